What follows belongs to an exercise in optimizing a design on an open flow for small area, a short achievable clock period and few clock cycles per item; a production flow would make more cautious choices.
In this exercise RTL edits were held to simulation tests only and were not proved equivalent to the original.
The runs stand in the order in which they began. Some may have run side by side, so a run need not build on the results above it, and the first need not be the original design.
The series may have gaps, and a smaller design here may also do less where the tests do not look.
Power figures rest on the tool's default switching activity, not on a simulated workload.

--- flow/config.mk ---
export PLATFORM = sky130hd
export DESIGN_NAME = lfu_page_replacement_unit
export DESIGN_NICKNAME = lfu_page_replacement_unit
export VERILOG_FILES = /design/flow/design.v
export SDC_FILE = /design/flow/constraint.sdc
export NUM_CORES = 4
export LEC_CHECK = 0
export CAP_MARGIN = 40
export CORE_MARGIN = 2
export CORE_UTILIZATION = 25
export PLACE_DENSITY = 0.3
export SLEW_MARGIN = 40
--- flow/constraint.sdc ---
create_clock -name core_clock -period 7.0 [get_ports {clk}]
set_input_delay 1.4000 -clock core_clock [delete_from_list [all_inputs] [get_ports {clk}]]
set_output_delay 1.4000 -clock core_clock [all_outputs]
set_load 0.01 [all_outputs]
--- flow/design.v ---
`default_nettype none
package lfupr_pkg;
	localparam int ENTRIES     = 32;
	localparam int IDX_W       = 5;
	localparam int OCC_W       = 6;
	localparam int FREQ_LEVELS = 16;
	localparam int CNT_W       = 5;
	localparam int PAGE_BITS   = 48;
	localparam int CAP_W       = 7;
	typedef enum logic [1:0] {
		K_NONE   = 2'd0,
		K_HIT    = 2'd1,
		K_INS    = 2'd2,
		K_INS_EV = 2'd3
	} kind_t;
	typedef struct packed {
		logic                 apply;
		kind_t                kind;
		logic [PAGE_BITS-1:0] page;
		logic [CNT_W-1:0]     c_old;
		logic [IDX_W-1:0]     r_old;
		logic [CNT_W-1:0]     c_new;
		logic [IDX_W-1:0]     new_rank;
		logic [CNT_W-1:0]     c_min;
	} cmd_t;
	typedef struct packed {
		logic hit;
		logic free;
		logic vic;
	} sel_t;
	typedef struct packed {
		logic                 free;
		logic [PAGE_BITS-1:0] page;
		logic [CNT_W-1:0]     cnt;
		logic [IDX_W-1:0]     rank;
	} chain_t;
endpackage
`default_nettype wire
`default_nettype none
module lfupr_cell (
	input  wire                     clk,
	input  wire                     arst_n,
	input  lfupr_pkg::cmd_t         cmd,
	input  lfupr_pkg::sel_t         sel,
	input  lfupr_pkg::chain_t       chain_i,
	output lfupr_pkg::chain_t       chain_o,
	output logic                    match,
	output logic                    first_free,
	output logic                    vic_cand
);
	logic                            valid_q;
	logic [lfupr_pkg::PAGE_BITS-1:0] page_q;
	logic [lfupr_pkg::CNT_W-1:0]     count_q;
	logic [lfupr_pkg::IDX_W-1:0]     rank_q;
	logic                            dec;
	assign match      = valid_q && (page_q == cmd.page);
	assign vic_cand   = valid_q && (count_q == cmd.c_min) && (rank_q == '0);
	assign first_free = !valid_q && !chain_i.free;
	assign dec        = valid_q && (count_q == cmd.c_old) && (rank_q > cmd.r_old);
	always_comb begin
		chain_o.free = chain_i.free | ~valid_q;
		chain_o.page = chain_i.page | (sel.vic ? page_q : '0);
		chain_o.cnt  = chain_i.cnt | (match ? count_q : '0);
		chain_o.rank = chain_i.rank | (match ? rank_q : '0);
	end
	always_ff @(posedge clk or negedge arst_n) begin
		if (!arst_n) begin
			valid_q <= 1'b0;
		end else if (cmd.apply) begin
			if ((cmd.kind == lfupr_pkg::K_INS || cmd.kind == lfupr_pkg::K_INS_EV)
			    && sel.free) begin
				valid_q <= 1'b1;
			end else if (cmd.kind == lfupr_pkg::K_INS_EV && sel.vic) begin
				valid_q <= 1'b0;
			end
		end
	end
	always_ff @(posedge clk) begin
		if (cmd.apply) begin
			case (cmd.kind)
				lfupr_pkg::K_HIT: begin
					if (sel.hit) begin
						count_q <= cmd.c_new;
						rank_q  <= cmd.new_rank;
					end else if (dec) begin
						rank_q <= rank_q - 1'b1;
					end
				end
				lfupr_pkg::K_INS, lfupr_pkg::K_INS_EV: begin
					if (sel.free) begin
						page_q  <= cmd.page;
						count_q <= lfupr_pkg::CNT_W'(1);
						rank_q  <= cmd.new_rank;
					end else if (cmd.kind == lfupr_pkg::K_INS_EV && !sel.vic && dec) begin
						rank_q <= rank_q - 1'b1;
					end
				end
				default: ;
			endcase
		end
	end
endmodule
`default_nettype wire
`default_nettype none
module lfu_page_replacement_unit (
	input  wire         clk,
	input  wire         arst_n,
	input  wire         s_tvalid,
	output logic        s_tready,
	input  wire  [47:0] s_tdata,    
	input  wire  [0:0]  s_tuser,    
	output logic        m_tvalid,
	input  wire         m_tready,
	output logic [55:0] m_tdata,    
	input  wire         cfg_valid,
	output logic        cfg_ready,
	input  wire  [6:0]  cfg_data    
);
	localparam int E  = lfupr_pkg::ENTRIES;
	localparam int PB = lfupr_pkg::PAGE_BITS;
	localparam int CW = lfupr_pkg::CNT_W;
	localparam int IW = lfupr_pkg::IDX_W;
	localparam int OW = lfupr_pkg::OCC_W;
	typedef enum logic [2:0] {
		ST_IDLE = 3'b001,
		ST_LOOK = 3'b010,
		ST_UPD  = 3'b100
	} state_t;
	state_t                   state_q;
	logic [lfupr_pkg::CAP_W-1:0] capacity_q;
	logic                     wr_q;
	logic [PB-1:0]            page_q;
	logic [E-1:0]             hit_vec_q, free_vec_q, vic_vec_q;
	logic                     hit_q;
	logic [CW-1:0]            c_old_q;
	logic [CW-1:0]            c_min_q;
	logic [IW-1:0]            r_old_q;
	logic [OW-1:0]            size_q [0:lfupr_pkg::FREQ_LEVELS];
	logic [OW-1:0]            occ_q;
	logic                     out_valid_q;
	logic [55:0]              out_data_q;
	logic [E-1:0]             match_vec, first_free_vec, vic_cand_vec;
	localparam int CHW = 1 + PB + CW + IW;
	logic [(E+1)*CHW-1:0]     chain_v;
	lfupr_pkg::chain_t        chain_end;
	lfupr_pkg::cmd_t          cmd;
	logic                     upd_go;
	logic [CW-1:0]            c_new;
	logic [CW-1:0]            c_min;
	logic [OW-1:0]            cap;
	logic                     need_ev;
	logic                     ev_new;
	logic [55:0]              res_data;
	assign cfg_ready = 1'b1;
	assign s_tready  = (state_q == ST_IDLE);
	assign m_tvalid  = out_valid_q;
	assign m_tdata   = out_data_q;
	assign upd_go  = (state_q == ST_UPD) && (!out_valid_q || m_tready);
	assign c_new   = (c_old_q == CW'(lfupr_pkg::FREQ_LEVELS)) ? c_old_q : c_old_q + 1'b1;
	assign cap     = (capacity_q > OW'(E)) ? OW'(E) : OW'(capacity_q);
	assign need_ev = ({1'b0, occ_q} + 1'b1) >= {1'b0, cap};
	assign ev_new  = need_ev && (occ_q == '0);
	always_comb begin
		c_min = '0;
		for (int c = lfupr_pkg::FREQ_LEVELS; c >= 1; c--) begin
			if (size_q[c] != '0) c_min = CW'(c);
		end
	end
	assign chain_v[CHW-1:0] = '0;
	assign chain_end = chain_v[E*CHW +: CHW];
	always_comb begin
		cmd.apply    = upd_go && !wr_q;
		cmd.page     = page_q;
		cmd.c_old    = c_old_q;
		cmd.r_old    = r_old_q;
		cmd.c_new    = c_new;
		cmd.kind     = lfupr_pkg::K_NONE;
		cmd.new_rank = '0;
		cmd.c_min    = c_min;
		if (hit_q) begin
			cmd.kind     = lfupr_pkg::K_HIT;
			cmd.new_rank = (c_new == c_old_q) ? IW'(size_q[c_old_q] - 1'b1)
			                                  : IW'(size_q[c_new]);
		end else if (need_ev) begin
			cmd.kind     = ev_new ? lfupr_pkg::K_NONE : lfupr_pkg::K_INS_EV;
			cmd.c_old    = c_min_q;
			cmd.r_old    = '0;
			cmd.new_rank = (c_min_q == CW'(1)) ? IW'(size_q[1] - 1'b1) : IW'(size_q[1]);
		end else begin
			cmd.kind     = lfupr_pkg::K_INS;
			cmd.new_rank = IW'(size_q[1]);
		end
	end
	always_comb begin
		res_data = '0;
		if (!wr_q) begin
			if (hit_q) begin
				res_data[0] = 1'b1;
			end else if (need_ev) begin
				res_data[1]    = 1'b1;
				res_data[49:2] = ev_new ? page_q : chain_end.page;
			end
		end
	end
	for (genvar g = 0; g < E; g++) begin : g_cell
		lfupr_pkg::sel_t sel;
		assign sel.hit  = hit_vec_q[g];
		assign sel.free = free_vec_q[g];
		assign sel.vic  = vic_vec_q[g];
		lfupr_cell u_cell (
			.clk       (clk),
			.arst_n    (arst_n),
			.cmd       (cmd),
			.sel       (sel),
			.chain_i   (chain_v[g*CHW +: CHW]),
			.chain_o   (chain_v[(g+1)*CHW +: CHW]),
			.match     (match_vec[g]),
			.first_free(first_free_vec[g]),
			.vic_cand  (vic_cand_vec[g])
		);
	end
	always_ff @(posedge clk or negedge arst_n) begin
		if (!arst_n) begin
			state_q     <= ST_IDLE;
			capacity_q  <= lfupr_pkg::CAP_W'(64);
			occ_q       <= '0;
			out_valid_q <= 1'b0;
			for (int i = 0; i <= lfupr_pkg::FREQ_LEVELS; i++) begin
				size_q[i] <= '0;
			end
		end else begin
			if (cfg_valid) begin
				capacity_q <= cfg_data;
			end
			if (upd_go) begin
				out_valid_q <= 1'b1;
			end else if (m_tready) begin
				out_valid_q <= 1'b0;
			end
			unique case (state_q)
				ST_IDLE: if (s_tvalid) state_q <= ST_LOOK;
				ST_LOOK: state_q <= ST_UPD;
				ST_UPD: begin
					if (upd_go) begin
						state_q <= ST_IDLE;
						if (!wr_q) begin
							if (hit_q) begin
								if (c_new != c_old_q) begin
									size_q[c_old_q] <= size_q[c_old_q] - 1'b1;
									size_q[c_new]   <= size_q[c_new] + 1'b1;
								end
							end else if (!need_ev) begin
								size_q[1] <= size_q[1] + 1'b1;
								occ_q     <= occ_q + 1'b1;
							end else if (!ev_new && c_min_q != CW'(1)) begin
								size_q[c_min_q] <= size_q[c_min_q] - 1'b1;
								size_q[1]       <= size_q[1] + 1'b1;
							end
						end
					end
				end
				default: state_q <= ST_IDLE;
			endcase
		end
	end
	always_ff @(posedge clk) begin
		if (s_tvalid && s_tready) begin
			wr_q   <= s_tuser[0];
			page_q <= s_tdata;
		end
		if (state_q == ST_LOOK) begin
			hit_vec_q  <= match_vec;
			hit_q      <= |match_vec;
			c_old_q    <= chain_end.cnt;
			c_min_q    <= c_min;
			r_old_q    <= chain_end.rank;
			free_vec_q <= first_free_vec;
			vic_vec_q  <= vic_cand_vec;
		end
		if (upd_go) begin
			out_data_q <= res_data;
		end
	end
endmodule
`default_nettype wire
--- flow/run.sh ---
#!/bin/bash
# synth_recipe.tcl (not shown) runs the flow's synth.tcl, then flattens the netlist and writes it again
# the make line also repeats each setting of config.mk as NAME=value (left out here)
make -C /OpenROAD-flow-scripts/flow DESIGN_CONFIG=/design/flow/config.mk WORK_HOME=/design/flow/orfs CLKGATE_MAP_FILE= SYNTH_SCRIPT=/design/flow/synth_recipe.tcl finish
==> results of run 1 <==
==> registers in the layout, indices dropped and copies added (netlist names), 7 cells and up <==
name / cells
capacity_q: 7
free_vec_q: 32
g_cell.u_cell.count_q: 160
g_cell.u_cell.page_q: 1536
g_cell.u_cell.rank_q: 160
g_cell.u_cell.valid_q: 32
hit_vec_q: 32
m_tdata: 50
page_q: 48
size_q: 102
vic_vec_q: 32
==> worst reg2reg max path: stages, from the launching register on <==
cell and delay [ns]:
edfxtp_1 0.61, buf_4 0.38, xnor2_1 0.66, nand4_1 0.66, nor4_1 0.45, nand3_1 0.73
nor4_2 0.71, buf_4 0.37, a22oi_1 0.26, nand3_1 0.18, or4_1 0.31
==> cells in the final DEF, fill, tap and decap left out, types with 32 or more instances in the layout <==
cell type,netlist,final
a22oi_1,517,514
a221oi_1,246,236
nor4_2,2,86
clkinv_2,0,42
a31oi_1,40,40
clkbuf_1,395,72
or4_1,50,50
a211oi_1,72,58
o21a_1,36,36
xor2_1,1184,1115
nor2_1,379,364
nand2b_1,48,47
mux2_2,41,41
and3_4,0,32
clkdlybuf4s50_1,0,111
nor4_1,411,300
nand3_1,196,195
inv_1,162,160
buf_4,11,575
diode_2,0,71
o22ai_1,52,51
mux2i_1,141,133
a21oi_1,224,214
clkinv_1,6,75
dfrtp_1,149,144
edfxtp_1,2067,2067
ha_1,244,244
nor3_1,170,154
xnor2_2,1,41
o21ai_0,187,183
a21o_1,50,50
buf_12,0,117
nor2b_1,48,43
a22o_1,241,241
xor2_2,0,61
nand4_1,362,362
xnor2_1,687,640
clkbuf_16,0,305
nand2_1,322,315
==> where the power goes <==
group / total [uW] / switching, uW / internal, uW
clock network: 15600 / 6920 / 8640
registers: 16800 / 1190 / 15600
logic: 14800 / 11300 / 3580
==> metal layers <==
metal,track usage [%],up-vias
li1,-,37073
met1,47.9,53131
met2,60.3,7251
met3,7.24,1868
met4,30.9,20
met5,0,-
==> cell usage after synthesis (all sizes together), types with 42 or more instances <==
library cell  count
a22o            241
nor3            172
edfxtp         2067
a221oi          246
xor2           1184
mux2             45
ha              244
nand3           196
or4              50
xnor2           688
nor2b            48
o21ai           190
o22ai            52
clkbuf          395
a21oi           225
inv             163
nor2            380
a21o             50
a211oi           75
nor4            414
and3             42
mux2i           142
dfrtp           149
nand4           362
a22oi           518
buf             215
nand2b           48
nand2           322
==> how the worst max path moves through the flow <==
stage | cells past startpoint | from | slack, ns | end
2_1_floorplan | 2 | state_q[2] | 1.22 | c_min_q[0]
3_3_place_gp | 10 | page_q[28] | 1.39 | c_old_q[0]
3_5_place_dp | 13 | capacity_q[5] | 1.59 | g_cell[29].u_cell.rank_q[1]
4_1_cts | 13 | capacity_q[5] | 1.58 | g_cell[29].u_cell.rank_q[1]
5_1_grt | 18 | capacity_q[5] | 1.36 | g_cell[12].u_cell.rank_q[3]
6_report | 10 | page_q[36] | 1.39 | c_old_q[4]
==> logic make-up after synthesis <==
group                      count (synthesis)
and+or+nand+nor                         2118
xor gates and xnor gates                1872
AOI/OAI and AO/OA                       1887
other                                      2
muxes                                    192
DFF                                     2218
adders and majority gates                244
buffers and inverters                    779
==> layout make-up <==
cell class	count	share of cell area [%]
antenna	71	0.125
tap	6149	5.43
multi-input combinational	6320	35.0
clock buffer	394	5.74
timing repair buffer	853	5.92
sequential	2218	46.5
clock inverter	148	0.866
inverter	169	0.450
==> per-stage QoR <==
| step | setup WS [ns] | hold slack, ns |
|---|---|---|
| after floorplan | 1.22 | 0.472 |
| after global placement | 1.39 | 0.462 |
| after detailed placement | 1.59 | 0.475 |
| after CTS | 1.58 | 0.392 |
| after global routing | 1.36 | 0.463 |
| final | 1.39 | 0.433 |
==> results.txt, run 1 <==
- met5 — highest metal layer with signal wires
- 5.61 ns — shortest period the worst path allows
- 0 — DRC violations left
- 99 — Netlist cell types
- XOR/XNOR gates — largest family of logic cells by synthesized area
- 0 — Finish-stage setup viols
- 9.73% — share of synthesized cell area in and, or, nand and nor gates
- 12.4 sq um — synthesized area per cell
- 7.71 ns — data required time of the critical path
- 12.1% — post-synthesis compound-gate area fraction
- 300 — number of buffers created by CTS
- 46621 — Filler cells
- 65900 sq um — storage element area
- 0 — antenna-violating nets left
- in2async — path class of the lowest-slack min-delay path
- 0.0480 uW — LEAKAGE
- page_q[36] — startpoint of the worst register-to-register path
- 53.7% — area fraction of the dominant cell type after synthesis
- 72400 um — met3 wire len
- 0 — number of hold violations in the final report
- 417000 um — length of routed met2 wiring
- 1.39 ns — R2R setup slack
- 49500 sq um — area of the multi-input gates
- 6.33 ns — arrival time at the worst endpoint
- 112 — port bufs
- built — clock tree from TritonCTS
- 333 nW/um^2 — cell area power density
- 99343 — routed via count
- 460000 sq um — placeable core region
- 3 — total of warnings raised by yosys
- 5 — number of levels in the clock H-tree
- clkbuf_16 — root buffer selected by CTS
- 57.9 um — Routed WL per cell
- 10167 — nets@finish
- 0.122 ns — maximum clock skew at final layout
- 15700 — placed instance count
- reg2reg — type of the setup path with the least slack
- c_old_q[4] — terminus of the critical flop-to-flop path
- 0 — hold bufs inserted after CTS
- 1160000 um — first-pass GRT wire length
- 91908 — via count of the first global-routing pass
- 364000 um — detailed-route wire length on metal 1
- 0 ns — summed negative setup slack over all endpoints
- 16322 — final non-filler cell total
- 120 — I/O Pins
- 116000 sq um — summed instance area of the synthesized netlist
- 80.2% — ratio of final minimum period to clock period
- 2218 — count of state elements after synthesis
- 1.77% — post-synthesis mux area share
- 0.178 GHz — Fmax
- 0 — setup bufs post-CTS
- timing/DRC/antenna clean — run status
- 16792 — 1st-iter DRT viols
- 2 — number of buffer and inverter instances along the worst setup path
- 132000 sq um — placed cell area
- 0.06 ns — Clk pin slew, worst setup/hold paths
- 10 — Register-to-Register Path Depth
- 945000 um — detailed-route wire length
- 219 uV — Peak VDD IR
- 6.09 — vias per cell
- 0 — post-cts sizing count
- 39.0% — total routing resource utilization after global routing
- 0 — count of maximum capacitance violations
- 684 um — width of the chip
- 714000 um — dpl hpwl
- flip-flop — kind of launch point of the worst setup path
- 23.8% — Max-Slew Margin vs Limit
- 47200 uW — total power
- 1.14 ns — slew at the pin closest to its max-slew limit
- 1.04 — gp weighted congestion
- 6.81% — async set-reset flop share out of synthesis
- 4 — Clock Path Buffers
- 56.9% — sequential area share after synthesis
- buf_4 -> xnor2_1 -> nand4_1 -> nor4_1 -> nand3_1 -> nor4_2 -> buf_4 -> a22oi_1 -> nand3_1 -> or4_1 — cell chain of the critical path
- 0 — number of max-slew violations in the final report
- 2.64% — area share of fa/ha/maj cells after synthesis
- edfxtp_1 54%, xor2_1 9.0%, xnor2_1 5.2% — dominant cells by area after synthesis
- edfxtp_1 — top cell type by total area after synthesis
- edfxtp_1 — most used flip-flop cell after synthesis
- 16.1% — fraction of final layout cells sized beyond drive strength 1
- 130 — number of antenna violations at the first check in global routing
- 684 um — overall die height
- 0.73 ns — maximum cell stage delay along the critical path
- 249 — Placement Rows
- 2067 — number of flops mapped to enable cells by yosys
- 8 — detailed-routing iteration count for the pre-antenna-repair pass
- 1.04 ns — worst skew pair latency
- 468000 sq um — die area
- 14.2% — parity-gate share of the synthesized area counting xor and xnor cells
- 2218 — sinks on the clock net
- simple AND/OR/NAND/NOR gates — cell family with the largest share of critical-path delay
- 0 — total global routing overflow
- 97 — maximum number of pins on one net before global-route repair
- 17 — Max FO, Critical Path
- 30.8% — core utilization of the finished layout
- nand3_1 — Critical-path top delay cell
- 22.4% — area added between synthesis and finish
- 25.1% — Initial Util
- 9312 — Cells after Synth
- no — RSZ-0062 raised after global routing
- flip-flop — critical path endpoint category
- 142000 sq um — final instance area
Testbench counts, summed over its fixed seeds: cycles 48,016, items 16,000.
==> run 2: changes to the inputs <==
==> flow/design.v (replaced) <==
`default_nettype none
package lfupr_pkg;
	localparam int ENTRIES   = 31;
	localparam int RANK_W    = 5;    
	localparam int CNT_W     = 4;    
	localparam int OCC_W     = 5;
	localparam int PAGE_BITS = 48;
	localparam int CAP_W     = 6;    
endpackage
`default_nettype wire
`default_nettype none
module lfupr_cell (
	input  wire                              clk,
	input  wire                              arst_n,
	input  wire  [lfupr_pkg::PAGE_BITS-1:0]  req_page,   
	input  wire  [lfupr_pkg::PAGE_BITS-1:0]  wr_page,    
	input  wire  [lfupr_pkg::CNT_W-1:0]      c_min,
	input  wire                              go,         
	input  wire                              tgt,        
	input  wire  [lfupr_pkg::CNT_W-1:0]      c_add,
	input  wire  [lfupr_pkg::RANK_W-1:0]     r_add,
	input  wire                              rm_en,
	input  wire  [lfupr_pkg::CNT_W-1:0]      c_rm,
	input  wire  [lfupr_pkg::RANK_W-1:0]     r_rm,
	output logic                             valid,
	output logic                             match,
	output logic                             vic,
	output logic [lfupr_pkg::PAGE_BITS-1:0]  page,
	output logic [lfupr_pkg::CNT_W-1:0]      cnt,
	output logic [lfupr_pkg::RANK_W-1:0]     rank
);
	logic                            valid_q;
	logic [lfupr_pkg::PAGE_BITS-1:0] page_q;
	logic [lfupr_pkg::CNT_W-1:0]     cnt_q;
	logic [lfupr_pkg::RANK_W-1:0]    rank_q;
	logic                            dec;
	assign valid = valid_q;
	assign page  = page_q;
	assign cnt   = cnt_q;
	assign rank  = rank_q;
	assign match = valid_q && (page_q == req_page);
	assign vic   = valid_q && (cnt_q == c_min) && (rank_q == '0);
	assign dec   = rm_en && (cnt_q == c_rm) && (rank_q > r_rm);
	always_ff @(posedge clk or negedge arst_n) begin
		if (!arst_n) begin
			valid_q <= 1'b0;
		end else if (go && tgt) begin
			valid_q <= 1'b1;
		end
	end
	always_ff @(posedge clk) begin
		if (go) begin
			if (tgt) begin
				cnt_q  <= c_add;
				rank_q <= r_add;
				page_q <= wr_page;   
			end else if (dec) begin
				rank_q <= rank_q - 1'b1;
			end
		end
	end
endmodule
`default_nettype wire
`default_nettype none
module lfu_page_replacement_unit (
	input  wire         clk,
	input  wire         arst_n,
	input  wire         s_tvalid,
	output logic        s_tready,
	input  wire  [47:0] s_tdata,    
	input  wire  [0:0]  s_tuser,    
	output logic        m_tvalid,
	input  wire         m_tready,
	output logic [55:0] m_tdata,    
	input  wire         cfg_valid,
	output logic        cfg_ready,
	input  wire  [6:0]  cfg_data    
);
	localparam int E  = lfupr_pkg::ENTRIES;
	localparam int PB = lfupr_pkg::PAGE_BITS;
	localparam int CW = lfupr_pkg::CNT_W;
	localparam int RW = lfupr_pkg::RANK_W;
	localparam int OW = lfupr_pkg::OCC_W;
	localparam int AW = lfupr_pkg::CAP_W;
	localparam int NL = 1 << CW;
	logic [E-1:0]     valid_v, match_v, vic_v;
	logic [PB-1:0]    page_a [E];
	logic [CW-1:0]    cnt_a  [E];
	logic [RW-1:0]    rank_a [E];
	logic [RW-1:0]    size_q [NL];
	logic [CW-1:0]    c_min_q;
	logic [OW-1:0]    occ_q;
	logic [AW-1:0]    cap_q;
	logic             x_valid_q, x_wr_q;
	logic [PB-1:0]    x_page_q;
	logic [E-1:0]     x_match_q;
	logic             o_valid_q;
	logic [49:0]      o_data_q;
	logic             go, take;
	logic             hit, miss, full, ev, ev_new, ins, stores;
	logic [CW-1:0]    c_old, c_new, c_add, c_rm;
	logic [RW-1:0]    r_old, r_rm, r_add;
	logic             rm_en;
	logic [E-1:0]     free_first, slot_v, tgt_v;
	logic [PB-1:0]    vic_page;
	logic             same_page;
	assign cfg_ready = 1'b1;
	assign go        = x_valid_q && (!o_valid_q || m_tready);
	assign s_tready  = !x_valid_q || go;
	assign take      = s_tvalid && s_tready;
	assign m_tvalid  = o_valid_q;
	assign m_tdata   = {6'd0, o_data_q};
	assign hit    = !x_wr_q && (|x_match_q);
	assign miss   = !x_wr_q && !(|x_match_q);
	assign full   = ({1'b0, occ_q} + 1'b1) >= cap_q;
	assign ev     = miss && full && (occ_q != '0);
	assign ev_new = miss && full && (occ_q == '0);
	assign ins    = miss && !full;
	assign stores = ev || ins;
	always_comb begin
		c_old = '0;
		r_old = '0;
		for (int j = 0; j < E; j++) begin
			c_old |= x_match_q[j] ? cnt_a[j]  : '0;
			r_old |= x_match_q[j] ? rank_a[j] : '0;
		end
	end
	assign c_new = (c_old == CW'(NL - 1)) ? c_old : c_old + 1'b1;
	always_comb begin
		logic seen;
		seen = 1'b0;
		for (int j = 0; j < E; j++) begin
			free_first[j] = !valid_v[j] && !seen;
			seen |= !valid_v[j];
		end
	end
	assign slot_v = full ? vic_v : free_first;
	assign tgt_v  = hit ? x_match_q : (stores ? slot_v : '0);
	assign c_add = hit ? c_new : '0;
	assign rm_en = hit || ev;
	assign c_rm  = hit ? c_old : c_min_q;
	assign r_rm  = hit ? r_old : '0;
	assign r_add = size_q[c_add] - RW'(rm_en && (c_add == c_rm));
	always_comb begin
		vic_page = '0;
		for (int j = 0; j < E; j++)
			vic_page |= vic_v[j] ? page_a[j] : '0;
	end
	for (genvar g = 0; g < E; g++) begin : g_cell
		lfupr_cell u_cell (
			.clk     (clk),
			.arst_n  (arst_n),
			.req_page(s_tdata),
			.wr_page (x_page_q),
			.c_min   (c_min_q),
			.go      (go),
			.tgt     (tgt_v[g]),
			.c_add   (c_add),
			.r_add   (r_add),
			.rm_en   (rm_en),
			.c_rm    (c_rm),
			.r_rm    (r_rm),
			.valid   (valid_v[g]),
			.match   (match_v[g]),
			.vic     (vic_v[g]),
			.page    (page_a[g]),
			.cnt     (cnt_a[g]),
			.rank    (rank_a[g])
		);
	end
	assign same_page = (s_tdata == x_page_q);
	always_ff @(posedge clk or negedge arst_n) begin
		if (!arst_n) begin
			x_valid_q <= 1'b0;
			o_valid_q <= 1'b0;
			occ_q     <= '0;
			c_min_q   <= '0;
			cap_q     <= AW'(32);
			for (int c = 0; c < NL; c++) size_q[c] <= '0;
		end else begin
			if (cfg_valid)
				cap_q <= (cfg_data > 7'd32) ? AW'(32) : AW'(cfg_data);
			if (take)
				x_valid_q <= 1'b1;
			else if (go)
				x_valid_q <= 1'b0;
			if (go)
				o_valid_q <= 1'b1;
			else if (m_tready)
				o_valid_q <= 1'b0;
			if (go) begin
				if (ins)
					occ_q <= occ_q + 1'b1;
				if (stores)
					c_min_q <= '0;
				else if (hit && c_old == c_min_q && c_old != CW'(NL - 1) && size_q[c_min_q] == RW'(1))
					c_min_q <= c_min_q + 1'b1;
				for (int c = 0; c < NL; c++) begin
					if (rm_en && CW'(c) == c_rm && !(CW'(c) == c_add))
						size_q[c] <= size_q[c] - 1'b1;
					else if ((hit || stores) && CW'(c) == c_add && !(rm_en && CW'(c) == c_rm))
						size_q[c] <= size_q[c] + 1'b1;
				end
			end
		end
	end
	always_ff @(posedge clk) begin
		if (take) begin
			x_wr_q    <= s_tuser[0];
			x_page_q  <= s_tdata;
			x_match_q <= (match_v & ~((go && stores) ? slot_v : '0))
			           | ((go && stores && same_page) ? slot_v : '0);
		end
		if (go) begin
			o_data_q <= '0;
			if (hit)
				o_data_q[0] <= 1'b1;
			else if (ev || ev_new) begin
				o_data_q[1]    <= 1'b1;
				o_data_q[49:2] <= ev_new ? x_page_q : vic_page;
			end
		end
	end
endmodule
`default_nettype wire
==> run 2 against run 1 <==
Effect of this change:
- power is 28% lower
- design area is 7.7% lower
- synthesized area is 8.7% lower
- setup slack worse by 1.2 ns
- count of clock-buffer cells in the layout is 54 lower
- largest power group unchanged
==> results.txt, run 2 <==
- g_cell.u_cell.page_q — Reg with most FFs, unchanged
- flip-flop — critical path endpoint category, unchanged
- 0 — Finish-stage setup viols, unchanged
- 0 — number of hold violations in the final report, unchanged
- in2async — path class of the lowest-slack min-delay path, unchanged
- edfxtp_1 54%, xor2_1 8.6%, xnor2_1 6.2% — dominant cells by area after synthesis, was edfxtp_1 54%, xor2_1 9.0%, xnor2_1 5.2%
- 654 um — width of the chip, was 684 um
- 12.6 sq um — synthesized area per cell, was 12.4 sq um
- 4 — Clock Path Buffers, unchanged
- 7.36 ns — arrival time at the worst endpoint, was 6.33 ns
- or4_1 — Critical-path top delay cell, was nand3_1
- 63.1 um — Routed WL per cell, was 57.9 um
- 12 — CP Depth, was 10
- 238 — Placement Rows, was 249
- 7.58 ns — data required time of the critical path, was 7.71 ns
- 259 nW/um^2 — cell area power density, was 333 nW/um^2
- 0.06 ns — Clk pin slew, worst setup/hold paths, about the same
- clkbuf_16 — root buffer selected by CTS, unchanged
- g_cell[26].u_cell.page_q[36] — terminus of the critical flop-to-flop path, was c_old_q[4]
- 0 — DRC violations left, unchanged
- 420000 sq um — placeable core region, was 460000 sq um
- simple AND/OR/NAND/NOR gates — cell family with the largest share of critical-path delay, unchanged
- 0 — count of maximum capacitance violations, unchanged
- 0.0444 uW — LEAKAGE, was 0.0480 uW
- 5 — number of levels in the clock H-tree, unchanged
- 9276 — nets@finish, was 10167
- 84592 — via count of the first global-routing pass, was 91908
- 2025 — count of state elements after synthesis, was 2218
- 718000 um — dpl hpwl, was 714000 um
- 0.23 ns — R2R setup slack, was 1.39 ns
- 6.22 — vias per cell, was 6.09
- 96.7% — ratio of final minimum period to clock period, was 80.2%
- 92 — Netlist cell types, was 99
- 106000 sq um — summed instance area of the synthesized netlist, was 116000 sq um
- 9 — detailed-routing iteration count for the pre-antenna-repair pass, was 8
- 0.0898 ns — maximum clock skew at final layout, was 0.122 ns
- reg2reg — type of the setup path with the least slack, unchanged
- edfxtp_1 — most used flip-flop cell after synthesis, unchanged
- 198 uV — Peak VDD IR, was 219 uV
- 2 — number of buffer and inverter instances along the worst setup path, unchanged
- built — clock tree from TritonCTS, unchanged
- g_cell.u_cell.page_q: 1488 flops, g_cell.u_cell.rank_q: 155 flops, g_cell.u_cell.cnt_q: 124 flops — Regs by FF count, was g_cell.u_cell.page_q: 1536 flops, g_cell.u_cell.count_q: 160 flops, g_cell.u_cell.rank_q: 160 flops
- 0 — setup bufs post-CTS, unchanged
- 0 — antenna-violating nets left, unchanged
- 57.0% — sequential area share after synthesis, was 56.9%
- 1488 — number of flip-flops in the largest register, was 1536
- 2025 — sinks on the clock net, was 2218
- timing/DRC/antenna clean — run status, unchanged
- 42.8% — total routing resource utilization after global routing, was 39.0%
- 939000 um — detailed-route wire length, was 945000 um
- 92444 — routed via count, was 99343
- flip-flop — kind of launch point of the worst setup path, unchanged
- g_cell[2].u_cell.valid_q — startpoint of the worst register-to-register path, was page_q[36]
- 1.12 ns — slew at the pin closest to its max-slew limit, was 1.14 ns
- 25.1% — Initial Util, about the same
- 1.01 ns — worst skew pair latency, was 1.04 ns
- 0 — post-cts sizing count, unchanged
- 53.9% — area fraction of the dominant cell type after synthesis, was 53.7%
- 0 — hold bufs inserted after CTS, unchanged
- 1897 x edfxtp_1, 874 x xor2_1, 673 x xnor2_1 — highest-count cells in the layout ignoring fill and taps, was 2067 x edfxtp_1, 1115 x xor2_1, 640 x xnor2_1
- 1897 x edfxtp_1, 1033 x xor2_1, 750 x xnor2_1, 392 x clkbuf_1, 388 x nand4_1 — top cell types by occurrence after synthesis, was 2067 x edfxtp_1, 1184 x xor2_1, 687 x xnor2_1, 517 x a22oi_1, 411 x nor4_1
- 6.77 ns — shortest period the worst path allows, was 5.61 ns
- 0.78 ns — maximum cell stage delay along the critical path, was 0.73 ns
- 1140000 um — first-pass GRT wire length, was 1160000 um
- 112 — port bufs, unchanged
- 0 — total global routing overflow, unchanged
- 52 — Max FO, Critical Path, was 17
- 654 um — overall die height, was 684 um
- 33900 uW — total power, was 47200 uW
- 16165 — 1st-iter DRT viols, was 16792
- 428000 sq um — die area, was 468000 sq um
- 23.8% — area added between synthesis and finish, was 22.4%
- 0 ns — summed negative setup slack over all endpoints, unchanged
- 80 — maximum number of pins on one net before global-route repair, was 97
- 8356 — Cells after Synth, was 9312
- 120 — I/O Pins, unchanged
- 0 — number of max-slew violations in the final report, unchanged
- 18.6% — fraction of final layout cells sized beyond drive strength 1, was 16.1%
- 1.06 — gp weighted congestion, was 1.04
- 7 — total of warnings raised by yosys, was 3
- no — RSZ-0062 raised after global routing, unchanged
- 272 — number of buffers created by CTS, was 300
- 25.1% — Max-Slew Margin vs Limit, was 23.8%
- 0.148 GHz — Fmax, was 0.178 GHz
- edfxtp_1 — most common cell after layout, fill and taps aside, unchanged
- 6.32% — async set-reset flop share out of synthesis, was 6.81%
- 136 — number of antenna violations at the first check in global routing, was 130
- and4_1 -> and4_1 -> nand4_1 -> or3_1 -> nor2_1 -> nand4_1 -> or4_1 -> o21ai_0 -> a22o_1 -> nand2_1 -> inv_4 -> buf_12 — cell chain of the critical path, was buf_4 -> xnor2_1 -> nand4_1 -> nor4_1 -> nand3_1 -> nor4_2 -> buf_4 -> a22oi_1 -> nand3_1 -> or4_1
- edfxtp_1 — most frequent cell after synthesis, unchanged
- 12 — Register-to-Register Path Depth, was 10
- 1897 — number of flops mapped to enable cells by yosys, was 2067
- edfxtp_1 — top cell type by total area after synthesis, unchanged
run 2: cell types whose count changed after synthesis, sizes merged, moves of 62 or more:
cell | before | now
xnor2 | 688 | 750
a221oi | 246 | 375
a22oi | 518 | 147
nor4 | 414 | 295
nand3 | 196 | 85
a211oi | 75 | 9
nand2 | 322 | 213
nor2 | 380 | 210
xor2 | 1184 | 1033
a22o | 241 | 363
edfxtp | 2067 | 1897
mux2i | 142 | 54
inv | 163 | 265
run 2: per-stage QoR:
step	utilization (%)	worst slack [ns]	std cells	area, sq um	hold WS, ns
after global placement	28.4	0.247	14286	119000	0.483
after CTS	31.0	0.448	14791	130000	0.395
after global routing	31.1	0.373	14806	131000	0.456
final	31.1	0.229	14874	131000	0.422
after detailed placement	29.0	0.469	14310	122000	0.481
after floorplan	-	0.995	8361	106000	0.455
run 2: how the worst max path moves through the flow:
stage,from,to,slack (ns)
2_1_floorplan,occ_q[0],g_cell[28].u_cell.cnt_q[0],1.0
3_3_place_gp,x_match_q[16],g_cell[20].u_cell.page_q[38],0.25
3_5_place_dp,g_cell[0].u_cell.valid_q,g_cell[26].u_cell.page_q[45],0.47
4_1_cts,g_cell[0].u_cell.valid_q,g_cell[26].u_cell.page_q[23],0.45
5_1_grt,g_cell[0].u_cell.valid_q,g_cell[26].u_cell.page_q[23],0.37
6_report,g_cell[2].u_cell.valid_q,g_cell[26].u_cell.page_q[36],0.23
run 2: area by class of cell:
class,count,area (sq um)
sequential,2025,60200
multi-input combinational,5519,46200
fill,42347,290000
tap,5640,7060
timing repair buffer,861,7630
antenna,77,193
clock inverter,141,1210
inverter,271,1090
clock buffer,340,7220
run 2: where the power goes:
| part | internal (uW) | switching [uW] | leakage (uW) |
|---|---|---|---|
| sequential | 13800 | 670 | 0.0189 |
| combinational | 1300 | 3980 | 0.0214 |
| clock | 7850 | 6310 | 0.00411 |
| total | 22900 | 11000 | 0.0444 |
run 2: cells by family (layout without fill, tap and decap cells):
group | after synthesis | count (layout) | share of synthesized area [%]
flops | 2025 | 2025 | 57.0
compound gates | 1761 | 1761 | 12.8
other cells | 2 | 84 | 0.00711
fa+ha+maj | 265 | 265 | 3.25
mux | 71 | 71 | 0.693
simple gates | 1632 | 1632 | 8.53
buf+inv | 817 | 1613 | 2.98
xor+xnor | 1783 | 1783 | 14.8
run 2: metal layers:
| metal | wire length [um] | vias to the layer above | part of all wire [%] | GRT usage, % |
|---|---|---|---|---|
| met4 | 98800 | 16 | 11 | 36.8 |
| met5 | 116 | - | 0.012 | 0 |
| met1 | 354000 | 49811 | 38 | 51.3 |
| met3 | 74300 | 1887 | 7.9 | 8.70 |
| li1 | - | 33620 | - | - |
| met2 | 412000 | 7110 | 44 | 65.6 |
Testbench counts for the RTL of run 2, summed over its fixed seeds: cycles 16,032, items 16,000.
==> run 3: changes to the inputs <==
==> flow/design.v (replaced) <==
`default_nettype none
package lfupr_pkg;
	localparam int ENTRIES   = 31;
	localparam int RANK_W    = 5;    
	localparam int CNT_W     = 4;    
	localparam int OCC_W     = 5;
	localparam int PAGE_BITS = 48;
	localparam int CAP_W     = 6;    
endpackage
`default_nettype wire
`default_nettype none
module lfupr_cell (
	input  wire                              clk,
	input  wire                              arst_n,
	input  wire  [lfupr_pkg::PAGE_BITS-1:0]  cmp_page,   
	input  wire  [lfupr_pkg::PAGE_BITS-1:0]  wr_page,    
	input  wire  [lfupr_pkg::CNT_W-1:0]      c_min,
	input  wire                              go,         
	input  wire                              hit,        
	input  wire                              store,      
	input  wire                              ev,         
	input  wire                              sel,        
	input  wire                              slot,       
	input  wire  [lfupr_pkg::CNT_W-1:0]      c_old,      
	input  wire  [lfupr_pkg::RANK_W-1:0]     r_cmp,      
	input  wire                              r_adj,      
	input  wire  [lfupr_pkg::CNT_W-1:0]      c_new,
	input  wire  [lfupr_pkg::RANK_W-1:0]     r_hit,      
	input  wire  [lfupr_pkg::RANK_W-1:0]     r_ins,      
	output logic                             valid,
	output logic                             match,
	output logic                             vic,
	output logic [lfupr_pkg::PAGE_BITS-1:0]  page,
	output logic [lfupr_pkg::CNT_W-1:0]      cnt,
	output logic [lfupr_pkg::RANK_W-1:0]     rank
);
	logic                            valid_q;
	logic [lfupr_pkg::PAGE_BITS-1:0] page_q;
	logic [lfupr_pkg::CNT_W-1:0]     cnt_q;
	logic [lfupr_pkg::RANK_W-1:0]    rank_q;
	logic                            newer, dec_hit, dec_ev, put, rank_en;
	assign valid = valid_q;
	assign page  = page_q;
	assign cnt   = cnt_q;
	assign rank  = rank_q;
	assign match = valid_q && (page_q == cmp_page);
	assign vic   = valid_q && (cnt_q == c_min) && (rank_q == '0);
	assign newer   = r_adj ? (rank_q >= r_cmp) : (rank_q > r_cmp);
	assign dec_hit = (cnt_q == c_old) && newer;
	assign dec_ev  = ev && (cnt_q == c_min) && (rank_q != '0);
	assign put     = store && slot;
	assign rank_en = go && (sel || put || (hit && dec_hit) || (store && dec_ev));
	always_ff @(posedge clk or negedge arst_n) begin
		if (!arst_n) begin
			valid_q <= 1'b0;
		end else if (go && put) begin
			valid_q <= 1'b1;
		end
	end
	always_ff @(posedge clk) begin
		if (go && (sel || put))
			page_q <= wr_page;
		if (go && (sel || put))
			cnt_q <= sel ? c_new : '0;
		if (rank_en)
			rank_q <= sel ? r_hit : (put ? r_ins : rank_q - 1'b1);
	end
endmodule
`default_nettype wire
`default_nettype none
module lfu_page_replacement_unit (
	input  wire         clk,
	input  wire         arst_n,
	input  wire         s_tvalid,
	output logic        s_tready,
	input  wire  [47:0] s_tdata,    
	input  wire  [0:0]  s_tuser,    
	output logic        m_tvalid,
	input  wire         m_tready,
	output logic [55:0] m_tdata,    
	input  wire         cfg_valid,
	output logic        cfg_ready,
	input  wire  [6:0]  cfg_data    
);
	localparam int E  = lfupr_pkg::ENTRIES;
	localparam int PB = lfupr_pkg::PAGE_BITS;
	localparam int CW = lfupr_pkg::CNT_W;
	localparam int RW = lfupr_pkg::RANK_W;
	localparam int OW = lfupr_pkg::OCC_W;
	localparam int AW = lfupr_pkg::CAP_W;
	localparam int NL = 1 << CW;
	logic [E-1:0]     valid_v, match_v, vic_v;
	logic [PB-1:0]    page_a [E];
	logic [CW-1:0]    cnt_a  [E];
	logic [RW-1:0]    rank_a [E];
	logic [RW-1:0]    size_q [NL];
	logic [RW-1:0]    size_up [NL];
	logic [CW-1:0]    c_min_q;
	logic [OW-1:0]    occ_q;
	logic [AW-1:0]    cap_q;
	logic             full_q;      
	logic             r0_valid_q, r0_wr_q;
	logic [PB-1:0]    r0_page_q;
	logic             s_tready_q;
	logic             b_valid_q, b_wr_q;
	logic [PB-1:0]    b_page_q;
	logic [E-1:0]     b_match_q;
	logic             x_valid_q, x_wr_q, x_hit_q;
	logic [PB-1:0]    x_page_q;
	logic [E-1:0]     x_match_q;
	logic [CW-1:0]    x_c_old_q;
	logic [RW-1:0]    x_r_sel_q;   
	logic             p_hit_q, p_ev_q;
	logic [CW-1:0]    p_c_old_q, p_c_min_q;
	logic [RW-1:0]    p_r_old_q;
	logic             o_valid_q, q_valid_q;
	logic [49:0]      o_data_q, q_data_q, res;
	logic             go, mv_bx, mv_ab, take;
	logic             r0_valid_d, b_valid_d, x_valid_d, o_valid_d, q_valid_d;
	logic             ev, ev_new, store;
	logic             r_adj;
	logic [CW-1:0]    c_new, c_add, c_raw;
	logic [RW-1:0]    r_old, r_hit, r_ins, r_add, r_raw;
	logic [E-1:0]     free_first, slot_v, upd_v, match_a, match_b;
	logic [PB-1:0]    vic_page;
	logic             same_a, same_b, fwd_b, kill_b, hit_b;
	logic [AW-1:0]    cap_d;
	logic [OW-1:0]    occ_d;
	assign cfg_ready = 1'b1;
	assign s_tready  = s_tready_q;
	assign m_tvalid  = o_valid_q;
	assign m_tdata   = {6'd0, o_data_q};
	assign go    = x_valid_q && !q_valid_q;
	assign mv_bx = b_valid_q && (!x_valid_q || go);
	assign mv_ab = r0_valid_q && (!b_valid_q || mv_bx);
	assign take  = s_tvalid && s_tready_q;
	assign ev     = !x_wr_q && !x_hit_q && full_q && (occ_q != '0);
	assign ev_new = !x_wr_q && !x_hit_q && full_q && (occ_q == '0);
	assign store  = !x_wr_q && !x_hit_q && !(full_q && occ_q == '0);
	assign r_adj = (p_hit_q && x_c_old_q == p_c_old_q && x_r_sel_q > p_r_old_q)
	            || (p_ev_q && x_c_old_q == p_c_min_q && x_r_sel_q != '0);
	assign r_old = x_r_sel_q - RW'(r_adj);
	assign c_new = (x_c_old_q == CW'(NL - 1)) ? x_c_old_q : x_c_old_q + 1'b1;
	always_comb begin
		for (int c = 0; c < NL - 1; c++) size_up[c] = size_q[c+1];
		size_up[NL-1] = size_q[NL-1] - 1'b1;
	end
	assign r_hit = size_up[x_c_old_q];
	assign r_ins = size_q[0] - RW'(ev && c_min_q == '0);
	assign c_add = x_hit_q ? c_new : '0;
	assign r_add = x_hit_q ? r_hit : r_ins;
	for (genvar g = 0; g < E; g++) begin : g_free
		if (g == 0) begin : g_0
			assign free_first[g] = !valid_v[g];
		end else begin : g_n
			assign free_first[g] = !valid_v[g] && valid_v[g-1];
		end
	end
	assign slot_v = full_q ? vic_v : free_first;
	always_comb begin
		vic_page = '0;
		for (int j = 0; j < E; j++)
			vic_page |= vic_v[j] ? page_a[j] : '0;
	end
	always_comb begin
		res = '0;
		if (x_wr_q) begin
			res = '0;
		end else if (x_hit_q) begin
			res[0] = 1'b1;
		end else if (full_q) begin
			res[1]    = 1'b1;
			res[49:2] = ev_new ? x_page_q : vic_page;
		end
	end
	for (genvar g = 0; g < E; g++) begin : g_cell
		lfupr_cell u_cell (
			.clk     (clk),
			.arst_n  (arst_n),
			.cmp_page(r0_page_q),
			.wr_page (x_page_q),
			.c_min   (c_min_q),
			.go      (go),
			.hit     (x_hit_q),
			.store   (store),
			.ev      (ev),
			.sel     (x_match_q[g]),
			.slot    (slot_v[g]),
			.c_old   (x_c_old_q),
			.r_cmp   (x_r_sel_q),
			.r_adj   (r_adj),
			.c_new   (c_new),
			.r_hit   (r_hit),
			.r_ins   (r_ins),
			.valid   (valid_v[g]),
			.match   (match_v[g]),
			.vic     (vic_v[g]),
			.page    (page_a[g]),
			.cnt     (cnt_a[g]),
			.rank    (rank_a[g])
		);
	end
	assign upd_v = (go && store) ? slot_v : '0;
	assign same_a  = (r0_page_q == x_page_q);
	assign match_a = r0_wr_q ? '0 : (match_v & ~upd_v) | (same_a ? upd_v : '0);
	assign same_b  = (b_page_q == x_page_q);
	assign match_b = b_wr_q ? '0 : (b_match_q & ~upd_v) | (same_b ? upd_v : '0);
	assign kill_b  = go && ev && |(b_match_q & vic_v);
	assign fwd_b   = !b_wr_q && same_b && go && (x_hit_q || store);
	assign hit_b   = fwd_b || ((|b_match_q) && !kill_b);
	always_comb begin
		c_raw = '0;
		r_raw = '0;
		for (int j = 0; j < E; j++) begin
			c_raw |= b_match_q[j] ? cnt_a[j]  : '0;
			r_raw |= b_match_q[j] ? rank_a[j] : '0;
		end
	end
	assign r0_valid_d = take || (r0_valid_q && !mv_ab);
	assign b_valid_d  = mv_ab || (b_valid_q && !mv_bx);
	assign x_valid_d  = mv_bx || (x_valid_q && !go);
	always_comb begin
		o_valid_d = o_valid_q;
		q_valid_d = q_valid_q;
		if (!o_valid_q || m_tready) begin
			o_valid_d = q_valid_q || go;
			q_valid_d = 1'b0;
		end else if (go) begin
			q_valid_d = 1'b1;
		end
	end
	assign cap_d = !cfg_valid ? cap_q : (cfg_data > 7'd32) ? AW'(32) : AW'(cfg_data);
	assign occ_d = (go && store && !full_q) ? occ_q + 1'b1 : occ_q;
	always_ff @(posedge clk or negedge arst_n) begin
		if (!arst_n) begin
			r0_valid_q <= 1'b0;
			s_tready_q <= 1'b1;
			b_valid_q  <= 1'b0;
			x_valid_q  <= 1'b0;
			o_valid_q  <= 1'b0;
			q_valid_q  <= 1'b0;
			occ_q      <= '0;
			c_min_q    <= '0;
			cap_q      <= AW'(32);
			full_q     <= 1'b0;
			for (int c = 0; c < NL; c++) size_q[c] <= '0;
		end else begin
			r0_valid_q <= r0_valid_d;
			b_valid_q  <= b_valid_d;
			x_valid_q  <= x_valid_d;
			o_valid_q  <= o_valid_d;
			q_valid_q  <= q_valid_d;
			s_tready_q <= !(r0_valid_d && b_valid_d && x_valid_d && q_valid_d);
			cap_q      <= cap_d;
			occ_q      <= occ_d;
			full_q     <= ({1'b0, occ_d} + 1'b1) >= cap_d;
			if (go) begin
				if (store)
					c_min_q <= '0;
				else if (x_hit_q && x_c_old_q == c_min_q && x_c_old_q != CW'(NL - 1)
				         && size_q[c_min_q] == RW'(1))
					c_min_q <= c_min_q + 1'b1;
				for (int c = 0; c < NL; c++) begin
					if (x_hit_q) begin
						if (CW'(c) == x_c_old_q && x_c_old_q != c_new)
							size_q[c] <= size_q[c] - 1'b1;
						else if (CW'(c) == c_new && x_c_old_q != c_new)
							size_q[c] <= size_q[c] + 1'b1;
					end else if (store) begin
						if (c == 0 && !(ev && c_min_q == '0))
							size_q[c] <= size_q[c] + 1'b1;
						else if (CW'(c) == c_min_q && ev && c_min_q != '0)
							size_q[c] <= size_q[c] - 1'b1;
					end
				end
			end
		end
	end
	always_ff @(posedge clk) begin
		if (take) begin
			r0_wr_q   <= s_tuser[0];
			r0_page_q <= s_tdata;
		end
		if (mv_ab) begin
			b_wr_q    <= r0_wr_q;
			b_page_q  <= r0_page_q;
			b_match_q <= match_a;
		end
		if (mv_bx) begin
			x_wr_q    <= b_wr_q;
			x_page_q  <= b_page_q;
			x_match_q <= match_b;
			x_hit_q   <= !b_wr_q && hit_b;
			x_c_old_q <= fwd_b ? c_add : c_raw;
			x_r_sel_q <= fwd_b ? r_add : r_raw;
			p_hit_q   <= go && !fwd_b && x_hit_q;
			p_ev_q    <= go && !fwd_b && ev;
			p_c_old_q <= x_c_old_q;
			p_r_old_q <= r_old;
			p_c_min_q <= c_min_q;
		end
		if (!o_valid_q || m_tready)
			o_data_q <= q_valid_q ? q_data_q : res;
		if (go)
			q_data_q <= res;
	end
endmodule
`default_nettype wire
--- a/flow/config.mk
+++ b/flow/config.mk
@@ -5,8 +5,11 @@
 export SDC_FILE = /design/flow/constraint.sdc
 export NUM_CORES = 4
 export LEC_CHECK = 0
+export ABC_CLOCK_PERIOD_IN_PS = 2000
 export CAP_MARGIN = 40
 export CORE_MARGIN = 2
-export CORE_UTILIZATION = 25
-export PLACE_DENSITY = 0.3
+export CORE_UTILIZATION = 55
+export PLACE_DENSITY = 0.65
+export SETUP_SLACK_MARGIN = 3.6
 export SLEW_MARGIN = 40
+export TNS_END_PERCENT = 5
==> run 3 against run 2 <==
Effect of this change:
- the run now fails in global routing
- synthesized area increased by 10%
- synthesized cell count increased by 13%
==> results.txt, run 3 <==
- did not finish — run status, was timing/DRC/antenna clean
- global routing — stage at which the run stopped
- [ERROR GRT-0116] Global routing finished with congestion. Check the congestion regions in the DRC Viewer. — First Err
- 117000 sq um — summed instance area of the synthesized netlist, was 106000 sq um
- 55.2% — Initial Util, was 25.1%
- 124000 sq um — placed cell area, was 122000 sq um
- 54.1% — area fraction of the dominant cell type after synthesis, was 53.9%
- edfxtp_1 — top cell type by total area after synthesis, unchanged
- clkbuf_16 — root buffer selected by CTS, unchanged
- 2.68% — area share of fa/ha/maj cells after synthesis, was 3.25%
- edfxtp_1 54%, xor2_1 8.6%, xnor2_1 5.6% — dominant cells by area after synthesis, was edfxtp_1 54%, xor2_1 8.6%, xnor2_1 6.2%
- 4 — number of levels in the clock H-tree, was 5
- 5.95% — async set-reset flop share out of synthesis, was 6.32%
- 169 — Placement Rows, was 238
- 12.4 sq um — synthesized area per cell, was 12.6 sq um
- 2101 — number of flops mapped to enable cells by yosys, was 1897
- 120 — I/O Pins, unchanged
- 549000 um — dpl hpwl, was 718000 um
- 90 — Netlist cell types, was 92
- 9436 — Cells after Synth, was 8356
- 114860 — via count of the first global-routing pass
- 2234 — count of state elements after synthesis, was 2025
- 12240 — placed instance count, was 14310
- 9 — total of warnings raised by yosys, was 7
- 465 um — overall die height, was 654 um
- edfxtp_1 — most used flip-flop cell after synthesis, unchanged
- 14.2% — parity-gate share of the synthesized area counting xor and xnor cells, was 14.8%
- 3 — Clock Path Buffers, was 4
- 1.33 — gp weighted congestion, was 1.06
- 1210000 um — first-pass GRT wire length
- edfxtp_1 — most frequent cell after synthesis, unchanged
- 10.3% — share of synthesized cell area in and, or, nand and nor gates, was 8.53%
- 0 — hold bufs inserted after CTS, unchanged
- 2234 — sinks on the clock net, was 2025
- 465 um — width of the chip, was 654 um
- 112 — port bufs, unchanged
- 1.31% — post-synthesis mux area share, was 0.693%
- 82.4% — total routing resource utilization after global routing
- 1254 — total global routing overflow
- XOR/XNOR gates — largest family of logic cells by synthesized area, unchanged
- 106 — maximum number of pins on one net before global-route repair
- 56.9% — sequential area share after synthesis, was 57.0%
- 11.3% — post-synthesis compound-gate area fraction, was 12.8%
- 234 — number of buffers created by CTS, was 272
- 2101 x edfxtp_1, 1142 x xor2_1, 748 x xnor2_1, 442 x nand2_1, 357 x a21oi_1 — top cell types by occurrence after synthesis, was 1897 x edfxtp_1, 1033 x xor2_1, 750 x xnor2_1, 392 x clkbuf_1, 388 x nand4_1
-- run 3: cell types whose count changed after synthesis, sizes merged, moves of 109 or more --
cell / delta
edfxtp: +204
nand2: +229
a221oi: -139
a22oi: +201
a22o: -151
nor2: +145
xor2: +109
buf: +181
a21oi: +162
-- run 3: metrics by stage --
stage / util, % / power (uW) / setup WS (ns)
floorplan: - / 25500 / 2.99
global placement: 58.1 / 33300 / 2.11
detailed placement: 58.8 / 33800 / 1.93
CTS: 64.2 / 47100 / 3.36
-- run 3: cell families after synthesis --
family          Yosys count
flops                  2234
buf+inv                 851
compound gates         1839
other cells               2
mux                     146
xor+xnor               1890
simple gates           2224
fa+ha+maj               250
-- run 3: repair_timing --
item	4_1_cts
gates cloned	25
endpoints found under the setup margin	2141
hold endpoints to repair	0
pin swaps	66
setup buffers	158
gates resized for setup	287
-- run 3: power by group through the flow --
| stage | clock network, uW | logic, uW | registers, uW |
|---|---|---|---|
| after CTS | 13000 | 12600 | 21600 |
| after global placement | 0 | 11500 | 21700 |
| after detailed placement | 0 | 12000 | 21800 |
| after floorplan | 0 | 5390 | 20100 |
-- run 3: how the worst max path moves through the flow --
stage | start | end | slack, ns | depth (start not counted)
3_5_place_dp | c_min_q[3] | g_cell[22].u_cell.page_q[35] | 1.93 | 9
2_1_floorplan | c_min_q[1] | g_cell[1].u_cell.rank_q[0] | 2.99 | 11
3_3_place_gp | c_min_q[3] | g_cell[22].u_cell.page_q[29] | 2.11 | 9
4_1_cts | c_min_q[3] | o_data_q[24] | 3.36 | 11
-- run 3: routing by layer --
metal | GRT usage (%) | GRT overflow
met3 | 73.8 | 63
met4 | 75.0 | 438
met1 | 85.2 | 61
met2 | 92.5 | 684
met5 | 49.8 | 8
Testbench counts for the RTL of run 3, summed over its fixed seeds: cycles 16,064, items 16,000.
==> run 4: changes to the inputs <==
--- a/flow/design.v
+++ b/flow/design.v
@@ -15,6 +15,7 @@
 	input  wire  [lfupr_pkg::PAGE_BITS-1:0]  cmp_page,   
 	input  wire  [lfupr_pkg::PAGE_BITS-1:0]  wr_page,    
 	input  wire  [lfupr_pkg::CNT_W-1:0]      c_min,
+	input  wire  [lfupr_pkg::CNT_W-1:0]      c_min1,     
 	input  wire                              go,         
 	input  wire                              hit,        
 	input  wire                              store,      
@@ -29,7 +30,8 @@
 	input  wire  [lfupr_pkg::RANK_W-1:0]     r_ins,      
 	output logic                             valid,
 	output logic                             match,
-	output logic                             vic,
+	output logic                             second,     
+	output logic                             next_old,   
 	output logic [lfupr_pkg::PAGE_BITS-1:0]  page,
 	output logic [lfupr_pkg::CNT_W-1:0]      cnt,
 	output logic [lfupr_pkg::RANK_W-1:0]     rank
@@ -44,7 +46,8 @@
 	assign cnt   = cnt_q;
 	assign rank  = rank_q;
 	assign match = valid_q && (page_q == cmp_page);
-	assign vic   = valid_q && (cnt_q == c_min) && (rank_q == '0);
+	assign second   = valid_q && (cnt_q == c_min) && (rank_q == lfupr_pkg::RANK_W'(1));
+	assign next_old = valid_q && (cnt_q == c_min1) && (rank_q == '0);
 	assign newer   = r_adj ? (rank_q >= r_cmp) : (rank_q > r_cmp);
 	assign dec_hit = (cnt_q == c_old) && newer;
 	assign dec_ev  = ev && (cnt_q == c_min) && (rank_q != '0);
@@ -89,7 +92,11 @@
 	localparam int OW = lfupr_pkg::OCC_W;
 	localparam int AW = lfupr_pkg::CAP_W;
 	localparam int NL = 1 << CW;
-	logic [E-1:0]     valid_v, match_v, vic_v;
+	logic [E-1:0]     valid_v, match_v, second_v, next_old_v;
+	logic [E-1:0]     vic_q;       
+	logic [E-1:0]     vic_d;
+	logic             vic_hit;
+	logic [RW-1:0]    size_min;
 	logic [PB-1:0]    page_a [E];
 	logic [CW-1:0]    cnt_a  [E];
 	logic [RW-1:0]    rank_a [E];
@@ -99,6 +106,8 @@
 	logic [OW-1:0]    occ_q;
 	logic [AW-1:0]    cap_q;
 	logic             full_q;      
+	logic             cfg_valid_q;
+	logic [6:0]       cfg_data_q;
 	logic             r0_valid_q, r0_wr_q;
 	logic [PB-1:0]    r0_page_q;
 	logic             s_tready_q;
@@ -156,11 +165,11 @@
 			assign free_first[g] = !valid_v[g] && valid_v[g-1];
 		end
 	end
-	assign slot_v = full_q ? vic_v : free_first;
+	assign slot_v = full_q ? vic_q : free_first;
 	always_comb begin
 		vic_page = '0;
 		for (int j = 0; j < E; j++)
-			vic_page |= vic_v[j] ? page_a[j] : '0;
+			vic_page |= vic_q[j] ? page_a[j] : '0;
 	end
 	always_comb begin
 		res = '0;
@@ -180,6 +189,7 @@
 			.cmp_page(r0_page_q),
 			.wr_page (x_page_q),
 			.c_min   (c_min_q),
+			.c_min1  (c_min_q + 1'b1),
 			.go      (go),
 			.hit     (x_hit_q),
 			.store   (store),
@@ -194,18 +204,42 @@
 			.r_ins   (r_ins),
 			.valid   (valid_v[g]),
 			.match   (match_v[g]),
-			.vic     (vic_v[g]),
+			.second  (second_v[g]),
+			.next_old(next_old_v[g]),
 			.page    (page_a[g]),
 			.cnt     (cnt_a[g]),
 			.rank    (rank_a[g])
 		);
 	end
+	assign size_min = size_q[c_min_q];
+	assign vic_hit  = |(x_match_q & vic_q);
+	always_comb begin
+		vic_d = vic_q;
+		if (go) begin
+			if (vic_hit) begin
+				if (size_min != RW'(1))
+					vic_d = second_v;
+				else if (c_min_q == CW'(NL - 1))
+					vic_d = vic_q;
+				else if (size_up[c_min_q] == '0)
+					vic_d = x_match_q;
+				else
+					vic_d = next_old_v;
+			end else if (store && !full_q) begin
+				if (occ_q == '0 || c_min_q != '0)
+					vic_d = free_first;
+			end else if (ev) begin
+				if (c_min_q == '0 && size_min != RW'(1))
+					vic_d = second_v;
+			end
+		end
+	end
 	assign upd_v = (go && store) ? slot_v : '0;
 	assign same_a  = (r0_page_q == x_page_q);
 	assign match_a = r0_wr_q ? '0 : (match_v & ~upd_v) | (same_a ? upd_v : '0);
 	assign same_b  = (b_page_q == x_page_q);
 	assign match_b = b_wr_q ? '0 : (b_match_q & ~upd_v) | (same_b ? upd_v : '0);
-	assign kill_b  = go && ev && |(b_match_q & vic_v);
+	assign kill_b  = go && ev && |(b_match_q & vic_q);
 	assign fwd_b   = !b_wr_q && same_b && go && (x_hit_q || store);
 	assign hit_b   = fwd_b || ((|b_match_q) && !kill_b);
 	always_comb begin
@@ -229,7 +263,7 @@
 			q_valid_d = 1'b1;
 		end
 	end
-	assign cap_d = !cfg_valid ? cap_q : (cfg_data > 7'd32) ? AW'(32) : AW'(cfg_data);
+	assign cap_d = !cfg_valid_q ? cap_q : (cfg_data_q > 7'd32) ? AW'(32) : AW'(cfg_data_q);
 	assign occ_d = (go && store && !full_q) ? occ_q + 1'b1 : occ_q;
 	always_ff @(posedge clk or negedge arst_n) begin
 		if (!arst_n) begin
@@ -243,14 +277,18 @@
 			c_min_q    <= '0;
 			cap_q      <= AW'(32);
 			full_q     <= 1'b0;
+			cfg_valid_q <= 1'b0;
 			for (int c = 0; c < NL; c++) size_q[c] <= '0;
+			vic_q      <= '0;
 		end else begin
+			vic_q      <= vic_d;
 			r0_valid_q <= r0_valid_d;
 			b_valid_q  <= b_valid_d;
 			x_valid_q  <= x_valid_d;
 			o_valid_q  <= o_valid_d;
 			q_valid_q  <= q_valid_d;
 			s_tready_q <= !(r0_valid_d && b_valid_d && x_valid_d && q_valid_d);
+			cfg_valid_q <= cfg_valid;
 			cap_q      <= cap_d;
 			occ_q      <= occ_d;
 			full_q     <= ({1'b0, occ_d} + 1'b1) >= cap_d;
@@ -277,6 +315,8 @@
 		end
 	end
 	always_ff @(posedge clk) begin
+		if (cfg_valid)
+			cfg_data_q <= cfg_data;
 		if (take) begin
 			r0_wr_q   <= s_tuser[0];
 			r0_page_q <= s_tdata;
--- a/flow/config.mk
+++ b/flow/config.mk
@@ -8,8 +8,8 @@
 export ABC_CLOCK_PERIOD_IN_PS = 2000
 export CAP_MARGIN = 40
 export CORE_MARGIN = 2
-export CORE_UTILIZATION = 55
-export PLACE_DENSITY = 0.65
-export SETUP_SLACK_MARGIN = 3.6
+export CORE_UTILIZATION = 45
+export PLACE_DENSITY = 0.55
+export SETUP_SLACK_MARGIN = 4.2
 export SLEW_MARGIN = 40
-export TNS_END_PERCENT = 5
+export TNS_END_PERCENT = 10
==> run 4 against run 3 <==
Effect of this change:
- the flow again stops in global routing
- synthesized area increased by 3.5%
- synthesized cell count increased by 6.1%
==> results.txt, run 4 <==
- 10016 — Cells after Synth, was 9436
- edfxtp_1 — most frequent cell after synthesis, unchanged
- 121000 sq um — summed instance area of the synthesized netlist, was 117000 sq um
- 5 — number of levels in the clock H-tree, was 4
- 2108 x edfxtp_1, 1047 x xnor2_1, 1010 x xor2_1, 572 x a22oi_1, 493 x clkbuf_1 — top cell types by occurrence after synthesis, was 2101 x edfxtp_1, 1142 x xor2_1, 748 x xnor2_1, 442 x nand2_1, 357 x a21oi_1
- 64.9% — total routing resource utilization after global routing
- 7.26% — async set-reset flop share out of synthesis, was 5.95%
- 2 — total global routing overflow
- 95 — maximum number of pins on one net before global-route repair
- 2273 — sinks on the clock net, was 2234
- edfxtp_1 52%, xnor2_1 7.6%, xor2_1 7.3% — dominant cells by area after synthesis, was edfxtp_1 54%, xor2_1 8.6%, xnor2_1 5.6%
- 45.2% — Initial Util, was 55.2%
- 190 — Placement Rows, was 169
- 4 — Clock Path Buffers, was 3
- 12.1 sq um — synthesized area per cell, was 12.4 sq um
- 2273 — count of state elements after synthesis, was 2234
- 522 um — overall die height, was 465 um
- global routing — stage at which the run stopped, unchanged
- 0 — hold bufs inserted after CTS, unchanged
- [ERROR GRT-0232] Routing congestion too high. Check the congestion heatmap in the GUI. — First Err, was [ERROR GRT-0116] Global routing finished with congestion. Check the congestion regions in the DRC Viewer.
- 9 — total of warnings raised by yosys, unchanged
- 586000 um — dpl hpwl, was 549000 um
- 2.28 ns — dpl ws, was 1.93 ns
- 120 — I/O Pins, unchanged
- 269 — number of buffers created by CTS, was 234
- 55.8% — sequential area share after synthesis, was 56.9%
- 52.4% — area fraction of the dominant cell type after synthesis, was 54.1%
- 1.27 — gp weighted congestion, was 1.33
- edfxtp_1 — top cell type by total area after synthesis, unchanged
- did not finish — run status, unchanged
- 522 um — width of the chip, was 465 um
- 112 — port bufs, unchanged
- 80 — Netlist cell types, was 90
- clkbuf_16 — root buffer selected by CTS, unchanged
- 2108 — number of flops mapped to enable cells by yosys, was 2101
- edfxtp_1 — most used flip-flop cell after synthesis, unchanged
-- run 4: cell types whose count changed after synthesis, moves of 70 or more --
| cell | previous run | this run |
|---|---|---|
| xnor2_1 | 748 | 1047 |
| a22oi_1 | 348 | 572 |
| nand2_1 | 442 | 360 |
| clkbuf_1 | 297 | 493 |
| a221oi_1 | 236 | 157 |
| nor2_1 | 338 | 408 |
| xor2_1 | 1142 | 1010 |
| nand3_1 | 186 | 318 |
-- run 4: repair_timing --
action	in CTS
pin swaps	65
gates resized for setup	474
setup buffers	169
endpoints found under the setup margin	2368
endpoints found under the hold margin	0
cloned	48
-- run 4: kinds of logic after synthesis --
| family | synth area share (%) |
|---|---|
| compound gates | 11.1 |
| xor+xnor | 14.9 |
| fa+ha+maj | 3.17 |
| buf+inv | 2.91 |
| flops | 55.8 |
| mux | 2.03 |
| other cells | 0.00622 |
| simple gates | 10.0 |
-- run 4: worst min-delay path by stage --
stage	from	endpoint
after CTS	b_page_q[43]	x_page_q[43]
after detailed placement	b_page_q[8]	x_page_q[8]
after floorplan	c_min_q[2]	p_c_min_q[2]
after global placement	b_page_q[46]	x_page_q[46]
-- run 4: power by group through the flow --
stage          clock network (uW)  registers (uW)  logic, uW
3_3_place_gp                    0           23800      20600
3_5_place_dp                    0           23900      21100
4_1_cts                     14000           23600      23400
2_1_floorplan                   0           21400       9880
-- run 4: layer usage --
metal / GRT overflow / GRT usage, %
met5: 0 / 22.0
met4: 0 / 62.9
met1: 1 / 67.9
met3: 1 / 47.2
met2: 0 / 80.3
-- run 4: metrics by stage --
| step | power, uW | instances | hold slack, ns | area (sq um) |
|---|---|---|---|---|
| detailed placement | 45000 | 13487 | 0.456 | 130000 |
| CTS | 61000 | 14180 | 0.469 | 143000 |
| floorplan | 31300 | 10021 | 0.420 | 121000 |
| global placement | 44400 | 13440 | 0.449 | 128000 |
Testbench counts for the RTL of run 4, summed over its fixed seeds: cycles 16,064, items 16,000.
==> run 5: changes to the inputs <==
--- a/flow/design.v
+++ b/flow/design.v
@@ -132,6 +132,7 @@
 	logic [RW-1:0]    r_old, r_hit, r_ins, r_add, r_raw;
 	logic [E-1:0]     free_first, slot_v, upd_v, match_a, match_b;
 	logic [PB-1:0]    vic_page;
+	logic [E-1:0]     vic_sel;
 	logic             same_a, same_b, fwd_b, kill_b, hit_b;
 	logic [AW-1:0]    cap_d;
 	logic [OW-1:0]    occ_d;
@@ -166,22 +167,13 @@
 		end
 	end
 	assign slot_v = full_q ? vic_q : free_first;
+	assign vic_sel = ev ? vic_q : '0;
 	always_comb begin
-		vic_page = '0;
+		vic_page = ev_new ? x_page_q : '0;
 		for (int j = 0; j < E; j++)
-			vic_page |= vic_q[j] ? page_a[j] : '0;
-	end
-	always_comb begin
-		res = '0;
-		if (x_wr_q) begin
-			res = '0;
-		end else if (x_hit_q) begin
-			res[0] = 1'b1;
-		end else if (full_q) begin
-			res[1]    = 1'b1;
-			res[49:2] = ev_new ? x_page_q : vic_page;
-		end
+			vic_page |= vic_sel[j] ? page_a[j] : '0;
 	end
+	assign res = {vic_page, ev || ev_new, x_hit_q};
 	for (genvar g = 0; g < E; g++) begin : g_cell
 		lfupr_cell u_cell (
 			.clk     (clk),
@@ -317,7 +309,7 @@
 	always_ff @(posedge clk) begin
 		if (cfg_valid)
 			cfg_data_q <= cfg_data;
-		if (take) begin
+		if (s_tready_q) begin
 			r0_wr_q   <= s_tuser[0];
 			r0_page_q <= s_tdata;
 		end
==> flow/config.mk (replaced) <==
export PLATFORM = sky130hd
export DESIGN_NAME = lfu_page_replacement_unit
export DESIGN_NICKNAME = lfu_page_replacement_unit
export VERILOG_FILES = /design/flow/design.v
export SDC_FILE = /design/flow/constraint.sdc
export NUM_CORES = 4
export LEC_CHECK = 0
export ABC_AREA = 1
export CAP_MARGIN = 40
export CORE_MARGIN = 2
export CORE_UTILIZATION = 38
export PLACE_DENSITY = 0.48
export SETUP_SLACK_MARGIN = 4.0
export SLEW_MARGIN = 40
export TNS_END_PERCENT = 10
==> run 5 against run 4 <==
Effect of this change:
- the flow again stops in global routing
- synthesized cell count grew 32%
- synthesized area grew 3.5%
==> results.txt, run 5 <==
- 4 — Clock Path Buffers, unchanged
- clkbuf_16 — root buffer selected by CTS, unchanged
- did not finish — run status, unchanged
- 38.2% — Initial Util, was 45.2%
- 9.46 sq um — synthesized area per cell, was 12.1 sq um
- nand2_1 — most frequent cell after synthesis, was edfxtp_1
- 1113 — total global routing overflow
- edfxtp_1 51%, nand2_1 9.0%, o21ai_0 3.5% — dominant cells by area after synthesis, was edfxtp_1 52%, xnor2_1 7.6%, xor2_1 7.3%
- 578 um — overall die height, was 522 um
- 50.6% — area fraction of the dominant cell type after synthesis, was 52.4%
- edfxtp_1 — most used flip-flop cell after synthesis, unchanged
- global routing — stage at which the run stopped, unchanged
- 154073 — via count of the first global-routing pass
- [ERROR GRT-0116] Global routing finished with congestion. Check the congestion regions in the DRC Viewer. — First Err, was [ERROR GRT-0232] Routing congestion too high. Check the congestion heatmap in the GUI.
- 2273 — count of state elements after synthesis, unchanged
- 1730000 um — first-pass GRT wire length
- 7.26% — async set-reset flop share out of synthesis, unchanged
- 0 — hold bufs inserted after CTS, unchanged
- edfxtp_1 — top cell type by total area after synthesis, unchanged
- 53.9% — sequential area share after synthesis, was 55.8%
- 77.3% — total routing resource utilization after global routing
- 112 — port bufs, unchanged
- 578 um — width of the chip, was 522 um
- 1.37 — gp weighted congestion, was 1.27
- 125000 sq um — summed instance area of the synthesized netlist, was 121000 sq um
- 2108 — number of flops mapped to enable cells by yosys, unchanged
- 798000 um — dpl hpwl, was 586000 um
- 5 — number of levels in the clock H-tree, unchanged
- 120 — I/O Pins, unchanged
- 103 — maximum number of pins on one net before global-route repair
- 2273 — sinks on the clock net, unchanged
- 67 — Netlist cell types, was 80
- 9 — total of warnings raised by yosys, unchanged
- 279 — number of buffers created by CTS, was 269
- 210 — Placement Rows, was 190
- 2988 x nand2_1, 2108 x edfxtp_1, 1128 x inv_1, 917 x nor2_1, 879 x o21ai_0 — top cell types by occurrence after synthesis, was 2108 x edfxtp_1, 1047 x xnor2_1, 1010 x xor2_1, 572 x a22oi_1, 493 x clkbuf_1
- 13223 — Cells after Synth, was 10016
-- run 5: cell families after synthesis --
kind of cell / Yosys count / synth area share (%)
DFF: 2273 / 53.9
and+or+nand+nor: 5263 / 18.1
adders and majority gates: 306 / 3.06
AOI/OAI and AO/OA: 2736 / 13.6
buffers and inverters: 1864 / 5.87
xor gates and xnor gates: 779 / 5.48
other: 2 / 0.00600
-- run 5: metal layers --
layer / overflow / GRT usage [%]
met1: 22 / 79.3
met2: 612 / 88.1
met3: 24 / 68.4
met4: 449 / 72.2
met5: 6 / 39.4
-- run 5: worst max path at each step --
stage | to | cells after the start | from | slack (ns)
2_1_floorplan | g_cell[4].u_cell.cnt_q[0] | 9 | x_hit_q | 2.86
4_1_cts | m_tdata[29] | 1 | o_data_q[29] | 3.34
3_3_place_gp | o_data_q[23] | 17 | occ_q[1] | 0.67
3_5_place_dp | o_data_q[7] | 17 | occ_q[1] | 1.28
-- run 5: per-stage QoR --
stage | instance area [sq um] | std cells | hold slack, ns | setup WS, ns
2_1_floorplan | 125000 | 13228 | 0.421 | 2.86
3_3_place_gp | 134000 | 17535 | 0.444 | 0.668
3_5_place_dp | 135000 | 17559 | 0.456 | 1.28
4_1_cts | 155000 | 18544 | 0.428 | 3.34
-- run 5: power by group through the flow --
stage | Sequential (uW) | Clock, uW | Combinational, uW
2_1_floorplan | 22100 | 0 | 9200
3_3_place_gp | 25100 | 0 | 20300
3_5_place_dp | 25100 | 0 | 20800
4_1_cts | 25000 | 15000 | 23900
-- run 5: repair_timing --
item                                    in CTS
gates cloned                                72
resized for setup                         1557
endpoints found under the hold margin        0
endpoints found under the setup margin    2369
pin swaps                                  335
setup buffers                              412
Testbench counts for the RTL of run 5, summed over its fixed seeds: cycles 16,064, items 16,000.
==> run 6: changes to the inputs <==
==> flow/flow/run.sh (new file) <==
#!/bin/bash
# The standard layout (standard.sh, the standard flow's own ORFS run, standard synthesis unchanged) with two
# placement/sizing knobs changed:
#  - the port buffers that ORFS inserts on every input and output are buf_4 cells instead of the
#    slow delay-buffer cell buffer_ports picks on its own;
#  - timing repair may resize a cell to any footprint (MATCH_CELL_FOOTPRINT=0).
# The whole make output goes to standard.log; ORFS keeps each step's log under orfs/logs.
set -euo pipefail
bash standard.sh "MATCH_CELL_FOOTPRINT=0" "BUFFER_PORTS_ARGS=-buffer_cell sky130_fd_sc_hd__buf_4" finish > standard.log 2>&1
test -f out/final.def
==> flow/standard.sh (new file) <==
#!/bin/bash
# synth_recipe.tcl (not shown) runs the flow's synth.tcl, then flattens the netlist and writes it again
# the make line also repeats each setting of config.mk as NAME=value (left out here)
make -C /OpenROAD-flow-scripts/flow DESIGN_CONFIG=/design/flow/config.mk WORK_HOME=/design/flow/orfs CLKGATE_MAP_FILE= SYNTH_SCRIPT=/design/flow/synth_recipe.tcl "${@:-finish}"
--- a/flow/config.mk
+++ b/flow/config.mk
@@ -8,8 +8,8 @@
 export ABC_AREA = 1
 export CAP_MARGIN = 40
 export CORE_MARGIN = 2
-export CORE_UTILIZATION = 38
-export PLACE_DENSITY = 0.48
+export CORE_UTILIZATION = 42
+export PLACE_DENSITY = 0.52
 export SETUP_SLACK_MARGIN = 4.0
 export SLEW_MARGIN = 40
 export TNS_END_PERCENT = 10
removed: flow/run.sh
==> run 6 against run 5 <==
Effect of this change:
- synthesized cell count is the same
- the run again fails in global routing
- synthesized area is the same
==> results.txt, run 6 <==
- 112 — port bufs, unchanged
- 1.41 — gp weighted congestion, was 1.37
- 9.46 sq um — synthesized area per cell, unchanged
- 789000 um — dpl hpwl, was 798000 um
- clkbuf_16 — root buffer selected by CTS, unchanged
- 125000 sq um — summed instance area of the synthesized netlist, unchanged
- 1.39 ns — dpl ws, was 1.28 ns
- 9 — total of warnings raised by yosys, unchanged
- 2273 — count of state elements after synthesis, unchanged
- 53.9% — sequential area share after synthesis, unchanged
- 200 — Placement Rows, was 210
- 5 — number of levels in the clock H-tree, unchanged
- 2988 x nand2_1, 2108 x edfxtp_1, 1128 x inv_1, 917 x nor2_1, 879 x o21ai_0 — top cell types by occurrence after synthesis, unchanged
- 2273 — sinks on the clock net, unchanged
- 550 um — overall die height, was 578 um
- 275 — number of buffers created by CTS, was 279
- 50.6% — area fraction of the dominant cell type after synthesis, unchanged
- 3119 — total global routing overflow
- edfxtp_1 — most used flip-flop cell after synthesis, unchanged
- 13223 — Cells after Synth, unchanged
- 4 — Clock Path Buffers, unchanged
- 67 — Netlist cell types, unchanged
- edfxtp_1 — top cell type by total area after synthesis, unchanged
- 90 — maximum number of pins on one net before global-route repair
- [ERROR GRT-0116] Global routing finished with congestion. Check the congestion regions in the DRC Viewer. — First Err, unchanged
- 42.2% — Initial Util, was 38.2%
- 84.9% — total routing resource utilization after global routing
- global routing — stage at which the run stopped, unchanged
- 1750000 um — first-pass GRT wire length
- 7.26% — async set-reset flop share out of synthesis, unchanged
- 550 um — width of the chip, was 578 um
- 2108 — number of flops mapped to enable cells by yosys, unchanged
- edfxtp_1 51%, nand2_1 9.0%, o21ai_0 3.5% — dominant cells by area after synthesis, unchanged
- 156209 — via count of the first global-routing pass
- did not finish — run status, unchanged
- 0 — hold bufs inserted after CTS, unchanged
- 120 — I/O Pins, unchanged
- nand2_1 — most frequent cell after synthesis, unchanged
run 6: cell families after synthesis:
group	synth area share, %
compound gates	13.6
flops	53.9
simple gates	18.1
buf+inv	5.87
other cells	0.00600
fa+ha+maj	3.06
xor+xnor	5.48
run 6: through the flow:
step           utilization, %  total power (uW)  instances  instance area [sq um]
4_1_cts                  51.6             62900      18111                 153000
3_5_place_dp             45.2             45200      17182                 134000
3_3_place_gp             45.0             44900      17157                 133000
2_1_floorplan               -             31300      13228                 125000
run 6: worst max-delay path by stage:
| stage | from | cells after the start | endpoint | slack, ns |
|---|---|---|---|---|
| 4_1_cts | r0_page_q[32] | 11 | b_match_q[9] | 3.40 |
| 3_5_place_dp | occ_q[0] | 16 | o_data_q[29] | 1.39 |
| 2_1_floorplan | x_hit_q | 9 | g_cell[4].u_cell.cnt_q[0] | 2.86 |
| 3_3_place_gp | occ_q[0] | 16 | o_data_q[6] | 1.13 |
run 6: metal layers:
| layer | overflow | global-route usage (%) |
|---|---|---|
| met2 | 1767 | 94.6 |
| met3 | 146 | 76.9 |
| met1 | 155 | 86.6 |
| met5 | 26 | 53.8 |
| met4 | 1025 | 79.5 |
run 6: what timing repair did:
action,in CTS
setup buffers,368
resized for setup,1361
pin swaps,341
gates cloned,66
endpoints found under the setup margin,2392
endpoints found under the hold margin,0
run 6: power groups by stage:
| stage | sequential [uW] | clock (uW) | combinational, uW |
|---|---|---|---|
| after floorplan | 22100 | 0 | 9200 |
| after global placement | 25100 | 0 | 19800 |
| after detailed placement | 25000 | 0 | 20200 |
| after CTS | 24900 | 15100 | 22900 |
==> run 7: changes to the inputs <==
==> flow/design.v (replaced) <==
`default_nettype none
package lfupr_pkg;
	localparam int ENTRIES   = 31;
	localparam int RANK_W    = 5;    
	localparam int CNT_W     = 4;    
	localparam int OCC_W     = 5;
	localparam int PAGE_BITS = 48;
	localparam int CAP_W     = 6;    
endpackage
`default_nettype wire
`default_nettype none
module lfupr_cell (
	input  wire                              clk,
	input  wire                              arst_n,
	input  wire  [lfupr_pkg::PAGE_BITS-1:0]  req_page,   
	input  wire  [lfupr_pkg::PAGE_BITS-1:0]  wr_page,    
	input  wire  [lfupr_pkg::CNT_W-1:0]      c_min,
	input  wire                              go,         
	input  wire                              tgt,        
	input  wire  [lfupr_pkg::CNT_W-1:0]      c_add,
	input  wire  [lfupr_pkg::RANK_W-1:0]     r_add,
	input  wire                              rm_en,
	input  wire  [lfupr_pkg::CNT_W-1:0]      c_rm,
	input  wire  [lfupr_pkg::RANK_W-1:0]     r_rm,
	output logic                             valid,
	output logic                             match,
	output logic                             vic,
	output logic [lfupr_pkg::PAGE_BITS-1:0]  page,
	output logic [lfupr_pkg::CNT_W-1:0]      cnt,
	output logic [lfupr_pkg::RANK_W-1:0]     rank
);
	logic                            valid_q;
	logic [lfupr_pkg::PAGE_BITS-1:0] page_q;
	logic [lfupr_pkg::CNT_W-1:0]     cnt_q;
	logic [lfupr_pkg::RANK_W-1:0]    rank_q;
	logic                            dec;
	assign valid = valid_q;
	assign page  = page_q;
	assign cnt   = cnt_q;
	assign rank  = rank_q;
	assign match = valid_q && (page_q == req_page);
	assign vic   = valid_q && (cnt_q == c_min) && (rank_q == '0);
	assign dec   = rm_en && (cnt_q == c_rm) && (rank_q > r_rm);
	always_ff @(posedge clk or negedge arst_n) begin
		if (!arst_n) begin
			valid_q <= 1'b0;
		end else if (go && tgt) begin
			valid_q <= 1'b1;
		end
	end
	always_ff @(posedge clk) begin
		if (go) begin
			if (tgt) begin
				cnt_q  <= c_add;
				rank_q <= r_add;
				page_q <= wr_page;   
			end else if (dec) begin
				rank_q <= rank_q - 1'b1;
			end
		end
	end
endmodule
`default_nettype wire
`default_nettype none
module lfu_page_replacement_unit (
	input  wire         clk,
	input  wire         arst_n,
	input  wire         s_tvalid,
	output logic        s_tready,
	input  wire  [47:0] s_tdata,    
	input  wire  [0:0]  s_tuser,    
	output logic        m_tvalid,
	input  wire         m_tready,
	output logic [55:0] m_tdata,    
	input  wire         cfg_valid,
	output logic        cfg_ready,
	input  wire  [6:0]  cfg_data    
);
	localparam int E  = lfupr_pkg::ENTRIES;
	localparam int PB = lfupr_pkg::PAGE_BITS;
	localparam int CW = lfupr_pkg::CNT_W;
	localparam int RW = lfupr_pkg::RANK_W;
	localparam int OW = lfupr_pkg::OCC_W;
	localparam int AW = lfupr_pkg::CAP_W;
	localparam int NL = 1 << CW;
	logic [E-1:0]     valid_v, match_v, vic_v;
	logic [PB-1:0]    page_a [E];
	logic [CW-1:0]    cnt_a  [E];
	logic [RW-1:0]    rank_a [E];
	logic [RW-1:0]    size_q [NL];
	logic [CW-1:0]    c_min_q;
	logic [OW-1:0]    occ_q;
	logic [AW-1:0]    cap_q;
	logic             x_valid_q, x_wr_q;
	logic [PB-1:0]    x_page_q;
	logic [E-1:0]     x_match_q;
	logic             o_valid_q, b_valid_q;
	logic [49:0]      o_data_q, b_data_q, res;
	logic             go, take;
	logic             hit, miss, full, ev, ev_new, ins, stores;
	logic [CW-1:0]    c_old, c_new, c_add, c_rm;
	logic [RW-1:0]    r_old, r_rm, r_add;
	logic             rm_en;
	logic [E-1:0]     free_first, slot_v, tgt_v;
	logic [PB-1:0]    vic_page;
	logic             same_page;
	assign cfg_ready = 1'b1;
	assign go        = x_valid_q && !b_valid_q;
	assign s_tready  = !x_valid_q || !b_valid_q;
	assign take      = s_tvalid && s_tready;
	assign m_tvalid  = o_valid_q;
	assign m_tdata   = {6'd0, o_data_q};
	assign hit    = !x_wr_q && (|x_match_q);
	assign miss   = !x_wr_q && !(|x_match_q);
	assign full   = ({1'b0, occ_q} + 1'b1) >= cap_q;
	assign ev     = miss && full && (occ_q != '0);
	assign ev_new = miss && full && (occ_q == '0);
	assign ins    = miss && !full;
	assign stores = ev || ins;
	always_comb begin
		c_old = '0;
		r_old = '0;
		for (int j = 0; j < E; j++) begin
			c_old |= x_match_q[j] ? cnt_a[j]  : '0;
			r_old |= x_match_q[j] ? rank_a[j] : '0;
		end
	end
	assign c_new = (c_old == CW'(NL - 1)) ? c_old : c_old + 1'b1;
	for (genvar g = 0; g < E; g++) begin : g_free
		if (g == 0) begin : g_0
			assign free_first[g] = !valid_v[g];
		end else begin : g_n
			assign free_first[g] = !valid_v[g] && valid_v[g-1];
		end
	end
	assign slot_v = full ? vic_v : free_first;
	assign tgt_v  = hit ? x_match_q : (stores ? slot_v : '0);
	assign c_add = hit ? c_new : '0;
	assign rm_en = hit || ev;
	assign c_rm  = hit ? c_old : c_min_q;
	assign r_rm  = hit ? r_old : '0;
	assign r_add = size_q[c_add] - RW'(rm_en && (c_add == c_rm));
	always_comb begin
		vic_page = '0;
		for (int j = 0; j < E; j++)
			vic_page |= vic_v[j] ? page_a[j] : '0;
	end
	always_comb begin
		res = '0;
		if (hit)
			res[0] = 1'b1;
		else if (ev || ev_new) begin
			res[1]    = 1'b1;
			res[49:2] = ev_new ? x_page_q : vic_page;
		end
	end
	for (genvar g = 0; g < E; g++) begin : g_cell
		lfupr_cell u_cell (
			.clk     (clk),
			.arst_n  (arst_n),
			.req_page(s_tdata),
			.wr_page (x_page_q),
			.c_min   (c_min_q),
			.go      (go),
			.tgt     (tgt_v[g]),
			.c_add   (c_add),
			.r_add   (r_add),
			.rm_en   (rm_en),
			.c_rm    (c_rm),
			.r_rm    (r_rm),
			.valid   (valid_v[g]),
			.match   (match_v[g]),
			.vic     (vic_v[g]),
			.page    (page_a[g]),
			.cnt     (cnt_a[g]),
			.rank    (rank_a[g])
		);
	end
	assign same_page = (s_tdata == x_page_q);
	always_ff @(posedge clk or negedge arst_n) begin
		if (!arst_n) begin
			x_valid_q <= 1'b0;
			o_valid_q <= 1'b0;
			b_valid_q <= 1'b0;
			occ_q     <= '0;
			c_min_q   <= '0;
			cap_q     <= AW'(32);
			for (int c = 0; c < NL; c++) size_q[c] <= '0;
		end else begin
			if (cfg_valid)
				cap_q <= (cfg_data > 7'd32) ? AW'(32) : AW'(cfg_data);
			if (take)
				x_valid_q <= 1'b1;
			else if (go)
				x_valid_q <= 1'b0;
			if (!o_valid_q || m_tready) begin
				o_valid_q <= b_valid_q || go;
				b_valid_q <= 1'b0;
			end else if (go) begin
				b_valid_q <= 1'b1;
			end
			if (go) begin
				if (ins)
					occ_q <= occ_q + 1'b1;
				if (stores)
					c_min_q <= '0;
				else if (hit && c_old == c_min_q && c_old != CW'(NL - 1) && size_q[c_min_q] == RW'(1))
					c_min_q <= c_min_q + 1'b1;
				for (int c = 0; c < NL; c++) begin
					if (rm_en && CW'(c) == c_rm && !(CW'(c) == c_add))
						size_q[c] <= size_q[c] - 1'b1;
					else if ((hit || stores) && CW'(c) == c_add && !(rm_en && CW'(c) == c_rm))
						size_q[c] <= size_q[c] + 1'b1;
				end
			end
		end
	end
	always_ff @(posedge clk) begin
		if (take) begin
			x_wr_q    <= s_tuser[0];
			x_page_q  <= s_tdata;
			x_match_q <= (match_v & ~((go && stores) ? slot_v : '0))
			           | ((go && stores && same_page) ? slot_v : '0);
		end
		if (!o_valid_q || m_tready)
			o_data_q <= b_valid_q ? b_data_q : res;
		if (go)
			b_data_q <= res;
	end
endmodule
`default_nettype wire
==> flow/run.sh (new file) <==
#!/bin/bash
# synth_recipe.tcl (not shown) runs the flow's synth.tcl, then flattens the netlist and writes it again
# the make line also repeats each setting of config.mk as NAME=value (left out here)
make -C /OpenROAD-flow-scripts/flow DESIGN_CONFIG=/design/flow/config.mk WORK_HOME=/design/flow/orfs CLKGATE_MAP_FILE= SYNTH_SCRIPT=/design/flow/synth_recipe.tcl finish
==> flow/config.mk (replaced) <==
export PLATFORM = sky130hd
export DESIGN_NAME = lfu_page_replacement_unit
export DESIGN_NICKNAME = lfu_page_replacement_unit
export VERILOG_FILES = /design/flow/design.v
export SDC_FILE = /design/flow/constraint.sdc
export NUM_CORES = 4
export LEC_CHECK = 0
export CAP_MARGIN = 40
export CORE_MARGIN = 2
export CORE_UTILIZATION = 25
export PLACE_DENSITY = 0.3
export SLEW_MARGIN = 40
removed: flow/flow/run.sh
removed: flow/standard.sh
==> run 7 against run 6 <==
Effect of this change:
- now clean on timing, DRC and antenna
- synthesized cell count decreased by 35%
- synthesized area down 14%
==> results.txt, run 7 <==
- timing/DRC/antenna clean — run status, was did not finish
- 0 — number of hold violations in the final report
- 0 — number of max-slew violations in the final report
- g_cell[9].u_cell.rank_q[4] — terminus of the critical flop-to-flop path
- 11800 uW — sw power
- 95.4% — ratio of final minimum period to clock period
- 9526 — nets@finish
- 1947 x edfxtp_1, 922 x xor2_1, 879 x xnor2_1, 376 x nand4_1, 325 x a221oi_1 — top cell types by occurrence after synthesis, was 2988 x nand2_1, 2108 x edfxtp_1, 1128 x inv_1, 917 x nor2_1, 879 x o21ai_0
- 61700 sq um — storage element area
- 6.32 — vias per cell
- 662 um — overall die height, was 550 um
- 0.320 ns — final worst setup slack
- 438000 sq um — die area
- flip-flop — critical path endpoint category
- g_cell.u_cell.page_q: 1488 flops, g_cell.u_cell.rank_q: 155 flops, g_cell.u_cell.cnt_q: 124 flops — Regs by FF count
- 54.1% — area fraction of the dominant cell type after synthesis, was 50.6%
- 0.150 GHz — Fmax
- 0.204 ns — dpl ws, was 1.39 ns
- 25.8% — Max-Slew Margin vs Limit
- 16.3% — Gate power share
- 108000 sq um — summed instance area of the synthesized netlist, was 125000 sq um
- 46800 sq um — area of the multi-input gates
- 15251 — final non-filler cell total
- 1.11 ns — slew at the pin closest to its max-slew limit
- 18.6% — fraction of final layout cells sized beyond drive strength 1
- 0.0455 uW — LEAKAGE
- 6.21% — async set-reset flop share out of synthesis, was 7.26%
- 91 — Netlist cell types, was 67
- in2async — path class of the lowest-slack min-delay path
- 5 — number of levels in the clock H-tree, unchanged
- clkbuf_16 — root buffer selected by CTS, unchanged
- 7.67 ns — data required time of the critical path
- 41.6% — share of total power in the clock network
- 6.68 ns — shortest period the worst path allows
- 22 — Register-to-Register Path Depth
- 281 — number of buffers created by CTS, was 275
- 1947 x edfxtp_1, 819 x xor2_1, 789 x xnor2_1 — highest-count cells in the layout ignoring fill and taps
- 2076 — count of state elements after synthesis, was 2273
- edfxtp_1 — top cell type by total area after synthesis, unchanged
- 1200000 um — first-pass GRT wire length
- 994000 um — detailed-route wire length
- 120 — I/O Pins, unchanged
- edfxtp_1 — most used flip-flop cell after synthesis, unchanged
- built — clock tree from TritonCTS
- 0 — total global routing overflow
- 4 — Clock Path Buffers, unchanged
- 24.0% — area added between synthesis and finish
- flip-flop — kind of launch point of the worst setup path
- 87105 — via count of the first global-routing pass
- 169 — number of antenna violations at the first check in global routing
- 12.6 sq um — synthesized area per cell, was 9.46 sq um
- 96367 — routed via count
- 65.2 um — Routed WL per cell
- 1488 — number of flip-flops in the largest register
- 241 — Placement Rows, was 200
- 112 — port bufs, unchanged
- 42.1% — relative contribution of sequential cells to total power
- 32.8% — proportion of total power due to net switching
- g_cell.u_cell.page_q — Reg with most FFs
- 1947 — number of flops mapped to enable cells by yosys, was 2108
- 662 um — width of the chip, was 550 um
- 14616 — placed instance count, was 17182
- 760000 um — dpl hpwl, was 789000 um
- x_match_q[26] — startpoint of the worst register-to-register path
- reg2reg — type of the setup path with the least slack
- 431000 sq um — placeable core region
- 31 — Max FO, Critical Path
- 0 — DRC violations left
- 268 nW/um^2 — cell area power density
- 43215 — Filler cells
- edfxtp_1 54%, xor2_1 7.5%, xnor2_1 7.1% — dominant cells by area after synthesis, was edfxtp_1 51%, nand2_1 9.0%, o21ai_0 3.5%
- edfxtp_1 — most common cell after layout, fill and taps aside
- 103 — maximum number of pins on one net before global-route repair
- 1.10 — gp weighted congestion, was 1.41
- 18753 — 1st-iter DRT viols
- 35900 uW — total power
- 191 uV — Peak VDD IR
- 7 — total of warnings raised by yosys, was 9
- 9 — detailed-routing iteration count for the pre-antenna-repair pass
- 0.438 ns — worst hold-check slack
- 0.0843 ns — maximum clock skew at final layout
- 0.06 ns — Clk pin slew, worst setup/hold paths
- 25.1% — Initial Util, was 42.2%
- 1.02 ns — worst skew pair latency
- 2076 — sinks on the clock net, was 2273
- edfxtp_1 — most frequent cell after synthesis, was nand2_1
- 44.3% — total routing resource utilization after global routing
- 0 — post-cts sizing count, was 1361
- 8567 — Cells after Synth, was 13223
- no — RSZ-0062 raised after global routing
- 0 — count of maximum capacitance violations
- 0 — Finish-stage setup viols
- 57.1% — sequential area share after synthesis, was 53.9%
- 7.35 ns — arrival time at the worst endpoint
- 0 — antenna-violating nets left
- 24100 uW — internal power contribution
- 0.32 ns — R2R setup slack
[run 7: worst max-delay path, cell delays in order (launching register included)]
cell	delay (ns)
edfxtp_1	0.70
a22oi_1	0.63
nand4_1	0.17
nor2_1	0.16
and2_2	0.29
inv_1	0.10
ha_1	0.35
inv_1	0.24
a21oi_1	0.19
a41oi_1	0.42
o31a_1	0.19
buf_4	0.17
nor2_1	0.07
a221o_1	0.36
a221oi_1	0.24
nand4_1	0.19
o21ai_0	0.23
ha_2	0.30
ha_1	0.31
o211ai_2	0.20
xnor2_4	0.23
buf_12	0.32
a21oi_1	0.15
[run 7: how the worst max path moves through the flow]
stage / startpoint / endpoint / slack [ns] / depth (start not counted)
6_report: x_match_q[26] / g_cell[9].u_cell.rank_q[4] / 0.32 / 22
5_1_grt: x_match_q[24] / g_cell[9].u_cell.rank_q[4] / 0.1 / 23
4_1_cts: x_match_q[4] / g_cell[9].u_cell.rank_q[4] / 0.17 / 22
3_5_place_dp: x_match_q[4] / g_cell[9].u_cell.rank_q[4] / 0.20 / 22
3_3_place_gp: s_tdata[17] / x_match_q[5] / -0.45 / 7
2_1_floorplan: x_match_q[8] / g_cell[14].u_cell.rank_q[0] / 1.71 / 20
[run 7: cell families (layout without fill, tap and decap cells)]
| group | after synthesis | count (layout) | synth area share, % |
|---|---|---|---|
| AO/OA/AOI/OAI | 1810 | 1810 | 12.6 |
| XOR/XNOR | 1802 | 1802 | 14.6 |
| adder cells (fa/ha/maj) | 265 | 265 | 3.18 |
| buffers and inverters | 797 | 1644 | 2.97 |
| flip-flops | 2076 | 2076 | 57.1 |
| multiplexers | 81 | 81 | 0.797 |
| other | 2 | 129 | 0.00695 |
| AND/OR/NAND/NOR | 1734 | 1734 | 8.78 |
[run 7: power by group through the flow]
stage                     Combinational [uW]  Clock [uW]  Sequential, uW
after global placement                  5490           0           15300
after CTS                               5610       15000           15100
final                                   5860       14900           15100
after global routing                    5770       15400           15100
after detailed placement                5590           0           15300
after floorplan                         2060           0           14900
[run 7: per-stage QoR]
stage / TNS (ns) / instance area [sq um] / util, %
detailed placement: 0 / 124000 / 28.9
floorplan: 0 / 108000 / -
CTS: 0 / 133000 / 30.9
global route: 0 / 134000 / 31.1
finish: 0 / 134000 / 31.1
global placement: -0.828 / 122000 / 28.3
[run 7: cell type report]
| class | instances | share of cell area [%] |
|---|---|---|
| antenna | 122 | 0.228 |
| tap | 5710 | 5.33 |
| clock inverter | 140 | 1.01 |
| multi-input combinational | 5699 | 34.9 |
| clock buffer | 362 | 5.66 |
| timing repair buffer | 874 | 6.02 |
| sequential | 2076 | 46.0 |
| inverter | 268 | 0.837 |
[run 7: timing repair]
item	in CTS	in global routing
endpoints found under the setup margin	0	19
endpoints found under the hold margin	0	0
hold buffers	0	0
setup buffers	0	2
[run 7: routing by layer]
layer	global-route usage, %	routed length (um)	vias to the layer above
li1	-	-	34375
met1	52.7	369000	51405
met5	0.244	221	-
met4	41.1	114000	22
met2	65.6	421000	8234
met3	10.9	90000	2331
Testbench counts for the RTL of run 7, summed over its fixed seeds: cycles 16,032, items 16,000.
==> run 8: changes to the inputs <==
--- a/flow/config.mk
+++ b/flow/config.mk
@@ -9,4 +9,6 @@
 export CORE_MARGIN = 2
 export CORE_UTILIZATION = 25
 export PLACE_DENSITY = 0.3
+export SETUP_SLACK_MARGIN = 2.0
 export SLEW_MARGIN = 40
+export TNS_END_PERCENT = 5
==> run 8 against run 7 <==
Effect of this change:
- setup slack improved by 1.3 ns
- highest routed layer unchanged
- still clean on timing, DRC and antenna
- clock power about the same
- count of clock-buffer cells in the layout up 5
- sequential cell count unchanged
- critical path depth shrank 8
- design area rose by 0.83%
==> results.txt, run 8 <==
- 1488 — number of flip-flops in the largest register, unchanged
- 4 — Clock Path Buffers, unchanged
- 20.0% — fraction of final layout cells sized beyond drive strength 1, was 18.6%
- 12.6 sq um — synthesized area per cell, unchanged
- 6.21% — async set-reset flop share out of synthesis, unchanged
- 8.78% — share of synthesized cell area in and, or, nand and nor gates, unchanged
- 47000 sq um — area of the multi-input gates, was 46800 sq um
- edfxtp_1 — most frequent cell after synthesis, unchanged
- 1.11 — gp weighted congestion, was 1.10
- 120 — I/O Pins, unchanged
- 0 — DRC violations left, unchanged
- 12.6% — post-synthesis compound-gate area fraction, unchanged
- 11900 uW — sw power, was 11800 uW
- 0 — antenna-violating nets left, unchanged
- 5.38 ns — shortest period the worst path allows, was 6.68 ns
- 25.1% — Initial Util, unchanged
- 1947 x edfxtp_1, 805 x xnor2_1, 805 x xor2_1 — highest-count cells in the layout ignoring fill and taps, was 1947 x edfxtp_1, 819 x xor2_1, 789 x xnor2_1
- built — clock tree from TritonCTS, unchanged
- 438000 sq um — die area, unchanged
- 2076 — sinks on the clock net, unchanged
- 1200000 um — first-pass GRT wire length, about the same
- 3.18% — area share of fa/ha/maj cells after synthesis, unchanged
- 1947 — number of flops mapped to enable cells by yosys, unchanged
- 2076 — count of state elements after synthesis, unchanged
- 266 nW/um^2 — cell area power density, was 268 nW/um^2
- 76.9% — ratio of final minimum period to clock period, was 95.4%
- buffers and inverters — cell family with the largest share of critical-path delay, was compound AO/OA/AOI/OAI gates
- 36000 uW — total power, was 35900 uW
- edfxtp_1 — top cell type by total area after synthesis, unchanged
- 0.797% — post-synthesis mux area share, unchanged
- 91 — Netlist cell types, unchanged
- 64.6 um — Routed WL per cell, was 65.2 um
- 170 — number of antenna violations at the first check in global routing, was 169
- 761000 um — dpl hpwl, was 760000 um
- 61700 sq um — storage element area, about the same
- 96553 — routed via count, was 96367
- yes — RSZ-0062 raised after global routing, was no
- 0 — number of hold violations in the final report, unchanged
- edfxtp_1 — most used flip-flop cell after synthesis, unchanged
- 1.04 ns — worst skew pair latency, was 1.02 ns
- 7.74 ns — data required time of the critical path, was 7.67 ns
- 25.0% — area added between synthesis and finish, was 24.0%
- 23.6% — Max-Slew Margin vs Limit, was 25.8%
- 18010 — 1st-iter DRT viols, was 18753
- 9 — detailed-routing iteration count for the pre-antenna-repair pass, unchanged
- 993000 um — detailed-route wire length, was 994000 um
- 0 — Finish-stage setup viols, unchanged
- 0.06 ns — Clk pin slew, worst setup/hold paths, about the same
- 7 — total of warnings raised by yosys, unchanged
- 662 um — width of the chip, unchanged
- 41.2% — share of total power in the clock network, was 41.6%
- 108000 sq um — summed instance area of the synthesized netlist, unchanged
- flip-flop — critical path endpoint category, unchanged
- 41.9% — relative contribution of sequential cells to total power, was 42.1%
- 16.9% — Gate power share, was 16.3%
- g_cell.u_cell.page_q: 1488 flops, g_cell.u_cell.rank_q: 155 flops, g_cell.u_cell.cnt_q: 124 flops — Regs by FF count, unchanged
- clkbuf_16 — root buffer selected by CTS, unchanged
- 6.28 — vias per cell, was 6.32
- 54.1% — area fraction of the dominant cell type after synthesis, unchanged
- 431000 sq um — placeable core region, unchanged
- 0 ns — summed negative setup slack over all endpoints, unchanged
- 43394 — Filler cells, was 43215
- 241 — Placement Rows, unchanged
- 0 — count of maximum capacitance violations, unchanged
- 0 — total global routing overflow, unchanged
- 62 — maximum number of pins on one net before global-route repair, was 103
- buf_4 -> buf_4 -> xor2_1 -> nor4b_2 -> buf_4 -> buf_12 -> a22o_1 -> a221oi_2 -> buf_4 -> nand3_1 -> or4_1 -> o21ai_0 -> nor2_1 -> mux2_2 — cell chain of the critical path, was a22oi_1 -> nand4_1 -> nor2_1 -> and2_2 -> inv_1 -> ha_1 -> inv_1 -> a21oi_1 -> a41oi_1 -> o31a_1 -> buf_4 -> nor2_1 -> a221o_1 -> a221oi_1 -> nand4_1 -> o21ai_0 -> ha_2 -> ha_1 -> o211ai_2 -> xnor2_4 -> buf_12 -> a21oi_1
- 5 — number of buffer and inverter instances along the worst setup path, was 4
- 1.14 ns — slew at the pin closest to its max-slew limit, was 1.11 ns
- XOR/XNOR gates — largest family of logic cells by synthesized area, unchanged
- 33.1% — proportion of total power due to net switching, was 32.8%
- edfxtp_1 — most common cell after layout, fill and taps aside, unchanged
- 184 uV — Peak VDD IR, was 191 uV
- 112 — port bufs, unchanged
- buf_4 — cell type with the highest occurrence count on the critical path
- 0.0786 ns — maximum clock skew at final layout, was 0.0843 ns
- 0 — number of max-slew violations in the final report, unchanged
- reg2reg — type of the setup path with the least slack, unchanged
- 87611 — via count of the first global-routing pass, was 87105
- 57.1% — sequential area share after synthesis, unchanged
- in2async — path class of the lowest-slack min-delay path, unchanged
- 662 um — overall die height, unchanged
- 8567 — Cells after Synth, unchanged
- 0.0459 uW — LEAKAGE, was 0.0455 uW
- 0.186 GHz — Fmax, was 0.150 GHz
- 0.96 ns — maximum cell stage delay along the critical path, was 0.70 ns
- 44.3% — total routing resource utilization after global routing, about the same
- flip-flop — kind of launch point of the worst setup path, unchanged
- 22 — Max FO, Critical Path, was 31
- edfxtp_1 54%, xor2_1 7.5%, xnor2_1 7.1% — dominant cells by area after synthesis, unchanged
- timing/DRC/antenna clean — run status, unchanged
- 6.12 ns — arrival time at the worst endpoint, was 7.35 ns
- 9626 — nets@finish, was 9526
- or4_1 — Critical-path top delay cell, was edfxtp_1
- 1947 x edfxtp_1, 922 x xor2_1, 879 x xnor2_1, 376 x nand4_1, 325 x a221oi_1 — top cell types by occurrence after synthesis, unchanged
- g_cell.u_cell.page_q — Reg with most FFs, unchanged
- 24100 uW — internal power contribution, about the same
- 5 — number of levels in the clock H-tree, unchanged
- 14.6% — parity-gate share of the synthesized area counting xor and xnor cells, unchanged
- 284 — number of buffers created by CTS, was 281
[run 8: worst register-to-register path: cells and delay by family, from the launching register on]
kind | cells | cell delay, ns
muxes | 1 | 0.27
buffers and inverters | 5 | 1.44
and+or+nand+nor | 4 | 1.34
xor gates and xnor gates | 1 | 0.49
DFF | 1 | 0.65
AOI/OAI and AO/OA | 3 | 0.96
[run 8: path summary, 6_finish.rpt]
path,startpoint,to,slack (ns),cells past startpoint
worst min register to register,cap_q[5],cap_q[5],0.51,2
min in group core_clock,cap_q[5],cap_q[5],0.51,2
max in group asynchronous,arst_n,b_valid_q,5.51,2
worst min-delay path,arst_n,g_cell[12].u_cell.valid_q,0.39,1
worst max-delay path,c_min_q[0],o_data_q[19],1.62,14
worst max register to register,c_min_q[0],o_data_q[19],1.62,14
[run 8: what timing repair did]
action	in CTS	in global routing
setup endpoints to repair	1495	1102
setup buffers	55	2
pin swaps	24	5
gates resized for setup	120	37
gates cloned	6	0
hold buffers	0	0
hold endpoints to repair	0	0
[run 8: kinds of logic (layout without fill, tap and decap cells)]
group                      count (synthesis)  count (layout)
muxes                                     81              81
other                                      2             136
DFF                                     2076            2076
buffers and inverters                    797            1752
AOI/OAI and AO/OA                       1810            1810
xor gates and xnor gates                1802            1802
adders and majority gates                265             265
and+or+nand+nor                         1734            1734
[run 8: final cells by class]
cell class	count	share of cell area, %
Sequential cell	2076	45.6
Timing Repair inverter	1	0.00648
Tap cell	5710	5.28
Clock inverter	146	0.929
Multi-Input combinational cell	5699	34.7
Inverter	268	0.911
Timing Repair Buffer	970	6.62
Antenna cell	129	0.239
Clock buffer	367	5.64
[run 8: layer usage]
metal  part of all wire (%)  wire length [um]  track usage, %  vias up
li1                       -                 -               -    34563
met1                     37            370000            52.9    51689
met2                     43            423000            65.9     8009
met3                    9.1             89900            11.0     2242
met4                     11            110000            39.9       50
met5                  0.038               375          0.0111        -
[run 8: power by group through the flow]
stage	clock (uW)	sequential, uW	combinational (uW)
4_1_cts	14900	15100	5810
5_1_grt	15300	15100	5990
3_5_place_dp	0	15300	5540
2_1_floorplan	0	14900	2060
3_3_place_gp	0	15300	5460
6_report	14800	15100	6080
[run 8: per-stage QoR]
step	area [sq um]	utilization [%]	worst slack [ns]	cells	hold WS, ns
global route	135000	31.3	1.79	15272	0.398
finish	135000	31.4	1.62	15366	0.392
CTS	134000	31.2	1.81	15225	0.386
global placement	122000	28.4	0.504	14633	0.496
floorplan	108000	-	2.06	8572	0.462
detailed placement	124000	28.8	0.498	14651	0.500

separate check: timing with driven ports:
Ports are ideal in the flow. The routed layouts listed here were re-timed in OpenROAD.
Step 1 assumes that a clkbuf_16 drives the clock port and a buf_2 every other input.
Step 2 adds t to the input delays and takes it off the output delays; t is the mean of the earliest and latest rising clock arrival at the registers after step 1. Input paths then give back, and output paths get back, about the clock's delay inside the block.
Three values: no drivers, after step 1, after step 2; two values: the first two.
run | shift t [ns] | setup slack, ns | clock arrival spread, ns | slew at the worst register clock pin (ns) | worst slew at a driven data input, ns
run 1 | 1.106 | 1.387 / 1.387 / 1.387 | 0.133 / 0.132 | 0.07 / 0.07 | 0.08
run 2 | 1.103 | 0.229 / 0.229 / 0.229 | 0.092 / 0.091 | 0.07 / 0.07 | 0.21
run 7 | 1.099 | 0.320 / 0.320 / 0.320 | 0.085 / 0.085 | 0.07 / 0.07 | 0.19
run 8 | 1.103 | 1.617 / 1.617 / 0.839 | 0.080 / 0.080 | 0.07 / 0.07 | 0.17
After both steps setup and hold are still met in every run listed. For run 8, which loses most, drivers alone change the setup slack by 0.000 ns; drivers and shift together by -0.778 ns.
